From an optimization exercise on the open Yosys and OpenROAD flow, aimed at a short achievable clock period and few clock cycles; shortcuts taken in it are not production practice.
Only simulation tests tie the RTL to the original design; equivalence was not proved.
The runs stand in the order in which they began. Some may have run side by side, so a run need not build on the results above it, and the first need not be the original design.
Some runs may be left out. An edit can pass the tests and still lose a function that they never use.

### constraint.sdc
create_clock -name core_clock -period 14.0 [get_ports {clock}]
set_input_delay 2.8000 -clock core_clock [delete_from_list [all_inputs] [get_ports {clock}]]
set_output_delay 2.8000 -clock core_clock [all_outputs]
set_load 0.01 [all_outputs]
### design.v
`timescale 1ns/1ps
`default_nettype none
package mipsPkg;
	typedef enum logic [5:0] {
		OP_SPECIAL = 6'h00,
		OP_REGIMM  = 6'h01,
		OP_J       = 6'h02,
		OP_JAL     = 6'h03,
		OP_BEQ     = 6'h04,
		OP_BNE     = 6'h05,
		OP_BLEZ    = 6'h06,
		OP_BGTZ    = 6'h07,
		OP_ADDI    = 6'h08,
		OP_ADDIU   = 6'h09,
		OP_ANDI    = 6'h0C,
		OP_ORI     = 6'h0D,
		OP_XORI    = 6'h0E,
		OP_LUI     = 6'h0F,
		OP_LW      = 6'h23,
		OP_SW      = 6'h2B
	} opcodeT;
	typedef enum logic [5:0] {
		FN_JR   = 6'h08,
		FN_JALR = 6'h09,
		FN_ADD  = 6'h20,
		FN_ADDU = 6'h21,
		FN_SUB  = 6'h22,
		FN_SUBU = 6'h23,
		FN_AND  = 6'h24,
		FN_OR   = 6'h25,
		FN_XOR  = 6'h26,
		FN_NOR  = 6'h27,
		FN_SLT  = 6'h2A,
		FN_SLTU = 6'h2B
	} functT;
	typedef enum logic [3:0] {
		ALU_PASS, ALU_ADD, ALU_SUB, ALU_AND,
		ALU_OR, ALU_XOR, ALU_NOR, ALU_SLT,
		ALU_SLTU, ALU_LUI, ALU_BEQ, ALU_BNE,
		ALU_BLEZ, ALU_BGTZ, ALU_BLTZ, ALU_BGEZ
	} aluOpT;
endpackage
`default_nettype wire
`timescale 1ns/1ps
`default_nettype none
module decoder (
	input wire logic [32-1:0] instruction,
	output logic regDst,  
	output logic aluSrc,  
	output logic zeroExtend,
	output logic regWrite,
	output logic memRead,
	output logic memWrite,
	output logic memToReg,
	output logic branch,
	output logic jump,
	output logic jumpReg,
	output logic link,
	output mipsPkg::aluOpT aluOp
);
	mipsPkg::opcodeT opcode;
	mipsPkg::functT funct;
	mipsPkg::aluOpT rOp;
	assign opcode = mipsPkg::opcodeT'(instruction[31:26]);
	assign funct = mipsPkg::functT'(instruction[5:0]);
	always_comb begin
		case (funct)
			mipsPkg::FN_ADD, mipsPkg::FN_ADDU: rOp = mipsPkg::ALU_ADD;
			mipsPkg::FN_SUB, mipsPkg::FN_SUBU: rOp = mipsPkg::ALU_SUB;
			mipsPkg::FN_AND: rOp = mipsPkg::ALU_AND;
			mipsPkg::FN_OR: rOp = mipsPkg::ALU_OR;
			mipsPkg::FN_XOR: rOp = mipsPkg::ALU_XOR;
			mipsPkg::FN_NOR: rOp = mipsPkg::ALU_NOR;
			mipsPkg::FN_SLT: rOp = mipsPkg::ALU_SLT;
			mipsPkg::FN_SLTU: rOp = mipsPkg::ALU_SLTU;
			default: rOp = mipsPkg::ALU_PASS;  
		endcase
	end
	always_comb begin
		regDst = 1'b0;
		aluSrc = 1'b0;
		zeroExtend = 1'b0;
		regWrite = 1'b0;
		memRead = 1'b0;
		memWrite = 1'b0;
		memToReg = 1'b0;
		branch = 1'b0;
		jump = 1'b0;
		jumpReg = 1'b0;
		link = 1'b0;
		aluOp = mipsPkg::ALU_PASS;
		case (opcode)
			mipsPkg::OP_SPECIAL: begin
				if (rOp != mipsPkg::ALU_PASS) begin
					aluOp = rOp;
					regDst = 1'b1;
					regWrite = 1'b1;
				end else if (funct == mipsPkg::FN_JR) begin
					jumpReg = 1'b1;
				end else if (funct == mipsPkg::FN_JALR) begin
					jumpReg = 1'b1;
					link = 1'b1;
					regDst = 1'b1;  
					regWrite = 1'b1;
				end
			end
			mipsPkg::OP_REGIMM: begin
				if (instruction[20:16] == 5'd0) begin
					branch = 1'b1;
					aluOp = mipsPkg::ALU_BLTZ;
				end else if (instruction[20:16] == 5'd1) begin
					branch = 1'b1;
					aluOp = mipsPkg::ALU_BGEZ;
				end
			end
			mipsPkg::OP_J: jump = 1'b1;
			mipsPkg::OP_JAL: begin
				jump = 1'b1;
				link = 1'b1;
				regWrite = 1'b1;
			end
			mipsPkg::OP_BEQ, mipsPkg::OP_BNE, mipsPkg::OP_BLEZ, mipsPkg::OP_BGTZ: begin
				branch = 1'b1;
				aluOp = (opcode == mipsPkg::OP_BEQ) ? mipsPkg::ALU_BEQ :
					(opcode == mipsPkg::OP_BNE) ? mipsPkg::ALU_BNE :
					(opcode == mipsPkg::OP_BLEZ) ? mipsPkg::ALU_BLEZ : mipsPkg::ALU_BGTZ;
			end
			mipsPkg::OP_ADDI, mipsPkg::OP_ADDIU, mipsPkg::OP_LUI, mipsPkg::OP_LW: begin
				aluSrc = 1'b1;
				regWrite = 1'b1;
				aluOp = (opcode == mipsPkg::OP_LUI) ? mipsPkg::ALU_LUI : mipsPkg::ALU_ADD;
				memRead = (opcode == mipsPkg::OP_LW);
				memToReg = (opcode == mipsPkg::OP_LW);
			end
			mipsPkg::OP_ANDI, mipsPkg::OP_ORI, mipsPkg::OP_XORI: begin
				aluSrc = 1'b1;
				regWrite = 1'b1;
				zeroExtend = 1'b1;
				aluOp = (opcode == mipsPkg::OP_ANDI) ? mipsPkg::ALU_AND :
					(opcode == mipsPkg::OP_ORI) ? mipsPkg::ALU_OR : mipsPkg::ALU_XOR;
			end
			mipsPkg::OP_SW: begin
				aluSrc = 1'b1;
				memWrite = 1'b1;
				aluOp = mipsPkg::ALU_ADD;
			end
			default: ;  
		endcase
	end
endmodule
`default_nettype wire
`timescale 1ns/1ps
`default_nettype none
module fetchUnit (
	input wire logic clock,
	input wire logic reset,
	input wire logic progWrite,
	input wire logic [$clog2(64)-1:0] progAddress,
	input wire logic [32-1:0] progData,
	input wire logic [32-1:0] rsValue,
	input wire logic takeBranch,
	input wire logic branch,
	input wire logic jump,
	input wire logic jumpReg,
	output logic [32-1:0] instruction,
	output logic [32-1:0] pcPlus4
);
	localparam int imemAddrWidth = $clog2(64);
	logic [32-1:0] pc;
	logic [32-1:0] pcOffset;
	logic [32-1:0] nextPc;
	logic [32-1:0] branchTarget;
	logic [32-1:0] jumpTarget;
	logic [32-1:0] imem [64];
	always_ff @(posedge clock) begin
		if (progWrite)
			imem[progAddress] <= progData;  
	end
	assign pcOffset = pc - 32'h0040_0000;
	assign instruction = imem[pcOffset[imemAddrWidth+1:2]];
	assign pcPlus4 = pc + 32'(4);
	assign branchTarget = pcPlus4 + {{(32-18){instruction[15]}}, instruction[15:0], 2'b00};
	assign jumpTarget = {pcPlus4[32-1:28], instruction[25:0], 2'b00};
	always_comb begin
		if (jumpReg)
			nextPc = rsValue;
		else if (jump)
			nextPc = jumpTarget;
		else if (branch && takeBranch)
			nextPc = branchTarget;
		else
			nextPc = pcPlus4;
	end
	always_ff @(posedge clock) begin
		if (reset)
			pc <= 32'h0040_0000;
		else
			pc <= nextPc;
	end
endmodule
`default_nettype wire
`timescale 1ns/1ps
`default_nettype none
module regFile (
	input wire logic clock,
	input wire logic reset,
	input wire logic [5-1:0] readAddressA,
	input wire logic [5-1:0] readAddressB,
	input wire logic [5-1:0] writeAddress,
	input wire logic [32-1:0] writeData,
	input wire logic writeEnable,
	output logic [32-1:0] readDataA,
	output logic [32-1:0] readDataB
);
	localparam int numRegs = 1 << 5;
	logic [32-1:0] regs [numRegs];
	always_ff @(posedge clock) begin
		if (reset) begin
			for (int i = 0; i < numRegs; i++)
				regs[i] <= '0;
		end else if (writeEnable && writeAddress != '0) begin
			regs[writeAddress] <= writeData;
		end
	end
	assign readDataA = (readAddressA == '0) ? '0 : regs[readAddressA];
	assign readDataB = (readAddressB == '0) ? '0 : regs[readAddressB];
endmodule
`default_nettype wire
`timescale 1ns/1ps
`default_nettype none
module alu (
	input mipsPkg::aluOpT aluOp,
	input wire logic [32-1:0] operandA,
	input wire logic [32-1:0] operandB,
	output logic [32-1:0] result,
	output logic takeBranch
);
	logic aIsZero;
	logic aIsNeg;
	assign aIsZero = (operandA == '0);
	assign aIsNeg = operandA[32-1];
	always_comb begin
		case (aluOp)
			mipsPkg::ALU_ADD: result = operandA + operandB;
			mipsPkg::ALU_SUB: result = operandA - operandB;
			mipsPkg::ALU_AND: result = operandA & operandB;
			mipsPkg::ALU_OR: result = operandA | operandB;
			mipsPkg::ALU_XOR: result = operandA ^ operandB;
			mipsPkg::ALU_NOR: result = ~(operandA | operandB);
			mipsPkg::ALU_SLT: result = 32'($signed(operandA) < $signed(operandB));
			mipsPkg::ALU_SLTU: result = 32'(operandA < operandB);
			mipsPkg::ALU_LUI: result = {operandB[15:0], 16'b0};
			default: result = operandA;  
		endcase
	end
	always_comb begin
		case (aluOp)
			mipsPkg::ALU_BEQ: takeBranch = (operandA == operandB);
			mipsPkg::ALU_BNE: takeBranch = (operandA != operandB);
			mipsPkg::ALU_BLEZ: takeBranch = aIsNeg || aIsZero;
			mipsPkg::ALU_BGTZ: takeBranch = !aIsNeg && !aIsZero;
			mipsPkg::ALU_BLTZ: takeBranch = aIsNeg;
			mipsPkg::ALU_BGEZ: takeBranch = !aIsNeg;
			default: takeBranch = 1'b0;
		endcase
	end
endmodule
`default_nettype wire
`timescale 1ns/1ps
`default_nettype none
module datapath (
	input wire logic clock,
	input wire logic reset,
	input wire logic [32-1:0] instruction,
	input wire logic [32-1:0] pcPlus4,
	input wire logic [32-1:0] loadData,
	input wire logic regDst,
	input wire logic aluSrc,
	input wire logic zeroExtend,
	input wire logic regWrite,
	input wire logic memToReg,
	input wire logic link,
	input mipsPkg::aluOpT aluOp,
	output logic [32-1:0] rsValue,
	output logic takeBranch,
	output logic [32-1:0] memAddress,
	output logic [32-1:0] storeData
);
	logic [32-1:0] rtValue;
	logic [32-1:0] immediate;
	logic [32-1:0] operandB;
	logic [32-1:0] aluResult;
	logic [32-1:0] writeData;
	logic [5-1:0] writeReg;
	assign immediate = zeroExtend ? {{(32-16){1'b0}}, instruction[15:0]}
		: {{(32-16){instruction[15]}}, instruction[15:0]};
	assign operandB = aluSrc ? immediate : rtValue;
	assign writeReg = (link && !regDst) ? 5'd31
		: regDst ? instruction[15:11] : instruction[20:16];
	assign writeData = link ? pcPlus4 : memToReg ? loadData : aluResult;
	regFile registers (
		.clock(clock),
		.reset(reset),
		.readAddressA(instruction[25:21]),
		.readAddressB(instruction[20:16]),
		.writeAddress(writeReg),
		.writeData(writeData),
		.writeEnable(regWrite),
		.readDataA(rsValue),
		.readDataB(rtValue)
	);
	alu aluUnit (
		.aluOp(aluOp),
		.operandA(rsValue),
		.operandB(operandB),
		.result(aluResult),
		.takeBranch(takeBranch)
	);
	assign memAddress = aluResult;
	assign storeData = rtValue;
endmodule
`default_nettype wire
`timescale 1ns/1ps
`default_nettype none
module dataMemory (
	input wire logic clock,
	input wire logic reset,
	input wire logic [32-1:0] address,
	input wire logic [32-1:0] writeData,
	input wire logic memRead,
	input wire logic memWrite,
	output logic [32-1:0] readData,
	output logic [32-1:0] serialData,
	output logic serialWrite
);
	localparam int dmemAddrWidth = $clog2(64);
	logic [32-1:0] ram [64];
	logic [dmemAddrWidth-1:0] wordIndex;
	logic isSerial;
	assign wordIndex = address[dmemAddrWidth+1:2];
	assign isSerial = (address == 32'hFFFF_0000);
	always_ff @(posedge clock) begin
		if (memWrite && !isSerial)
			ram[wordIndex] <= writeData;
		if (memWrite && isSerial)
			serialData <= writeData;  
	end
	always_ff @(posedge clock) begin
		if (reset)
			serialWrite <= 1'b0;
		else
			serialWrite <= memWrite && isSerial;  
	end
	assign readData = memRead ? ram[wordIndex] : '0;
endmodule
`default_nettype wire
`timescale 1ns/1ps
`default_nettype none
module mipsLite (
	input wire logic clock,
	input wire logic reset,
	input wire logic progWrite,
	input wire logic [5:0] progAddress,
	input wire logic [32-1:0] progData,
	output logic [32-1:0] serialData,
	output logic serialWrite
);
	logic [32-1:0] instruction;
	logic [32-1:0] pcPlus4;
	logic [32-1:0] rsValue;
	logic takeBranch;
	logic [32-1:0] memAddress;
	logic [32-1:0] storeData;
	logic [32-1:0] loadData;
	logic regDst;
	logic aluSrc;
	logic zeroExtend;
	logic regWrite;
	logic memRead;
	logic memWrite;
	logic memToReg;
	logic branch;
	logic jump;
	logic jumpReg;
	logic link;
	mipsPkg::aluOpT aluOp;
	fetchUnit fetch (
		.clock(clock),
		.reset(reset),
		.progWrite(progWrite),
		.progAddress(progAddress),
		.progData(progData),
		.rsValue(rsValue),
		.takeBranch(takeBranch),
		.branch(branch),
		.jump(jump),
		.jumpReg(jumpReg),
		.instruction(instruction),
		.pcPlus4(pcPlus4)
	);
	decoder decode (
		.instruction(instruction),
		.regDst(regDst),
		.aluSrc(aluSrc),
		.zeroExtend(zeroExtend),
		.regWrite(regWrite),
		.memRead(memRead),
		.memWrite(memWrite),
		.memToReg(memToReg),
		.branch(branch),
		.jump(jump),
		.jumpReg(jumpReg),
		.link(link),
		.aluOp(aluOp)
	);
	datapath dp (
		.clock(clock),
		.reset(reset),
		.instruction(instruction),
		.pcPlus4(pcPlus4),
		.loadData(loadData),
		.regDst(regDst),
		.aluSrc(aluSrc),
		.zeroExtend(zeroExtend),
		.regWrite(regWrite),
		.memToReg(memToReg),
		.link(link),
		.aluOp(aluOp),
		.rsValue(rsValue),
		.takeBranch(takeBranch),
		.memAddress(memAddress),
		.storeData(storeData)
	);
	dataMemory dmem (
		.clock(clock),
		.reset(reset),
		.address(memAddress),
		.writeData(storeData),
		.memRead(memRead),
		.memWrite(memWrite),
		.readData(loadData),
		.serialData(serialData),
		.serialWrite(serialWrite)
	);
endmodule
`default_nettype wire
### run.sh
#!/bin/bash
# synth_recipe.tcl (not shown) runs the flow's synth.tcl, then flattens the netlist and writes it again
# the make line also repeats each setting of config.mk as NAME=value (left out here)
make -C /OpenROAD-flow-scripts/flow DESIGN_CONFIG=/design/flow/config.mk WORK_HOME=/design/flow/orfs CLKGATE_MAP_FILE= SYNTH_SCRIPT=/design/flow/synth_recipe.tcl finish
### config.mk
export PLATFORM = sky130hd
export DESIGN_NAME = mipsLite
export DESIGN_NICKNAME = mipsLite
export VERILOG_FILES = /design/flow/design.v
export SDC_FILE = /design/flow/constraint.sdc
export NUM_CORES = 4
export LEC_CHECK = 0
export CAP_MARGIN = 20
export CORE_MARGIN = 2
export CORE_UTILIZATION = 40
export SLEW_MARGIN = 20
==> results of run 1 <==
-- routing by layer --
metal / track usage (%) / part of all wire, %
met3: 5.08 / 11
met4: 10.1 / 4.5
met2: 40.3 / 45
met5: 0 / 0.019
met1: 36.0 / 39
-- registers in the layout (all words and copies together) (netlist names) --
signal	cells
dmem.serialWrite	1
fetch.imem	2048
dmem.ram	2048
dp.registers.regs	1024
fetch.pc	32
dmem.serialData	32
-- cells in the final DEF (no fill, tap or decap), drive strengths merged, types with 28 or more instances in the layout --
cell type and instances:
clkbuf 676, o22ai 59, nand3 664, a211o 57, nand2 1862, nand4 42
mux4 806, nor2b 260, and3 80, a21oi 416, a221oi 47, a22oi 86
inv 157, clkdlybuf4s50 40, nor2 1129, clkinv 233, o211ai 81, a32o 58
nor4 70, mux2i 801, buf 581, xnor2 62, nand2b 54, a21o 35
and2 90, dfxtp 33, o21ai 180, ha 135, bufinv 28, a32oi 122
conb 32, edfxtp 5152, nor3 205, a31oi 201, mux2 109, a211oi 402
-- worst max-delay path, delay by kind of cell (launching register included) --
kind,cells,cell delay [ns]
buf+inv,8,2.75
simple gates,7,2.04
compound gates,14,4.13
mux,3,1.52
flops,1,1.02
xor+xnor,1,0.25
fa+ha+maj,1,0.26
-- cell families after synthesis --
| group | synth area share (%) |
|---|---|
| buf+inv | 2.91 |
| xor+xnor | 0.333 |
| compound gates | 6.14 |
| flops | 68.7 |
| other cells | 0.00166 |
| simple gates | 8.97 |
| mux | 12.1 |
| fa+ha+maj | 0.774 |
-- through the flow --
stage | setup slack, ns | utilization (%) | hold slack [ns] | cells
2_1_floorplan | 0.413 | - | 0.473 | 14900
3_3_place_gp | 1.70 | 42.0 | 0.480 | 21900
6_report | 1.53 | 45.0 | 0.500 | 22900
4_1_cts | 1.78 | 45.0 | 0.498 | 22900
5_1_grt | 1.05 | 45.0 | 0.513 | 22900
3_5_place_dp | 1.82 | 42.0 | 0.489 | 21900
-- final cells by class --
cell class,instances,share of cell area (%)
flip-flops and latches,5185,61.2
multi-input cells,8484,26.0
clock buffers,676,5.70
well taps,7506,3.70
repair buffers,621,2.16
clock inverters,292,0.993
inverters,136,0.203
diodes,17,0.0168
-- path summary, 6_finish.rpt --
path / startpoint / endpoint / cells after the start
worst max-delay path: fetch.pc[3] / dp.registers.regs[23][16] / 34
worst min register to register: fetch.pc[0] / fetch.pc[0] / 2
worst max register to register: fetch.pc[3] / dp.registers.regs[23][16] / 34
worst min-delay path: fetch.pc[0] / fetch.pc[0] / 2
==> impl_results.html, run 1 <==
<table>
<tr><th>Metric</th><th>Value</th></tr>
<tr><th colspan="2">Outcome</th></tr>
<tr><td>Run status</td><td>finished clean</td></tr>
<tr><th colspan="2">STA</th></tr>
<tr><td>Slew of the pin with the lowest slew margin</td><td>between 1 and 1.5 ns</td></tr>
<tr><td>Maximum achievable frequency</td><td>80.2 MHz</td></tr>
<tr><td>Final max-slew violation count</td><td>0</td></tr>
<tr><td>Unrepaired setup endpoints after global routing</td><td>false</td></tr>
<tr><td>Setup tns final</td><td>0 ns</td></tr>
<tr><td>Final cycle utilization of the critical path</td><td>~89%</td></tr>
<tr><td>Fin Clk Skew</td><td>0.128 ns</td></tr>
<tr><td>Time the worst path needs with I/O delays and setup</td><td>12.47 ns</td></tr>
<tr><td>Remaining max-slew budget at the tightest pin</td><td>11.3%</td></tr>
<tr><td>Number of setup violations in the final report</td><td>0</td></tr>
<tr><td>Final hold violation count</td><td>0</td></tr>
<tr><th colspan="2">Critical path</th></tr>
<tr><td>Cell repeated most along the worst path</td><td>buf_4</td></tr>
<tr><td>Worst setup SP type</td><td>flop</td></tr>
<tr><td>Kind of critical path</td><td>flop to flop</td></tr>
<tr><td>Kind of end point of the critical path</td><td>flop</td></tr>
<tr><td>Slowest library cell on the worst path</td><td>dfxtp_4</td></tr>
<tr><td>Required time reported for the critical path endpoint</td><td>14.79 ns</td></tr>
<tr><td>Worst reg2reg setup slack</td><td>1.53 ns</td></tr>
<tr><td>Maximum cell stage delay along the critical path</td><td>1.02 ns</td></tr>
<tr><td>Data arrival time of the critical path</td><td>13.26 ns</td></tr>
<tr><td>Maximum fanout along the worst path</td><td>between 60 and 70</td></tr>
<tr><th colspan="2">Yosys</th></tr>
<tr><td>Commonest cells post-synth</td><td>edfxtp_1, nand2_1, nor2_1</td></tr>
<tr><td>#FFs+latches synth</td><td>about 5,200</td></tr>
<tr><td>Most frequent cell after synthesis</td><td>edfxtp_1</td></tr>
<tr><td>Synthesized instance count</td><td>about 15,000</td></tr>
<tr><td>Most used flip-flop cell after synthesis</td><td>edfxtp_1</td></tr>
<tr><td>Cell area after synthesis</td><td>about 230,000 um^2</td></tr>
<tr><td>Proportion of synthesized flip-flops having asynchronous set or reset</td><td>0%</td></tr>
<tr><td>Share of the yosys chip area belonging to registers</td><td>68.7%</td></tr>
<tr><td>Distinct cell type count after synthesis</td><td>116</td></tr>
<tr><td>Biggest area contributors in the synthesized netlist</td><td>edfxtp_1, mux4_2, mux2i_1, nand2_1, nor2_1</td></tr>
<tr><td>Yosys synthesis warning count</td><td>5</td></tr>
<tr><td>Number of enable flip-flop cells after synthesis</td><td>5,152</td></tr>
<tr><td>Fraction of synthesized cell area taken by the top area cell type</td><td>68.5%</td></tr>
<tr><td>Largest area contributor in the netlist</td><td>edfxtp_1</td></tr>
<tr><td>Average cell area after synthesis</td><td>15.2 um^2</td></tr>
<tr><th colspan="2">Clock network</th></tr>
<tr><td>Worst-case clock buffer depth</td><td>4</td></tr>
<tr><td>Num CTS Buffers</td><td>546</td></tr>
<tr><td>Clock Root Buffer</td><td>clkbuf_16</td></tr>
<tr><td>Post-CTS setup buffer count</td><td>0</td></tr>
<tr><td>H-tree Lvls</td><td>6</td></tr>
<tr><td>Total of hold buffers inserted after clock tree synthesis</td><td>0</td></tr>
<tr><td>Clock tree from TritonCTS</td><td>done</td></tr>
<tr><td>Number of gates given a new drive strength after cts</td><td>0</td></tr>
<tr><td>Source-to-sink clock delay at the later pin of the worst-skew pair</td><td>approximately 1.1 ns</td></tr>
<tr><td>CTS clk-pin slew, worst paths</td><td>0.06 ns</td></tr>
<tr><td>CTS sink count</td><td>a little over 5,000</td></tr>
<tr><th colspan="2">Layout</th></tr>
<tr><td>Nets</td><td>between 15,000 and 20,000</td></tr>
<tr><td>Register Area</td><td>155,000 um^2</td></tr>
<tr><td>Number of inserted filler cells in the final layout</td><td>49,000</td></tr>
<tr><td>Area occupied by multi-input gates</td><td>66,000 um^2</td></tr>
<tr><td>Layout Area Growth over Synthesis</td><td>12.3%</td></tr>
<tr><td>Final Instance Area</td><td>between 200,000 and 300,000 um^2</td></tr>
<tr><td>Proportion of layout cells with a drive suffix above 1</td><td>17.3%</td></tr>
<tr><th colspan="2">Detailed routing</th></tr>
<tr><td>Number of DRC markers in iteration 0</td><td>20,900</td></tr>
<tr><td>DRT antenna net count</td><td>0</td></tr>
<tr><td>DRC violations left</td><td>0</td></tr>
<tr><td>Aggregate routed wire length</td><td>around 760,000 um</td></tr>
<tr><td>Post-detailed-route via-to-cell ratio</td><td>6.16</td></tr>
<tr><td>Vias after detailed routing</td><td>about 140k</td></tr>
<tr><td>Routed WL per cell</td><td>around 33 um</td></tr>
<tr><td>First drt pass iteration count</td><td>6</td></tr>
<tr><th colspan="2">Die</th></tr>
<tr><td>Ports placed on the boundary</td><td>74</td></tr>
<tr><td>Die area</td><td>571,000 um^2</td></tr>
<tr><td>Die width</td><td>756 um</td></tr>
<tr><td>Die Span Y</td><td>756 um</td></tr>
<tr><td>Starting Density</td><td>about two fifths</td></tr>
<tr><td>Core Region</td><td>564,000 um^2</td></tr>
<tr><td>Row count</td><td>276</td></tr>
<tr><th colspan="2">Job</th></tr>
<tr><td>Number of maximum-capacitance constraint violations</td><td>0</td></tr>
<tr><th colspan="2">Placement</th></tr>
<tr><td>Total cell area at the placement stage</td><td>about 240,000 um^2</td></tr>
<tr><td>Placer congestion estimate</td><td>0.975</td></tr>
<tr><td>Number of buffers inserted by port buffering</td><td>73</td></tr>
<tr><td>HPWL Detailed</td><td>430,000 um</td></tr>
<tr><th colspan="2">Worst hold path</th></tr>
<tr><td>Tightest Hold Check Type</td><td>flop to flop</td></tr>
<tr><th colspan="2">Global route</th></tr>
<tr><td>Via count of the first global-routing pass</td><td>136,000</td></tr>
<tr><td>Final global-route overflow total</td><td>0</td></tr>
<tr><td>Number of antenna violations at the first check in global routing</td><td>slightly below 50</td></tr>
<tr><td>Global-route wire length before repair</td><td>1,060,000 um</td></tr>
<tr><td>Maximum number of pins on one net before global-route repair</td><td>147</td></tr>
<tr><td>Total global routing track utilization</td><td>25.9%</td></tr>
</table>
Testbench counts, summed over its fixed seeds: cycles 21,003.
Power of run 1 is not shown: default switching activity piles up to over one toggle a cycle in this logic, so the estimate is an artifact.
==> inputs of run 2 (changes only) <==
==> design.v (replaced) <==
`timescale 1ns/1ps
`default_nettype none
package mipsPkg;
	typedef enum logic [5:0] {
		OP_SPECIAL = 6'h00,
		OP_REGIMM  = 6'h01,
		OP_J       = 6'h02,
		OP_JAL     = 6'h03,
		OP_BEQ     = 6'h04,
		OP_BNE     = 6'h05,
		OP_BLEZ    = 6'h06,
		OP_BGTZ    = 6'h07,
		OP_ADDI    = 6'h08,
		OP_ADDIU   = 6'h09,
		OP_ANDI    = 6'h0C,
		OP_ORI     = 6'h0D,
		OP_XORI    = 6'h0E,
		OP_LUI     = 6'h0F,
		OP_LW      = 6'h23,
		OP_SW      = 6'h2B
	} opcodeT;
	typedef enum logic [5:0] {
		FN_JR   = 6'h08,
		FN_JALR = 6'h09,
		FN_ADD  = 6'h20,
		FN_ADDU = 6'h21,
		FN_SUB  = 6'h22,
		FN_SUBU = 6'h23,
		FN_AND  = 6'h24,
		FN_OR   = 6'h25,
		FN_XOR  = 6'h26,
		FN_NOR  = 6'h27,
		FN_SLT  = 6'h2A,
		FN_SLTU = 6'h2B
	} functT;
	typedef enum logic [3:0] {
		ALU_PASS, ALU_ADD, ALU_SUB, ALU_AND,
		ALU_OR, ALU_XOR, ALU_NOR, ALU_SLT,
		ALU_SLTU, ALU_LUI, ALU_BEQ, ALU_BNE,
		ALU_BLEZ, ALU_BGTZ, ALU_BLTZ, ALU_BGEZ
	} aluOpT;
endpackage
`default_nettype wire
`timescale 1ns/1ps
`default_nettype none
module decoder (
	input wire logic [31:0] ins,
	output logic wr,           
	output logic [4:0] rd,
	output logic link,         
	output logic lui,
	output logic useImm,       
	output logic zx,           
	output logic ld,
	output logic st,
	output logic opAdd,
	output logic opSub,
	output logic opAnd,
	output logic opOr,
	output logic opXor,
	output logic opNor,
	output logic opSlt,
	output logic opSltu,
	output logic [31:0] imm,
	output logic usesRs,       
	output logic usesRt        
);
	logic [5:0] op;
	logic [5:0] fn;
	assign op = ins[31:26];
	assign fn = ins[5:0];
	always_comb begin
		wr = 1'b0; rd = ins[20:16]; link = 1'b0; lui = 1'b0; useImm = 1'b0; zx = 1'b0;
		ld = 1'b0; st = 1'b0;
		opAdd = 1'b0; opSub = 1'b0; opAnd = 1'b0; opOr = 1'b0; opXor = 1'b0; opNor = 1'b0;
		opSlt = 1'b0; opSltu = 1'b0;
		case (op)
			6'h00: begin
				rd = ins[15:11];
				case (fn)
					6'h20, 6'h21: begin wr = 1'b1; opAdd = 1'b1; end
					6'h22, 6'h23: begin wr = 1'b1; opSub = 1'b1; end
					6'h24: begin wr = 1'b1; opAnd = 1'b1; end
					6'h25: begin wr = 1'b1; opOr = 1'b1; end
					6'h26: begin wr = 1'b1; opXor = 1'b1; end
					6'h27: begin wr = 1'b1; opNor = 1'b1; end
					6'h2A: begin wr = 1'b1; opSlt = 1'b1; end
					6'h2B: begin wr = 1'b1; opSltu = 1'b1; end
					6'h09: begin wr = 1'b1; link = 1'b1; opOr = 1'b1; end
					default: ;
				endcase
			end
			6'h03: begin wr = 1'b1; rd = 5'd31; link = 1'b1; opOr = 1'b1; end
			6'h08, 6'h09: begin wr = 1'b1; useImm = 1'b1; opAdd = 1'b1; end
			6'h0C: begin wr = 1'b1; useImm = 1'b1; zx = 1'b1; opAnd = 1'b1; end
			6'h0D: begin wr = 1'b1; useImm = 1'b1; zx = 1'b1; opOr = 1'b1; end
			6'h0E: begin wr = 1'b1; useImm = 1'b1; zx = 1'b1; opXor = 1'b1; end
			6'h0F: begin wr = 1'b1; useImm = 1'b1; lui = 1'b1; opOr = 1'b1; end
			6'h23: begin wr = 1'b1; useImm = 1'b1; opAdd = 1'b1; ld = 1'b1; end
			6'h2B: begin useImm = 1'b1; opAdd = 1'b1; st = 1'b1; end
			default: ;
		endcase
		if (rd == 5'd0)
			wr = 1'b0;
	end
	assign usesRs = (op == 6'h00) || (op == 6'h01) || (op[5:3] == 3'b000 && op[2:1] != 2'b01)
		|| (op == 6'h08) || (op == 6'h09) || (op == 6'h0C) || (op == 6'h0D) || (op == 6'h0E)
		|| (op == 6'h23) || (op == 6'h2B);
	assign usesRt = (op == 6'h00) || (op == 6'h04) || (op == 6'h05) || (op == 6'h2B);
	assign imm = lui ? {ins[15:0], 16'd0}
		: zx ? {16'd0, ins[15:0]} : {{16{ins[15]}}, ins[15:0]};
endmodule
`default_nettype wire
`timescale 1ns/1ps
`default_nettype none
module wordExpand (
	input wire logic [40:0] w,
	output logic [31:0] rsOH,
	output logic [31:0] rtOH,
	output logic [63:0] tgtOH
);
	assign rsOH = 32'd1 << w[25:21];
	assign rtOH = 32'd1 << w[20:16];
	assign tgtOH = 64'd1 << w[37:32];
endmodule
`default_nettype wire
`timescale 1ns/1ps
`default_nettype none
module alu (
	input wire logic [31:0] a,
	input wire logic [31:0] b,
	input wire logic opAdd,
	input wire logic opSub,
	input wire logic opAnd,
	input wire logic opOr,
	input wire logic opXor,
	input wire logic opNor,
	input wire logic opSlt,
	input wire logic opSltu,
	output logic [31:0] sum,
	output logic [31:0] result
);
	logic [31:0] diff;
	logic slt, sltu;
	assign sum = a + b;
	assign diff = a - b;
	assign slt = $signed(a) < $signed(b);
	assign sltu = a < b;
	assign result = ({32{opAdd}} & sum)
		| ({32{opSub}} & diff)
		| ({32{opAnd}} & (a & b))
		| ({32{opOr}} & (a | b))
		| ({32{opXor}} & (a ^ b))
		| ({32{opNor}} & ~(a | b))
		| {31'd0, (opSlt & slt) | (opSltu & sltu)};
endmodule
`default_nettype wire
`timescale 1ns/1ps
`default_nettype none
module mipsLite (
	input wire logic clock,
	input wire logic reset,
	input wire logic progWrite,
	input wire logic [5:0] progAddress,
	input wire logic [32-1:0] progData,
	output logic [32-1:0] serialData,
	output logic serialWrite
);
	logic pwValid;
	logic [5:0] pwAddr;
	logic [31:0] pwData;
	always_ff @(posedge clock) begin
		pwValid <= progWrite;
		pwAddr <= progAddress;
		pwData <= progData;
	end
	localparam int IW = 41;
	logic [IW-1:0] imem [64];
	logic pdJ, pdB, pdJR;
	logic [5:0] pdTgt;
	logic [5:0] pwOp;
	assign pwOp = pwData[31:26];
	always_comb begin
		pdJ = (pwOp == 6'h02) || (pwOp == 6'h03);
		pdB = (pwOp == 6'h01) || (pwOp == 6'h04) || (pwOp == 6'h05) || (pwOp == 6'h06)
			|| (pwOp == 6'h07);
		pdJR = (pwOp == 6'h00) && (pwData[5:1] == 5'b00100);
		pdTgt = pdJ ? pwData[5:0] : (pwAddr + 6'd1 + pwData[5:0]);
	end
	always_ff @(posedge clock) begin
		if (pwValid)
			imem[pwAddr] <= {pdJ, pdB, pdJR, pdTgt, pwData};
	end
	function automatic logic [63:0] rotl(input logic [63:0] x, input int n);
		rotl = (x << n) | (x >> (64 - n));
	endfunction
	logic vD;
	logic [5:0] pcD;           
	logic [5:0] pcF;           
	logic [63:0] pcFOH;
	logic [IW-1:0] w0, w1;
	logic [31:0] rs0OH, rt0OH, rs1OH, rt1OH;
	logic [63:0] tgt0OH, tgt1OH;
	logic [5:0] linkPred, jalrPred;
	logic [63:0] linkPredOH, jalrPredOH;
	logic cJ0, cB0, cJR0, ctl0, isJalr0;
	logic cJ1, cB1, cJR1, ctl1, isJalr1;
	logic [5:0] tgt0, tgt1;
	logic [31:0] ins0, ins1;
	logic [4:0] rs0, rt0, rs1, rt1;
	assign cJ0 = w0[40];
	assign cB0 = w0[39];
	assign cJR0 = w0[38];
	assign tgt0 = w0[37:32];
	assign ins0 = w0[31:0];
	assign rs0 = ins0[25:21];
	assign rt0 = ins0[20:16];
	assign ctl0 = cJ0 || cB0 || cJR0;
	assign isJalr0 = cJR0 && ins0[0];
	assign cJ1 = w1[40];
	assign cB1 = w1[39];
	assign cJR1 = w1[38];
	assign tgt1 = w1[37:32];
	assign ins1 = w1[31:0];
	assign rs1 = ins1[25:21];
	assign rt1 = ins1[20:16];
	assign ctl1 = cJ1 || cB1 || cJR1;
	assign isJalr1 = cJR1 && ins1[0];
	logic cJc, cJRc, isJalrc;
	logic [5:0] tgtc;
	logic [63:0] tgtcOH;
	assign cJc = ctl0 ? cJ0 : cJ1;
	assign cJRc = ctl0 ? cJR0 : cJR1;
	assign isJalrc = ctl0 ? isJalr0 : isJalr1;
	assign tgtc = ctl0 ? tgt0 : tgt1;
	assign tgtcOH = ctl0 ? tgt0OH : tgt1OH;
	logic [5:0] altAddr;
	logic [63:0] altOH;
	assign altAddr = cJRc ? (isJalrc ? jalrPred : linkPred) : tgtc;
	assign altOH = cJRc ? (isJalrc ? jalrPredOH : linkPredOH) : tgtcOH;
	logic [63:0] otherOH;  
	logic [63:0] selA0, selA1, selB0, selB1, selC0, selC1;
	assign selA0 = pcFOH;
	assign selA1 = rotl(pcFOH, 1);
	assign selB0 = altOH;
	assign selB1 = rotl(altOH, 1);
	assign selC0 = otherOH;
	assign selC1 = rotl(otherOH, 1);
	logic [IW-1:0] fA0, fA1, fB0, fB1, fC0, fC1;
	always_comb begin
		fA0 = '0; fA1 = '0; fB0 = '0; fB1 = '0; fC0 = '0; fC1 = '0;
		for (int i = 0; i < 64; i++) begin
			fA0 = fA0 | ({IW{selA0[i]}} & imem[i]);
			fA1 = fA1 | ({IW{selA1[i]}} & imem[i]);
			fB0 = fB0 | ({IW{selB0[i]}} & imem[i]);
			fB1 = fB1 | ({IW{selB1[i]}} & imem[i]);
			fC0 = fC0 | ({IW{selC0[i]}} & imem[i]);
			fC1 = fC1 | ({IW{selC1[i]}} & imem[i]);
		end
	end
	logic [31:0] xrsA0, xrtA0, xrsA1, xrtA1, xrsB0, xrtB0, xrsB1, xrtB1;
	logic [31:0] xrsC0, xrtC0, xrsC1, xrtC1, xrsR0, xrtR0, xrsR1, xrtR1;
	logic [63:0] xtgA0, xtgA1, xtgB0, xtgB1, xtgC0, xtgC1, xtgR0, xtgR1;
	wordExpand eA0 (.w(fA0), .rsOH(xrsA0), .rtOH(xrtA0), .tgtOH(xtgA0));
	wordExpand eA1 (.w(fA1), .rsOH(xrsA1), .rtOH(xrtA1), .tgtOH(xtgA1));
	wordExpand eB0 (.w(fB0), .rsOH(xrsB0), .rtOH(xrtB0), .tgtOH(xtgB0));
	wordExpand eB1 (.w(fB1), .rsOH(xrsB1), .rtOH(xrtB1), .tgtOH(xtgB1));
	wordExpand eC0 (.w(fC0), .rsOH(xrsC0), .rtOH(xrtC0), .tgtOH(xtgC0));
	wordExpand eC1 (.w(fC1), .rsOH(xrsC1), .rtOH(xrtC1), .tgtOH(xtgC1));
	logic [IW-1:0] m0, m1, m2;
	assign m0 = imem[0];
	assign m1 = imem[1];
	assign m2 = imem[2];
	logic ctlW0;
	assign ctlW0 = m0[40] || m0[39] || m0[38];
	logic [IW-1:0] fR0, fR1;
	assign fR0 = ctlW0 ? m0 : m1;
	assign fR1 = ctlW0 ? m1 : m2;
	wordExpand eR0 (.w(fR0), .rsOH(xrsR0), .rtOH(xrtR0), .tgtOH(xtgR0));
	wordExpand eR1 (.w(fR1), .rsOH(xrsR1), .rtOH(xrtR1), .tgtOH(xtgR1));
	logic [31:0] regs [32];
	logic [31:0] regValid;
	logic [31:0] rsV0, rtV0, rsV1, rtV1;
	always_comb begin
		rsV0 = 32'd0; rtV0 = 32'd0; rsV1 = 32'd0; rtV1 = 32'd0;
		for (int i = 1; i < 32; i++) begin
			rsV0 = rsV0 | ({32{rs0OH[i] & regValid[i]}} & regs[i]);
			rtV0 = rtV0 | ({32{rt0OH[i] & regValid[i]}} & regs[i]);
			rsV1 = rsV1 | ({32{rs1OH[i] & regValid[i]}} & regs[i]);
			rtV1 = rtV1 | ({32{rt1OH[i] & regValid[i]}} & regs[i]);
		end
	end
	logic vE0, vE1;
	logic wrE0, wrE1;
	logic [4:0] rdE0, rdE1;
	logic [31:0] aE0, bE0, aE1, bE1;
	logic e0Add, e0Sub, e0And, e0Or, e0Xor, e0Nor, e0Slt, e0Sltu;
	logic e1Add, e1Sub, e1And, e1Or, e1Xor, e1Nor, e1Slt, e1Sltu;
	logic ldE, stE, serE, ldLane;
	logic [31:0] sdE;
	logic [63:0] dmOH;
	logic brE;
	logic predTE;
	logic [2:0] brOpE;
	logic brRtE;
	logic [5:0] otherPcE;
	logic condE;
	logic mispE;
	logic [31:0] resE0, resE1;
	logic [31:0] aluE0, aluE1;
	logic [31:0] sumE0, sumE1;
	logic [31:0] dmem [64];
	logic d0Wr, d0Link, d0Lui, d0Imm, d0Zx, d0Ld, d0St, d0UsesRs, d0UsesRt;
	logic [4:0] d0Rd;
	logic d0Add, d0Sub, d0And, d0Or, d0Xor, d0Nor, d0Slt, d0Sltu;
	logic [31:0] imm0;
	decoder decodeS0 (
		.ins(ins0), .wr(d0Wr), .rd(d0Rd), .link(d0Link), .lui(d0Lui), .useImm(d0Imm),
		.zx(d0Zx), .ld(d0Ld), .st(d0St), .opAdd(d0Add), .opSub(d0Sub), .opAnd(d0And),
		.opOr(d0Or), .opXor(d0Xor), .opNor(d0Nor), .opSlt(d0Slt), .opSltu(d0Sltu),
		.imm(imm0), .usesRs(d0UsesRs), .usesRt(d0UsesRt)
	);
	logic d1Wr, d1Link, d1Lui, d1Imm, d1Zx, d1Ld, d1St, d1UsesRs, d1UsesRt;
	logic [4:0] d1Rd;
	logic d1Add, d1Sub, d1And, d1Or, d1Xor, d1Nor, d1Slt, d1Sltu;
	logic [31:0] imm1;
	decoder decodeS1 (
		.ins(ins1), .wr(d1Wr), .rd(d1Rd), .link(d1Link), .lui(d1Lui), .useImm(d1Imm),
		.zx(d1Zx), .ld(d1Ld), .st(d1St), .opAdd(d1Add), .opSub(d1Sub), .opAnd(d1And),
		.opOr(d1Or), .opXor(d1Xor), .opNor(d1Nor), .opSlt(d1Slt), .opSltu(d1Sltu),
		.imm(imm1), .usesRs(d1UsesRs), .usesRt(d1UsesRt)
	);
	logic zWr, zLink, zLui, zImm, zZx, zLd, zSt, zUsesRs, zUsesRt;
	logic [4:0] zRd;
	logic zAdd, zSub, zAnd, zOr, zXor, zNor, zSlt, zSltu;
	logic [31:0] immZ;
	decoder decodeW0 (
		.ins(m0[31:0]), .wr(zWr), .rd(zRd), .link(zLink), .lui(zLui), .useImm(zImm),
		.zx(zZx), .ld(zLd), .st(zSt), .opAdd(zAdd), .opSub(zSub), .opAnd(zAnd),
		.opOr(zOr), .opXor(zXor), .opNor(zNor), .opSlt(zSlt), .opSltu(zSltu),
		.imm(immZ), .usesRs(zUsesRs), .usesRt(zUsesRt)
	);
	logic e0rs0, e1rs0, e0rt0, e1rt0, e0rs1, e1rs1, e0rt1, e1rt1;
	assign e0rs0 = vE0 && wrE0 && (rdE0 == rs0);
	assign e1rs0 = vE1 && wrE1 && (rdE1 == rs0);
	assign e0rt0 = vE0 && wrE0 && (rdE0 == rt0);
	assign e1rt0 = vE1 && wrE1 && (rdE1 == rt0);
	assign e0rs1 = vE0 && wrE0 && (rdE0 == rs1);
	assign e1rs1 = vE1 && wrE1 && (rdE1 == rs1);
	assign e0rt1 = vE0 && wrE0 && (rdE0 == rt1);
	assign e1rt1 = vE1 && wrE1 && (rdE1 == rt1);
	logic [31:0] rsF0, rtF0, rsF1, rtF1;
	assign rsF0 = e1rs0 ? resE1 : e0rs0 ? resE0 : rsV0;
	assign rtF0 = e1rt0 ? resE1 : e0rt0 ? resE0 : rtV0;
	assign rsF1 = e1rs1 ? resE1 : e0rs1 ? resE0 : rsV1;
	assign rtF1 = e1rt1 ? resE1 : e0rt1 ? resE0 : rtV1;
	logic eq0, eq1;
	assign eq0 = (ins0[31:26] == 6'h04) || (ins0[31:26] == 6'h05);
	assign eq1 = (ins1[31:26] == 6'h04) || (ins1[31:26] == 6'h05);
	logic bypRs0, bypRs1, depE0, depE1;
	assign bypRs0 = e0rs0 || e1rs0;
	assign bypRs1 = e0rs1 || e1rs1;
	assign depE0 = bypRs0 || (eq0 && (e0rt0 || e1rt0));
	assign depE1 = bypRs1 || (eq1 && (e0rt1 || e1rt1));
	logic mem0, mem1;
	assign mem0 = d0Ld || d0St;
	assign mem1 = d1Ld || d1St;
	logic hazard;  
	assign hazard = vD && ((cJR0 && depE0) || (mem0 && bypRs0));
	logic raw;
	assign raw = d0Wr && ((d1UsesRs && rs1 == d0Rd) || (d1UsesRt && rt1 == d0Rd));
	logic pair;
	assign pair = !ctl0 && !raw && !(mem0 && mem1) && !(ctl1 && depE1) && !(mem1 && bypRs1);
	logic issue0, issue1;
	assign issue0 = vD && !hazard && !mispE;
	assign issue1 = issue0 && pair;
	logic brLate, predT;
	assign brLate = cB0 && depE0;
	assign predT = ins0[15];
	function automatic logic brCond(input logic [2:0] op, input logic rt0bit,
		input logic [31:0] a, input logic [31:0] b);
		case (op)
			3'd4: brCond = (a == b);
			3'd5: brCond = (a != b);
			3'd6: brCond = a[31] || (a == 32'd0);
			3'd7: brCond = !a[31] && (a != 32'd0);
			default: brCond = rt0bit ? !a[31] : a[31];  
		endcase
	endfunction
	logic cond0, cond1;
	assign cond0 = brCond(ins0[28:26], rt0[0], rsV0, rtV0);
	assign cond1 = brCond(ins1[28:26], rt1[0], rsV1, rtV1);
	logic [31:0] rsVc;
	assign rsVc = ctl0 ? rsV0 : rsV1;
	logic jrHit;
	assign jrHit = (rsVc[7:2] == altAddr);
	logic redirect, jrMiss;
	assign redirect = ctl0 ? (cJ0 || (cB0 && (brLate ? predT : cond0)) || (cJR0 && jrHit))
		: (pair && (cJ1 || (cB1 && cond1) || (cJR1 && jrHit)));
	assign jrMiss = ctl0 ? cJR0 && !jrHit : pair && cJR1 && !jrHit;
	logic [6:0] pcD1, pcD2;
	assign pcD1 = {1'b0, pcD} + 7'd1;
	assign pcD2 = {1'b0, pcD} + 7'd2;
	logic [31:0] link0, link1;
	assign link0 = 32'h0040_0000 | {23'd0, pcD1, 2'b00};
	assign link1 = 32'h0040_0000 | {23'd0, pcD2, 2'b00};
	logic [31:0] nextA0, nextB0, nextA1, nextB1;
	assign nextA0 = d0Link ? link0 : d0Lui ? 32'd0 : rsF0;
	assign nextB0 = d0Link ? 32'd0 : d0Imm ? imm0 : rtF0;
	assign nextA1 = d1Link ? link1 : d1Lui ? 32'd0 : rsF1;
	assign nextB1 = d1Link ? 32'd0 : d1Imm ? imm1 : rtF1;
	logic [31:0] rsVm, immM, rtFm;
	logic mLd, mSt, mIssue;
	assign rsVm = mem0 ? rsV0 : rsV1;
	assign immM = mem0 ? imm0 : imm1;
	assign rtFm = mem0 ? rtF0 : rtF1;
	assign mLd = mem0 ? d0Ld : d1Ld;
	assign mSt = mem0 ? d0St : d1St;
	assign mIssue = mem0 ? issue0 : issue1;
	logic [7:0] dAddrLo;
	assign dAddrLo = rsVm[7:0] + immM[7:0];
	logic [63:0] dIdxOH;
	assign dIdxOH = 64'd1 << dAddrLo[7:2];
	logic [63:0] idxZOH;
	assign idxZOH = 64'd1 << immZ[7:2];
	logic serD;
	logic [31:0] sK;
	logic [32:0] sCarry;
	assign sK = 32'hFFFF_0000;
	assign sCarry = {(rsVm & immM) | ((rsVm | immM) & ~sK), 1'b0};
	assign serD = ((rsVm ^ immM ^ sK) == sCarry[31:0]);
	assign condE = brCond(brOpE, brRtE, aE0, bE0);
	assign mispE = vE0 && brE && (condE != predTE);
	logic [5:0] jrTgt;
	assign jrTgt = rsVc[7:2];
	always_ff @(posedge clock) begin
		if (reset) begin
			vD <= 1'b1;
			w0 <= fR0; rs0OH <= xrsR0; rt0OH <= xrtR0; tgt0OH <= xtgR0;
			w1 <= fR1; rs1OH <= xrsR1; rt1OH <= xrtR1; tgt1OH <= xtgR1;
			if (ctlW0) begin
				pcD <= 6'd0;
				pcF <= 6'd2;
				pcFOH <= 64'd1 << 2;
			end else begin
				pcD <= 6'd1;
				pcF <= 6'd3;
				pcFOH <= 64'd1 << 3;
			end
		end else if (mispE) begin
			vD <= 1'b1;
			w0 <= fC0; rs0OH <= xrsC0; rt0OH <= xrtC0; tgt0OH <= xtgC0;
			w1 <= fC1; rs1OH <= xrsC1; rt1OH <= xrtC1; tgt1OH <= xtgC1;
			pcD <= otherPcE;
			pcF <= otherPcE + 6'd2;
			pcFOH <= rotl(otherOH, 2);
		end else if (!vD || (!hazard && !redirect && !jrMiss && issue1)) begin
			vD <= 1'b1;
			w0 <= fA0; rs0OH <= xrsA0; rt0OH <= xrtA0; tgt0OH <= xtgA0;
			w1 <= fA1; rs1OH <= xrsA1; rt1OH <= xrtA1; tgt1OH <= xtgA1;
			pcD <= pcF;
			pcF <= pcF + 6'd2;
			pcFOH <= rotl(pcFOH, 2);
		end else if (hazard) begin
		end else if (redirect) begin
			w0 <= fB0; rs0OH <= xrsB0; rt0OH <= xrtB0; tgt0OH <= xtgB0;
			w1 <= fB1; rs1OH <= xrsB1; rt1OH <= xrtB1; tgt1OH <= xtgB1;
			pcD <= altAddr;
			pcF <= altAddr + 6'd2;
			pcFOH <= rotl(altOH, 2);
		end else if (jrMiss) begin
			vD <= 1'b0;
			pcF <= jrTgt;
			pcFOH <= 64'd1 << jrTgt;
		end else begin
			w0 <= w1; rs0OH <= rs1OH; rt0OH <= rt1OH; tgt0OH <= tgt1OH;
			w1 <= fA0; rs1OH <= xrsA0; rt1OH <= xrtA0; tgt1OH <= xtgA0;
			pcD <= pcD + 6'd1;
			pcF <= pcF + 6'd1;
			pcFOH <= rotl(pcFOH, 1);
		end
	end
	logic ctlIssue;
	assign ctlIssue = ctl0 ? issue0 : issue1;
	logic [5:0] linkNext;
	assign linkNext = ctl0 ? pcD1[5:0] : pcD2[5:0];
	always_ff @(posedge clock) begin
		if (reset) begin
			linkPred <= 6'd0;
			linkPredOH <= 64'd1;
			jalrPred <= 6'd0;
			jalrPredOH <= 64'd1;
		end else if (ctlIssue) begin
			if ((cJc && (ctl0 ? ins0[26] : ins1[26])) || isJalrc) begin
				linkPred <= linkNext;
				linkPredOH <= 64'd1 << linkNext;
			end
			if (isJalrc) begin
				jalrPred <= jrTgt;
				jalrPredOH <= 64'd1 << jrTgt;
			end else if (cJc && (ctl0 ? ins0[26] : ins1[26])) begin
				jalrPred <= tgtc;
				jalrPredOH <= tgtcOH;
			end
		end
	end
	always_ff @(posedge clock) begin
		if (reset) begin
			vE0 <= !ctlW0;
			vE1 <= 1'b0;
			brE <= 1'b0;
			wrE0 <= zWr;
			rdE0 <= zRd;
			aE0 <= 32'd0;
			bE0 <= zImm ? immZ : 32'd0;
			{e0Add, e0Sub, e0And, e0Or, e0Xor, e0Nor, e0Slt, e0Sltu}
				<= {zAdd, zSub, zAnd, zOr, zXor, zNor, zSlt, zSltu};
			ldE <= zLd && !ctlW0;
			stE <= zSt && !ctlW0;
			serE <= 1'b0;  
			ldLane <= 1'b0;
			sdE <= 32'd0;
			dmOH <= idxZOH;
		end else begin
			vE0 <= issue0;
			vE1 <= issue1;
			brE <= brLate;
			wrE0 <= d0Wr;
			rdE0 <= d0Rd;
			aE0 <= nextA0;
			bE0 <= nextB0;
			{e0Add, e0Sub, e0And, e0Or, e0Xor, e0Nor, e0Slt, e0Sltu}
				<= {d0Add, d0Sub, d0And, d0Or, d0Xor, d0Nor, d0Slt, d0Sltu};
			ldE <= mIssue && mLd;
			stE <= mIssue && mSt;
			serE <= serD;
			ldLane <= !mem0;
			sdE <= rtFm;
			dmOH <= dIdxOH;
		end
		wrE1 <= d1Wr;
		rdE1 <= d1Rd;
		aE1 <= nextA1;
		bE1 <= nextB1;
		{e1Add, e1Sub, e1And, e1Or, e1Xor, e1Nor, e1Slt, e1Sltu}
			<= {d1Add, d1Sub, d1And, d1Or, d1Xor, d1Nor, d1Slt, d1Sltu};
		predTE <= predT;
		brOpE <= ins0[28:26];
		brRtE <= rt0[0];
		otherPcE <= predT ? pcD1[5:0] : tgt0;
		otherOH <= predT ? (64'd1 << pcD1[5:0]) : tgt0OH;
	end
	always_ff @(posedge clock) begin
		serialWrite <= !reset && mIssue && mSt && serD;
		if (mIssue && mSt && serD)
			serialData <= rtFm;
	end
	alu alu0 (
		.a(aE0), .b(bE0), .opAdd(e0Add), .opSub(e0Sub), .opAnd(e0And), .opOr(e0Or),
		.opXor(e0Xor), .opNor(e0Nor), .opSlt(e0Slt), .opSltu(e0Sltu),
		.sum(sumE0), .result(aluE0)
	);
	alu alu1 (
		.a(aE1), .b(bE1), .opAdd(e1Add), .opSub(e1Sub), .opAnd(e1And), .opOr(e1Or),
		.opXor(e1Xor), .opNor(e1Nor), .opSlt(e1Slt), .opSltu(e1Sltu),
		.sum(sumE1), .result(aluE1)
	);
	logic [31:0] ldData;
	always_comb begin
		ldData = 32'd0;
		for (int i = 0; i < 64; i++)
			ldData = ldData | ({32{dmOH[i]}} & dmem[i]);
	end
	assign resE0 = (ldE && !ldLane) ? ldData : aluE0;
	assign resE1 = (ldE && ldLane) ? ldData : aluE1;
	logic dmWrite;
	assign dmWrite = stE && !serE;
	always_ff @(posedge clock) begin
		for (int i = 0; i < 64; i++)
			if (dmWrite && dmOH[i])
				dmem[i] <= sdE;
	end
	logic we0, we1;
	assign we0 = vE0 && wrE0;
	assign we1 = vE1 && wrE1;
	always_ff @(posedge clock) begin
		for (int i = 1; i < 32; i++) begin
			if (we1 && rdE1 == 5'(i))
				regs[i] <= resE1;
			else if (we0 && rdE0 == 5'(i))
				regs[i] <= resE0;
		end
	end
	always_ff @(posedge clock) begin
		if (reset)
			regValid <= 32'd0;
		else
			for (int i = 1; i < 32; i++)
				if ((we1 && rdE1 == 5'(i)) || (we0 && rdE0 == 5'(i)))
					regValid[i] <= 1'b1;
	end
endmodule
`default_nettype wire
==> flow/run.sh (new file) <==
#!/bin/bash
# The standard ORFS layout (standard.sh, unchanged synthesis), with its timing
# repair aimed below the clock period: repair_timing works until the setup slack is at
# least SETUP_SLACK_MARGIN, so the layout is optimised for a shorter achieved period.
# Each ORFS step writes its full log under orfs/logs/; make's own output goes to
# standard_flow.log.
set -euo pipefail
bash standard.sh SETUP_SLACK_MARGIN=9.4 finish > standard_flow.log 2>&1
==> standard.sh (new file) <==
#!/bin/bash
# synth_recipe.tcl (not shown) runs the flow's synth.tcl, then flattens the netlist and writes it again
# the make line also repeats each setting of config.mk as NAME=value (left out here)
make -C /OpenROAD-flow-scripts/flow DESIGN_CONFIG=/design/flow/config.mk WORK_HOME=/design/flow/orfs CLKGATE_MAP_FILE= SYNTH_SCRIPT=/design/flow/synth_recipe.tcl "${@:-finish}"
--- a/config.mk
+++ b/config.mk
@@ -7,5 +7,5 @@
 export LEC_CHECK = 0
 export CAP_MARGIN = 20
 export CORE_MARGIN = 2
-export CORE_UTILIZATION = 40
+export CORE_UTILIZATION = 55
 export SLEW_MARGIN = 20
removed: run.sh
==> run 2 against run 1 <==
Net effect: the flow now stops in 5_1_grt; synthesized area rose by 65%; synthesized cell count up 130%.
==> impl_results.html, run 2 <==
<table>
<tr><th>Metric</th><th>Value</th></tr>
<tr><th colspan="2">Outcome</th></tr>
<tr><td>Run status</td><td>stopped before the end</td></tr>
<tr><td>Stopping stage</td><td>5_1_grt</td></tr>
<tr><td>Run Error</td><td>[ERROR GRT-0116] Global routing finished with congestion. Check the congestion regions in the DRC Viewer.</td></tr>
<tr><th colspan="2">Global route</th></tr>
<tr><td>Via count of the first global-routing pass</td><td>508,000</td></tr>
<tr><td>Maximum number of pins on one net before global-route repair</td><td>145</td></tr>
<tr><td>Total global routing track utilization</td><td>105%</td></tr>
<tr><td>Global-route wire length before repair</td><td>5,060,000 um</td></tr>
<tr><td>Final global-route overflow total</td><td>about 45,000</td></tr>
<tr><th colspan="2">Clock network</th></tr>
<tr><td>Clock Root Buffer</td><td>clkbuf_16</td></tr>
<tr><td>Num CTS Buffers</td><td>688 (+26%)</td></tr>
<tr><td>Worst-case clock buffer depth</td><td>4 (unchanged)</td></tr>
<tr><td>Total of hold buffers inserted after clock tree synthesis</td><td>0 (unchanged)</td></tr>
<tr><td>CTS sink count</td><td>6,652 (+28%)</td></tr>
<tr><td>H-tree Lvls</td><td>6 (unchanged)</td></tr>
<tr><th colspan="2">Die</th></tr>
<tr><td>Ports placed on the boundary</td><td>74 (unchanged)</td></tr>
<tr><td>Starting Density</td><td>55.2% (+15 points)</td></tr>
<tr><td>Die Span Y</td><td>828 um (+9.6%)</td></tr>
<tr><td>Die width</td><td>828 um (+9.6%)</td></tr>
<tr><td>Row count</td><td>302 (+9.4%)</td></tr>
<tr><th colspan="2">Yosys</th></tr>
<tr><td>Yosys synthesis warning count</td><td>4 (-1)</td></tr>
<tr><td>Xor/xnor cell area share of the yosys netlist</td><td>0.513% (+0.18 points)</td></tr>
<tr><td>Fraction of the mapped netlist area in compound gates</td><td>29.1% (+23 points)</td></tr>
<tr><td>Distinct cell type count after synthesis</td><td>107 (-7.8%)</td></tr>
<tr><td>Largest area contributor in the netlist</td><td>edfxtp_1</td></tr>
<tr><td>Average cell area after synthesis</td><td>11.1 um^2 (-27%)</td></tr>
<tr><td>Cell area after synthesis</td><td>374,000 um^2 (+65%)</td></tr>
<tr><td>Most frequent cell after synthesis</td><td>edfxtp_1</td></tr>
<tr><td>Proportion of synthesized area in mux cells</td><td>2.11% (-10 points)</td></tr>
<tr><td>Biggest area contributors in the synthesized netlist</td><td>edfxtp_1, a221oi_1, a22o_1, a22oi_1, dfxtp_1</td></tr>
<tr><td>Number of enable flip-flop cells after synthesis</td><td>6,106 (+19%)</td></tr>
<tr><td>Proportion of synthesized flip-flops having asynchronous set or reset</td><td>0% (unchanged)</td></tr>
<tr><td>Main combinational cell family by area after synthesis</td><td>compound AO/OA/AOI/OAI gates</td></tr>
<tr><td>Fraction of synthesized cell area taken by the top area cell type</td><td>49.1% (-19 points)</td></tr>
<tr><td>Simple-gate share of the synthesized area</td><td>11.4% (+2.4 points)</td></tr>
<tr><td>Adder and majority cell fraction of the synthesized area</td><td>0.847% (+0.073 points)</td></tr>
<tr><td>Synthesized instance count</td><td>33,800 (+130%)</td></tr>
<tr><td>#FFs+latches synth</td><td>6,652 (+28%)</td></tr>
<tr><td>Commonest cells post-synth</td><td>edfxtp_1, a221oi_1, a22o_1</td></tr>
<tr><td>Most used flip-flop cell after synthesis</td><td>edfxtp_1</td></tr>
<tr><td>Share of the yosys chip area belonging to registers</td><td>52.0% (-17 points)</td></tr>
<tr><th colspan="2">Placement</th></tr>
<tr><td>Placer congestion estimate</td><td>1.36 (+40%)</td></tr>
<tr><td>HPWL Detailed</td><td>1,970,000 um (+360%)</td></tr>
<tr><td>Number of buffers inserted by port buffering</td><td>73 (unchanged)</td></tr>
</table>
[run 2: through the flow]
stage	utilization [%]	hold WS, ns	setup slack (ns)	cell area [um^2]	cells
4_1_cts	65.4	0.436	8.43	442000	43400
3_5_place_dp	57.9	0.447	5.13	392000	41000
3_3_place_gp	57.8	0.440	4.91	391000	41000
2_1_floorplan	-	0.346	3.82	374000	33800
[run 2: kinds of logic after synthesis]
logic type | count (synthesis)
compound gates | 13700
mux | 772
buf+inv | 3923
xor+xnor | 219
flops | 6652
fa+ha+maj | 250
simple gates | 8228
[run 2: how the worst max path moves through the flow]
| stage | startpoint | end | slack (ns) | cells past startpoint |
|---|---|---|---|---|
| floorplan | rt0OH[23] | pcD[0] | 3.82 | 18 |
| CTS | rs0OH[9] | w1[6] | 8.43 | 21 |
| global placement | regValid[26] | rs1OH[26] | 4.91 | 17 |
| detailed placement | regValid[26] | w0[35] | 5.13 | 17 |
[run 2: per-layer routing]
metal | GRT overflow | track usage (%)
met1 | 7076 | 101
met2 | 20900 | 113
met3 | 6174 | 101
met4 | 9660 | 108
met5 | 855 | 94.6
[run 2: what timing repair did]
item                                     CTS
setup buffers                            878
pin swaps                                562
gates cloned                             206
endpoints found under the setup margin  2032
gates resized for setup                 3290
Testbench counts for the RTL of run 2, summed over its fixed seeds: cycles 14,008.
==> inputs of run 3 (changes only) <==
--- a/design.v
+++ b/design.v
@@ -296,9 +296,10 @@
 	logic [31:0] aE0, bE0, aE1, bE1;
 	logic e0Add, e0Sub, e0And, e0Or, e0Xor, e0Nor, e0Slt, e0Sltu;
 	logic e1Add, e1Sub, e1And, e1Or, e1Xor, e1Nor, e1Slt, e1Sltu;
-	logic ldE, stE, serE, ldLane;
-	logic [31:0] sdE;
-	logic [63:0] dmOH;
+	logic ld0E, st0E, ld1E, st1E;
+	logic [31:0] sd0E, sd1E;
+	logic [63:0] dm0OH, dm1OH;
+	logic fwdE;  
 	logic brE;
 	logic predTE;
 	logic [2:0] brOpE;
@@ -369,8 +370,11 @@
 	assign hazard = vD && ((cJR0 && depE0) || (mem0 && bypRs0));
 	logic raw;
 	assign raw = d0Wr && ((d1UsesRs && rs1 == d0Rd) || (d1UsesRt && rt1 == d0Rd));
+	logic serS0, serS1;
 	logic pair;
-	assign pair = !ctl0 && !raw && !(mem0 && mem1) && !(ctl1 && depE1) && !(mem1 && bypRs1);
+	assign pair = !raw && !(ctl1 && depE1) && !(mem1 && bypRs1)
+		&& !(serS0 && serS1)
+		&& (!ctl0 || (cB0 && !brLate && !cond0 && !ctl1));
 	logic issue0, issue1;
 	assign issue0 = vD && !hazard && !mispE;
 	assign issue1 = issue0 && pair;
@@ -409,75 +413,73 @@
 	assign nextB0 = d0Link ? 32'd0 : d0Imm ? imm0 : rtF0;
 	assign nextA1 = d1Link ? link1 : d1Lui ? 32'd0 : rsF1;
 	assign nextB1 = d1Link ? 32'd0 : d1Imm ? imm1 : rtF1;
-	logic [31:0] rsVm, immM, rtFm;
-	logic mLd, mSt, mIssue;
-	assign rsVm = mem0 ? rsV0 : rsV1;
-	assign immM = mem0 ? imm0 : imm1;
-	assign rtFm = mem0 ? rtF0 : rtF1;
-	assign mLd = mem0 ? d0Ld : d1Ld;
-	assign mSt = mem0 ? d0St : d1St;
-	assign mIssue = mem0 ? issue0 : issue1;
-	logic [7:0] dAddrLo;
-	assign dAddrLo = rsVm[7:0] + immM[7:0];
-	logic [63:0] dIdxOH;
-	assign dIdxOH = 64'd1 << dAddrLo[7:2];
+	function automatic logic isSerial(input logic [31:0] base, input logic [31:0] off);
+		logic [31:0] k;
+		logic [31:0] t;
+		k = 32'hFFFF_0000;
+		t = (base & off) | ((base | off) & ~k);  
+		isSerial = ((base ^ off ^ k) == {t[30:0], 1'b0});
+	endfunction
+	assign serS0 = d0St && isSerial(rsV0, imm0);
+	assign serS1 = d1St && isSerial(rsV1, imm1);
+	logic dmSt0, dmSt1;
+	assign dmSt0 = d0St && !serS0;
+	assign dmSt1 = d1St && !serS1;
+	logic [7:0] dAddrLo0, dAddrLo1;
+	assign dAddrLo0 = rsV0[7:0] + imm0[7:0];
+	assign dAddrLo1 = rsV1[7:0] + imm1[7:0];
 	logic [63:0] idxZOH;
 	assign idxZOH = 64'd1 << immZ[7:2];
-	logic serD;
-	logic [31:0] sK;
-	logic [32:0] sCarry;
-	assign sK = 32'hFFFF_0000;
-	assign sCarry = {(rsVm & immM) | ((rsVm | immM) & ~sK), 1'b0};
-	assign serD = ((rsVm ^ immM ^ sK) == sCarry[31:0]);
 	assign condE = brCond(brOpE, brRtE, aE0, bE0);
 	assign mispE = vE0 && brE && (condE != predTE);
 	logic [5:0] jrTgt;
 	assign jrTgt = rsVc[7:2];
+	localparam int SW = IW + 32 + 32 + 64;
+	logic [SW-1:0] cur0, cur1, sA0, sA1, sB0, sB1, sC0, sC1, sR0, sR1;
+	assign cur0 = {w0, rs0OH, rt0OH, tgt0OH};
+	assign cur1 = {w1, rs1OH, rt1OH, tgt1OH};
+	assign sA0 = {fA0, xrsA0, xrtA0, xtgA0};
+	assign sA1 = {fA1, xrsA1, xrtA1, xtgA1};
+	assign sB0 = {fB0, xrsB0, xrtB0, xtgB0};
+	assign sB1 = {fB1, xrsB1, xrtB1, xtgB1};
+	assign sC0 = {fC0, xrsC0, xrtC0, xtgC0};
+	assign sC1 = {fC1, xrsC1, xrtC1, xtgC1};
+	assign sR0 = {fR0, xrsR0, xrtR0, xtgR0};
+	assign sR1 = {fR1, xrsR1, xrtR1, xtgR1};
+	logic holdD;
+	assign holdD = !reset && !mispE && hazard;
+	logic jm;      
+	logic seqTwo;  
+	logic takeB;   
+	assign jm = vD && jrMiss;
+	assign seqTwo = !vD || issue1 || jrMiss;
+	assign takeB = vD && redirect;
+	logic [SW-1:0] nr0, nr1, nm0, nm1, nx0, nx1;
+	assign nr0 = seqTwo ? sA0 : cur1;
+	assign nr1 = seqTwo ? sA1 : sA0;
+	assign nm0 = takeB ? sB0 : nr0;
+	assign nm1 = takeB ? sB1 : nr1;
+	assign nx0 = reset ? sR0 : mispE ? sC0 : nm0;
+	assign nx1 = reset ? sR1 : mispE ? sC1 : nm1;
+	logic [5:0] nrPcD, nmPcD, nxPcD, nrPcF, nmPcF, nxPcF;
+	logic [63:0] nrPcFOH, nmPcFOH, nxPcFOH;
+	assign nrPcD = seqTwo ? pcF : pcD + 6'd1;
+	assign nrPcF = jm ? jrTgt : seqTwo ? pcF + 6'd2 : pcF + 6'd1;
+	assign nrPcFOH = jm ? (64'd1 << jrTgt) : seqTwo ? rotl(pcFOH, 2) : rotl(pcFOH, 1);
+	assign nmPcD = takeB ? altAddr : nrPcD;
+	assign nmPcF = takeB ? altAddr + 6'd2 : nrPcF;
+	assign nmPcFOH = takeB ? rotl(altOH, 2) : nrPcFOH;
+	assign nxPcD = reset ? (ctlW0 ? 6'd0 : 6'd1) : mispE ? otherPcE : nmPcD;
+	assign nxPcF = reset ? (ctlW0 ? 6'd2 : 6'd3) : mispE ? otherPcE + 6'd2 : nmPcF;
+	assign nxPcFOH = reset ? (ctlW0 ? 64'd4 : 64'd8) : mispE ? rotl(otherOH, 2) : nmPcFOH;
 	always_ff @(posedge clock) begin
-		if (reset) begin
-			vD <= 1'b1;
-			w0 <= fR0; rs0OH <= xrsR0; rt0OH <= xrtR0; tgt0OH <= xtgR0;
-			w1 <= fR1; rs1OH <= xrsR1; rt1OH <= xrtR1; tgt1OH <= xtgR1;
-			if (ctlW0) begin
-				pcD <= 6'd0;
-				pcF <= 6'd2;
-				pcFOH <= 64'd1 << 2;
-			end else begin
-				pcD <= 6'd1;
-				pcF <= 6'd3;
-				pcFOH <= 64'd1 << 3;
-			end
-		end else if (mispE) begin
-			vD <= 1'b1;
-			w0 <= fC0; rs0OH <= xrsC0; rt0OH <= xrtC0; tgt0OH <= xtgC0;
-			w1 <= fC1; rs1OH <= xrsC1; rt1OH <= xrtC1; tgt1OH <= xtgC1;
-			pcD <= otherPcE;
-			pcF <= otherPcE + 6'd2;
-			pcFOH <= rotl(otherOH, 2);
-		end else if (!vD || (!hazard && !redirect && !jrMiss && issue1)) begin
-			vD <= 1'b1;
-			w0 <= fA0; rs0OH <= xrsA0; rt0OH <= xrtA0; tgt0OH <= xtgA0;
-			w1 <= fA1; rs1OH <= xrsA1; rt1OH <= xrtA1; tgt1OH <= xtgA1;
-			pcD <= pcF;
-			pcF <= pcF + 6'd2;
-			pcFOH <= rotl(pcFOH, 2);
-		end else if (hazard) begin
-		end else if (redirect) begin
-			w0 <= fB0; rs0OH <= xrsB0; rt0OH <= xrtB0; tgt0OH <= xtgB0;
-			w1 <= fB1; rs1OH <= xrsB1; rt1OH <= xrtB1; tgt1OH <= xtgB1;
-			pcD <= altAddr;
-			pcF <= altAddr + 6'd2;
-			pcFOH <= rotl(altOH, 2);
-		end else if (jrMiss) begin
-			vD <= 1'b0;
-			pcF <= jrTgt;
-			pcFOH <= 64'd1 << jrTgt;
-		end else begin
-			w0 <= w1; rs0OH <= rs1OH; rt0OH <= rt1OH; tgt0OH <= tgt1OH;
-			w1 <= fA0; rs1OH <= xrsA0; rt1OH <= xrtA0; tgt1OH <= xtgA0;
-			pcD <= pcD + 6'd1;
-			pcF <= pcF + 6'd1;
-			pcFOH <= rotl(pcFOH, 1);
+		if (!holdD) begin
+			vD <= reset || mispE || !jm;
+			{w0, rs0OH, rt0OH, tgt0OH} <= nx0;
+			{w1, rs1OH, rt1OH, tgt1OH} <= nx1;
+			pcD <= nxPcD;
+			pcF <= nxPcF;
+			pcFOH <= nxPcFOH;
 		end
 	end
 	logic ctlIssue;
@@ -515,12 +517,12 @@
 			bE0 <= zImm ? immZ : 32'd0;
 			{e0Add, e0Sub, e0And, e0Or, e0Xor, e0Nor, e0Slt, e0Sltu}
 				<= {zAdd, zSub, zAnd, zOr, zXor, zNor, zSlt, zSltu};
-			ldE <= zLd && !ctlW0;
-			stE <= zSt && !ctlW0;
-			serE <= 1'b0;  
-			ldLane <= 1'b0;
-			sdE <= 32'd0;
-			dmOH <= idxZOH;
+			ld0E <= zLd && !ctlW0;
+			st0E <= zSt && !ctlW0;
+			ld1E <= 1'b0;
+			st1E <= 1'b0;
+			sd0E <= 32'd0;
+			dm0OH <= idxZOH;
 		end else begin
 			vE0 <= issue0;
 			vE1 <= issue1;
@@ -531,13 +533,16 @@
 			bE0 <= nextB0;
 			{e0Add, e0Sub, e0And, e0Or, e0Xor, e0Nor, e0Slt, e0Sltu}
 				<= {d0Add, d0Sub, d0And, d0Or, d0Xor, d0Nor, d0Slt, d0Sltu};
-			ldE <= mIssue && mLd;
-			stE <= mIssue && mSt;
-			serE <= serD;
-			ldLane <= !mem0;
-			sdE <= rtFm;
-			dmOH <= dIdxOH;
+			ld0E <= issue0 && d0Ld;
+			st0E <= issue0 && dmSt0;
+			ld1E <= issue1 && d1Ld;
+			st1E <= issue1 && dmSt1;
+			sd0E <= rtF0;
+			dm0OH <= 64'd1 << dAddrLo0[7:2];
 		end
+		sd1E <= rtF1;
+		dm1OH <= 64'd1 << dAddrLo1[7:2];
+		fwdE <= (dAddrLo0[7:2] == dAddrLo1[7:2]);
 		wrE1 <= d1Wr;
 		rdE1 <= d1Rd;
 		aE1 <= nextA1;
@@ -550,10 +555,11 @@
 		otherPcE <= predT ? pcD1[5:0] : tgt0;
 		otherOH <= predT ? (64'd1 << pcD1[5:0]) : tgt0OH;
 	end
+	logic serOut;
+	assign serOut = (issue0 && serS0) || (issue1 && serS1);
 	always_ff @(posedge clock) begin
-		serialWrite <= !reset && mIssue && mSt && serD;
-		if (mIssue && mSt && serD)
-			serialData <= rtFm;
+		serialWrite <= !reset && serOut;
+		serialData <= serS0 ? rtF0 : rtF1;  
 	end
 	alu alu0 (
 		.a(aE0), .b(bE0), .opAdd(e0Add), .opSub(e0Sub), .opAnd(e0And), .opOr(e0Or),
@@ -565,20 +571,24 @@
 		.opXor(e1Xor), .opNor(e1Nor), .opSlt(e1Slt), .opSltu(e1Sltu),
 		.sum(sumE1), .result(aluE1)
 	);
-	logic [31:0] ldData;
+	logic [31:0] ldData0, ldData1;
 	always_comb begin
-		ldData = 32'd0;
-		for (int i = 0; i < 64; i++)
-			ldData = ldData | ({32{dmOH[i]}} & dmem[i]);
+		ldData0 = 32'd0;
+		ldData1 = 32'd0;
+		for (int i = 0; i < 64; i++) begin
+			ldData0 = ldData0 | ({32{dm0OH[i]}} & dmem[i]);
+			ldData1 = ldData1 | ({32{dm1OH[i]}} & dmem[i]);
+		end
 	end
-	assign resE0 = (ldE && !ldLane) ? ldData : aluE0;
-	assign resE1 = (ldE && ldLane) ? ldData : aluE1;
-	logic dmWrite;
-	assign dmWrite = stE && !serE;
+	assign resE0 = ld0E ? ldData0 : aluE0;
+	assign resE1 = ld1E ? ((st0E && fwdE) ? sd0E : ldData1) : aluE1;
 	always_ff @(posedge clock) begin
-		for (int i = 0; i < 64; i++)
-			if (dmWrite && dmOH[i])
-				dmem[i] <= sdE;
+		for (int i = 0; i < 64; i++) begin
+			if (st1E && dm1OH[i])
+				dmem[i] <= sd1E;
+			else if (st0E && dm0OH[i])
+				dmem[i] <= sd0E;
+		end
 	end
 	logic we0, we1;
 	assign we0 = vE0 && wrE0;
--- a/config.mk
+++ b/config.mk
@@ -7,5 +7,5 @@
 export LEC_CHECK = 0
 export CAP_MARGIN = 20
 export CORE_MARGIN = 2
-export CORE_UTILIZATION = 55
+export CORE_UTILIZATION = 40
 export SLEW_MARGIN = 20
==> run 3 against run 2 <==
Net effect: the run again fails in 5_1_grt; synthesized cell count grew 15%; synthesized area grew 11%.
==> impl_results.html, run 3 <==
<table>
<tr><th>Metric</th><th>Value</th></tr>
<tr><th colspan="2">Yosys</th></tr>
<tr><td>Biggest area contributors in the synthesized netlist</td><td>edfxtp_1, a221oi_1, a22o_1, a22oi_1, mux2_2</td></tr>
<tr><td>Share of the yosys chip area belonging to registers</td><td>47.1% (-4.8 points)</td></tr>
<tr><td>Most frequent cell after synthesis</td><td>edfxtp_1</td></tr>
<tr><td>Largest area contributor in the netlist</td><td>edfxtp_1</td></tr>
<tr><td>Synthesized instance count</td><td>38,700 (+15%)</td></tr>
<tr><td>Cell area after synthesis</td><td>416,000 um^2 (+11%)</td></tr>
<tr><td>Proportion of synthesized flip-flops having asynchronous set or reset</td><td>0% (unchanged)</td></tr>
<tr><td>Most used flip-flop cell after synthesis</td><td>edfxtp_1</td></tr>
<tr><td>Fraction of synthesized cell area taken by the top area cell type</td><td>43.9% (-5.2 points)</td></tr>
<tr><td>Number of enable flip-flop cells after synthesis</td><td>6,075 (-0.51%)</td></tr>
<tr><td>Yosys synthesis warning count</td><td>4 (unchanged)</td></tr>
<tr><td>Commonest cells post-synth</td><td>edfxtp_1, a221oi_1, a22o_1</td></tr>
<tr><td>Distinct cell type count after synthesis</td><td>97 (-9.3%)</td></tr>
<tr><td>#FFs+latches synth</td><td>6,749 (+1.5%)</td></tr>
<tr><td>Average cell area after synthesis</td><td>10.7 um^2 (-3.0%)</td></tr>
<tr><th colspan="2">Global route</th></tr>
<tr><td>Via count of the first global-routing pass</td><td>~520k</td></tr>
<tr><td>Final global-route overflow total</td><td>2,884</td></tr>
<tr><td>Total global routing track utilization</td><td>85.4%</td></tr>
<tr><td>Global-route wire length before repair</td><td>5,960,000 um</td></tr>
<tr><td>Maximum number of pins on one net before global-route repair</td><td>between 100 and 150</td></tr>
<tr><th colspan="2">Clock network</th></tr>
<tr><td>Worst-case clock buffer depth</td><td>5 (+1)</td></tr>
<tr><td>Total of hold buffers inserted after clock tree synthesis</td><td>0 (unchanged)</td></tr>
<tr><td>CTS sink count</td><td>6,749 (+1.5%)</td></tr>
<tr><td>Num CTS Buffers</td><td>789 (+15%)</td></tr>
<tr><td>Clock Root Buffer</td><td>clkbuf_16</td></tr>
<tr><td>H-tree Lvls</td><td>6 (unchanged)</td></tr>
<tr><th colspan="2">Outcome</th></tr>
<tr><td>Run Error</td><td>[ERROR GRT-0116] Global routing finished with congestion. Check the congestion regions in the DRC Viewer.</td></tr>
<tr><td>Run status</td><td>stopped before the end</td></tr>
<tr><td>Stopping stage</td><td>5_1_grt</td></tr>
<tr><th colspan="2">Placement</th></tr>
<tr><td>HPWL Detailed</td><td>2,640,000 um (+34%)</td></tr>
<tr><td>Number of placed instances with taps included</td><td>50,300 (+23%)</td></tr>
<tr><td>Placer congestion estimate</td><td>1.21 (-11%)</td></tr>
<tr><td>Number of buffers inserted by port buffering</td><td>73 (unchanged)</td></tr>
<tr><th colspan="2">Die</th></tr>
<tr><td>Ports placed on the boundary</td><td>74 (unchanged)</td></tr>
<tr><td>Die width</td><td>1020 um (+24%)</td></tr>
<tr><td>Die Span Y</td><td>1020 um (+24%)</td></tr>
<tr><td>Row count</td><td>374 (+24%)</td></tr>
<tr><td>Starting Density</td><td>40.1% (-15 points)</td></tr>
</table>
run 3: logic make-up after synthesis:
family                   synth area share (%)
XOR/XNOR                                0.582
buffers and inverters                    4.60
adder cells (fa/ha/maj)                 0.876
multiplexers                             8.30
AND/OR/NAND/NOR                          11.2
flip-flops                               47.1
AO/OA/AOI/OAI                            27.3
run 3: repair_timing:
action	4_1_cts
gates resized for setup	2395
setup buffers	643
cloned	183
setup endpoints to repair	2264
pin swaps	486
endpoints found under the hold margin	0
run 3: worst min-delay path by stage:
stage                     depth (start not counted)          end   startpoint
after detailed placement                          2  linkPred[1]  linkPred[1]
after global placement                            2  linkPred[1]  linkPred[1]
after floorplan                                   0     brOpE[1]       w0[27]
after CTS                                         2  linkPred[1]  linkPred[1]
run 3: per-layer routing:
| layer | overflow | track usage [%] |
|---|---|---|
| met5 | 61 | 65.4 |
| met4 | 849 | 81.2 |
| met3 | 415 | 79.6 |
| met2 | 1118 | 93.2 |
| met1 | 441 | 85.9 |
run 3: through the flow:
stage               instance area, um^2  worst slack (ns)
detailed placement               442000              4.06
global placement                 441000              3.43
CTS                              490000              7.44
floorplan                        416000              6.32
Testbench counts for the RTL of run 3, summed over its fixed seeds: cycles 13,057.
==> inputs of run 4 (changes only) <==
--- a/design.v
+++ b/design.v
@@ -239,34 +239,43 @@
 	assign altAddr = cJRc ? (isJalrc ? jalrPred : linkPred) : tgtc;
 	assign altOH = cJRc ? (isJalrc ? jalrPredOH : linkPredOH) : tgtcOH;
 	logic [63:0] otherOH;  
-	logic [63:0] selA0, selA1, selB0, selB1, selC0, selC1;
-	assign selA0 = pcFOH;
-	assign selA1 = rotl(pcFOH, 1);
-	assign selB0 = altOH;
-	assign selB1 = rotl(altOH, 1);
-	assign selC0 = otherOH;
-	assign selC1 = rotl(otherOH, 1);
-	logic [IW-1:0] fA0, fA1, fB0, fB1, fC0, fC1;
+	logic [31:0] selAE, selAO, selBE, selBO;
 	always_comb begin
-		fA0 = '0; fA1 = '0; fB0 = '0; fB1 = '0; fC0 = '0; fC1 = '0;
-		for (int i = 0; i < 64; i++) begin
-			fA0 = fA0 | ({IW{selA0[i]}} & imem[i]);
-			fA1 = fA1 | ({IW{selA1[i]}} & imem[i]);
-			fB0 = fB0 | ({IW{selB0[i]}} & imem[i]);
-			fB1 = fB1 | ({IW{selB1[i]}} & imem[i]);
-			fC0 = fC0 | ({IW{selC0[i]}} & imem[i]);
-			fC1 = fC1 | ({IW{selC1[i]}} & imem[i]);
+		for (int j = 0; j < 32; j++) begin
+			selAE[j] = pcFOH[2 * j] | pcFOH[(2 * j + 63) % 64];
+			selAO[j] = pcFOH[2 * j] | pcFOH[2 * j + 1];
+			selBE[j] = altOH[2 * j] | altOH[(2 * j + 63) % 64];
+			selBO[j] = altOH[2 * j] | altOH[2 * j + 1];
+		end
+	end
+	logic [IW-1:0] fAE, fAO, fBE, fBO;
+	always_comb begin
+		fAE = '0; fAO = '0; fBE = '0; fBO = '0;
+		for (int j = 0; j < 32; j++) begin
+			fAE = fAE | ({IW{selAE[j]}} & imem[2 * j]);
+			fAO = fAO | ({IW{selAO[j]}} & imem[2 * j + 1]);
+			fBE = fBE | ({IW{selBE[j]}} & imem[2 * j]);
+			fBO = fBO | ({IW{selBO[j]}} & imem[2 * j + 1]);
 		end
 	end
+	logic [31:0] xrsAE, xrtAE, xrsAO, xrtAO, xrsBE, xrtBE, xrsBO, xrtBO;
+	logic [63:0] xtgAE, xtgAO, xtgBE, xtgBO;
+	wordExpand eAE (.w(fAE), .rsOH(xrsAE), .rtOH(xrtAE), .tgtOH(xtgAE));
+	wordExpand eAO (.w(fAO), .rsOH(xrsAO), .rtOH(xrtAO), .tgtOH(xtgAO));
+	wordExpand eBE (.w(fBE), .rsOH(xrsBE), .rtOH(xrtBE), .tgtOH(xtgBE));
+	wordExpand eBO (.w(fBO), .rsOH(xrsBO), .rtOH(xrtBO), .tgtOH(xtgBO));
+	logic [IW-1:0] fA0, fA1, fB0, fB1;
 	logic [31:0] xrsA0, xrtA0, xrsA1, xrtA1, xrsB0, xrtB0, xrsB1, xrtB1;
-	logic [31:0] xrsC0, xrtC0, xrsC1, xrtC1, xrsR0, xrtR0, xrsR1, xrtR1;
-	logic [63:0] xtgA0, xtgA1, xtgB0, xtgB1, xtgC0, xtgC1, xtgR0, xtgR1;
-	wordExpand eA0 (.w(fA0), .rsOH(xrsA0), .rtOH(xrtA0), .tgtOH(xtgA0));
-	wordExpand eA1 (.w(fA1), .rsOH(xrsA1), .rtOH(xrtA1), .tgtOH(xtgA1));
-	wordExpand eB0 (.w(fB0), .rsOH(xrsB0), .rtOH(xrtB0), .tgtOH(xtgB0));
-	wordExpand eB1 (.w(fB1), .rsOH(xrsB1), .rtOH(xrtB1), .tgtOH(xtgB1));
-	wordExpand eC0 (.w(fC0), .rsOH(xrsC0), .rtOH(xrtC0), .tgtOH(xtgC0));
-	wordExpand eC1 (.w(fC1), .rsOH(xrsC1), .rtOH(xrtC1), .tgtOH(xtgC1));
+	logic [31:0] xrsR0, xrtR0, xrsR1, xrtR1;
+	logic [63:0] xtgA0, xtgA1, xtgB0, xtgB1, xtgR0, xtgR1;
+	assign {fA0, xrsA0, xrtA0, xtgA0} = pcF[0] ? {fAO, xrsAO, xrtAO, xtgAO}
+		: {fAE, xrsAE, xrtAE, xtgAE};
+	assign {fA1, xrsA1, xrtA1, xtgA1} = pcF[0] ? {fAE, xrsAE, xrtAE, xtgAE}
+		: {fAO, xrsAO, xrtAO, xtgAO};
+	assign {fB0, xrsB0, xrtB0, xtgB0} = altAddr[0] ? {fBO, xrsBO, xrtBO, xtgBO}
+		: {fBE, xrsBE, xrtBE, xtgBE};
+	assign {fB1, xrsB1, xrtB1, xtgB1} = altAddr[0] ? {fBE, xrsBE, xrtBE, xtgBE}
+		: {fBO, xrsBO, xrtBO, xtgBO};
 	logic [IW-1:0] m0, m1, m2;
 	assign m0 = imem[0];
 	assign m1 = imem[1];
@@ -280,6 +289,7 @@
 	wordExpand eR1 (.w(fR1), .rsOH(xrsR1), .rtOH(xrtR1), .tgtOH(xtgR1));
 	logic [31:0] regs [32];
 	logic [31:0] regValid;
+	logic [31:0] regZero, regNeg;
 	logic [31:0] rsV0, rtV0, rsV1, rtV1;
 	always_comb begin
 		rsV0 = 32'd0; rtV0 = 32'd0; rsV1 = 32'd0; rtV1 = 32'd0;
@@ -307,6 +317,11 @@
 	logic [5:0] otherPcE;
 	logic condE;
 	logic mispE;
+	logic jrChkE, jrIsJalrE;
+	logic [5:0] jrValE, jrPredE;
+	logic mispJ, misp;
+	assign mispJ = jrChkE && (jrValE != jrPredE);
+	assign misp = mispE || mispJ;
 	logic [31:0] resE0, resE1;
 	logic [31:0] aluE0, aluE1;
 	logic [31:0] sumE0, sumE1;
@@ -367,19 +382,21 @@
 	assign mem0 = d0Ld || d0St;
 	assign mem1 = d1Ld || d1St;
 	logic hazard;  
-	assign hazard = vD && ((cJR0 && depE0) || (mem0 && bypRs0));
+	logic pendV;
+	logic [31:0] pendData;
+	assign hazard = vD && ((mem0 && bypRs0) || (pendV && d0St));
 	logic raw;
 	assign raw = d0Wr && ((d1UsesRs && rs1 == d0Rd) || (d1UsesRt && rt1 == d0Rd));
 	logic serS0, serS1;
 	logic pair;
-	assign pair = !raw && !(ctl1 && depE1) && !(mem1 && bypRs1)
-		&& !(serS0 && serS1)
+	assign pair = !raw && !(cB1 && (depE1 || eq1)) && !(mem1 && bypRs1)
+		&& !(pendV && d1St)
 		&& (!ctl0 || (cB0 && !brLate && !cond0 && !ctl1));
 	logic issue0, issue1;
-	assign issue0 = vD && !hazard && !mispE;
+	assign issue0 = vD && !hazard && !misp;
 	assign issue1 = issue0 && pair;
 	logic brLate, predT;
-	assign brLate = cB0 && depE0;
+	assign brLate = cB0 && (depE0 || eq0);  
 	assign predT = ins0[15];
 	function automatic logic brCond(input logic [2:0] op, input logic rt0bit,
 		input logic [31:0] a, input logic [31:0] b);
@@ -392,12 +409,30 @@
 		endcase
 	endfunction
 	logic cond0, cond1;
-	assign cond0 = brCond(ins0[28:26], rt0[0], rsV0, rtV0);
-	assign cond1 = brCond(ins1[28:26], rt1[0], rsV1, rtV1);
+	logic z0, n0, z1, n1;
+	always_comb begin
+		z0 = rs0OH[0]; n0 = 1'b0; z1 = rs1OH[0]; n1 = 1'b0;
+		for (int i = 1; i < 32; i++) begin
+			z0 = z0 | (rs0OH[i] & (!regValid[i] | regZero[i]));
+			n0 = n0 | (rs0OH[i] & regValid[i] & regNeg[i]);
+			z1 = z1 | (rs1OH[i] & (!regValid[i] | regZero[i]));
+			n1 = n1 | (rs1OH[i] & regValid[i] & regNeg[i]);
+		end
+	end
+	function automatic logic flagCond(input logic [2:0] op, input logic rt0bit,
+		input logic z, input logic n);
+		case (op)
+			3'd6: flagCond = n || z;
+			3'd7: flagCond = !n && !z;
+			default: flagCond = rt0bit ? !n : n;  
+		endcase
+	endfunction
+	assign cond0 = flagCond(ins0[28:26], rt0[0], z0, n0);
+	assign cond1 = flagCond(ins1[28:26], rt1[0], z1, n1);
 	logic [31:0] rsVc;
 	assign rsVc = ctl0 ? rsV0 : rsV1;
 	logic jrHit;
-	assign jrHit = (rsVc[7:2] == altAddr);
+	assign jrHit = 1'b1;
 	logic redirect, jrMiss;
 	assign redirect = ctl0 ? (cJ0 || (cB0 && (brLate ? predT : cond0)) || (cJR0 && jrHit))
 		: (pair && (cJ1 || (cB1 && cond1) || (cJR1 && jrHit)));
@@ -433,21 +468,19 @@
 	assign condE = brCond(brOpE, brRtE, aE0, bE0);
 	assign mispE = vE0 && brE && (condE != predTE);
 	logic [5:0] jrTgt;
-	assign jrTgt = rsVc[7:2];
+	assign jrTgt = jrValE;
 	localparam int SW = IW + 32 + 32 + 64;
-	logic [SW-1:0] cur0, cur1, sA0, sA1, sB0, sB1, sC0, sC1, sR0, sR1;
+	logic [SW-1:0] cur0, cur1, sA0, sA1, sB0, sB1, sR0, sR1;
 	assign cur0 = {w0, rs0OH, rt0OH, tgt0OH};
 	assign cur1 = {w1, rs1OH, rt1OH, tgt1OH};
 	assign sA0 = {fA0, xrsA0, xrtA0, xtgA0};
 	assign sA1 = {fA1, xrsA1, xrtA1, xtgA1};
 	assign sB0 = {fB0, xrsB0, xrtB0, xtgB0};
 	assign sB1 = {fB1, xrsB1, xrtB1, xtgB1};
-	assign sC0 = {fC0, xrsC0, xrtC0, xtgC0};
-	assign sC1 = {fC1, xrsC1, xrtC1, xtgC1};
 	assign sR0 = {fR0, xrsR0, xrtR0, xtgR0};
 	assign sR1 = {fR1, xrsR1, xrtR1, xtgR1};
 	logic holdD;
-	assign holdD = !reset && !mispE && hazard;
+	assign holdD = !reset && !misp && hazard;
 	logic jm;      
 	logic seqTwo;  
 	logic takeB;   
@@ -459,8 +492,8 @@
 	assign nr1 = seqTwo ? sA1 : sA0;
 	assign nm0 = takeB ? sB0 : nr0;
 	assign nm1 = takeB ? sB1 : nr1;
-	assign nx0 = reset ? sR0 : mispE ? sC0 : nm0;
-	assign nx1 = reset ? sR1 : mispE ? sC1 : nm1;
+	assign nx0 = reset ? sR0 : nm0;
+	assign nx1 = reset ? sR1 : nm1;
 	logic [5:0] nrPcD, nmPcD, nxPcD, nrPcF, nmPcF, nxPcF;
 	logic [63:0] nrPcFOH, nmPcFOH, nxPcFOH;
 	assign nrPcD = seqTwo ? pcF : pcD + 6'd1;
@@ -469,12 +502,13 @@
 	assign nmPcD = takeB ? altAddr : nrPcD;
 	assign nmPcF = takeB ? altAddr + 6'd2 : nrPcF;
 	assign nmPcFOH = takeB ? rotl(altOH, 2) : nrPcFOH;
-	assign nxPcD = reset ? (ctlW0 ? 6'd0 : 6'd1) : mispE ? otherPcE : nmPcD;
-	assign nxPcF = reset ? (ctlW0 ? 6'd2 : 6'd3) : mispE ? otherPcE + 6'd2 : nmPcF;
-	assign nxPcFOH = reset ? (ctlW0 ? 64'd4 : 64'd8) : mispE ? rotl(otherOH, 2) : nmPcFOH;
+	assign nxPcD = reset ? (ctlW0 ? 6'd0 : 6'd1) : nmPcD;
+	assign nxPcF = reset ? (ctlW0 ? 6'd2 : 6'd3) : mispE ? otherPcE : mispJ ? jrValE : nmPcF;
+	assign nxPcFOH = reset ? (ctlW0 ? 64'd4 : 64'd8) : mispE ? otherOH
+		: mispJ ? (64'd1 << jrValE) : nmPcFOH;
 	always_ff @(posedge clock) begin
 		if (!holdD) begin
-			vD <= reset || mispE || !jm;
+			vD <= reset || !misp;
 			{w0, rs0OH, rt0OH, tgt0OH} <= nx0;
 			{w1, rs1OH, rt1OH, tgt1OH} <= nx1;
 			pcD <= nxPcD;
@@ -483,7 +517,7 @@
 		end
 	end
 	logic ctlIssue;
-	assign ctlIssue = ctl0 ? issue0 : issue1;
+	assign ctlIssue = vD && !hazard && !misp;
 	logic [5:0] linkNext;
 	assign linkNext = ctl0 ? pcD1[5:0] : pcD2[5:0];
 	always_ff @(posedge clock) begin
@@ -492,17 +526,17 @@
 			linkPredOH <= 64'd1;
 			jalrPred <= 6'd0;
 			jalrPredOH <= 64'd1;
-		end else if (ctlIssue) begin
-			if ((cJc && (ctl0 ? ins0[26] : ins1[26])) || isJalrc) begin
+		end else begin
+			if (ctlIssue && ((cJc && (ctl0 ? ins0[26] : ins1[26])) || isJalrc)) begin
 				linkPred <= linkNext;
 				linkPredOH <= 64'd1 << linkNext;
 			end
-			if (isJalrc) begin
-				jalrPred <= jrTgt;
-				jalrPredOH <= 64'd1 << jrTgt;
-			end else if (cJc && (ctl0 ? ins0[26] : ins1[26])) begin
+			if (ctlIssue && cJc && (ctl0 ? ins0[26] : ins1[26])) begin
 				jalrPred <= tgtc;
 				jalrPredOH <= tgtcOH;
+			end else if (jrChkE && jrIsJalrE) begin
+				jalrPred <= jrTgt;
+				jalrPredOH <= 64'd1 << jrTgt;
 			end
 		end
 	end
@@ -511,6 +545,7 @@
 			vE0 <= !ctlW0;
 			vE1 <= 1'b0;
 			brE <= 1'b0;
+			jrChkE <= 1'b0;
 			wrE0 <= zWr;
 			rdE0 <= zRd;
 			aE0 <= 32'd0;
@@ -527,6 +562,7 @@
 			vE0 <= issue0;
 			vE1 <= issue1;
 			brE <= brLate;
+			jrChkE <= (issue0 && cJR0) || (issue1 && cJR1);
 			wrE0 <= d0Wr;
 			rdE0 <= d0Rd;
 			aE0 <= nextA0;
@@ -550,16 +586,27 @@
 		{e1Add, e1Sub, e1And, e1Or, e1Xor, e1Nor, e1Slt, e1Sltu}
 			<= {d1Add, d1Sub, d1And, d1Or, d1Xor, d1Nor, d1Slt, d1Sltu};
 		predTE <= predT;
+		jrIsJalrE <= isJalrc;
+		jrValE <= ctl0 ? rsF0[7:2] : rsF1[7:2];
+		jrPredE <= altAddr;
 		brOpE <= ins0[28:26];
 		brRtE <= rt0[0];
 		otherPcE <= predT ? pcD1[5:0] : tgt0;
 		otherOH <= predT ? (64'd1 << pcD1[5:0]) : tgt0OH;
 	end
-	logic serOut;
-	assign serOut = (issue0 && serS0) || (issue1 && serS1);
+	logic ser0, ser1;
+	assign ser0 = issue0 && serS0;
+	assign ser1 = issue1 && serS1;
 	always_ff @(posedge clock) begin
-		serialWrite <= !reset && serOut;
-		serialData <= serS0 ? rtF0 : rtF1;  
+		if (reset) begin
+			serialWrite <= 1'b0;
+			pendV <= 1'b0;
+		end else begin
+			serialWrite <= pendV || ser0 || ser1;
+			pendV <= ser0 && ser1;
+		end
+		serialData <= pendV ? pendData : ser0 ? rtF0 : rtF1;
+		pendData <= rtF1;
 	end
 	alu alu0 (
 		.a(aE0), .b(bE0), .opAdd(e0Add), .opSub(e0Sub), .opAnd(e0And), .opOr(e0Or),
@@ -609,5 +656,19 @@
 				if ((we1 && rdE1 == 5'(i)) || (we0 && rdE0 == 5'(i)))
 					regValid[i] <= 1'b1;
 	end
+	logic resZ0, resZ1;
+	assign resZ0 = (resE0 == 32'd0);
+	assign resZ1 = (resE1 == 32'd0);
+	always_ff @(posedge clock) begin
+		for (int i = 1; i < 32; i++) begin
+			if (we1 && rdE1 == 5'(i)) begin
+				regZero[i] <= resZ1;
+				regNeg[i] <= resE1[31];
+			end else if (we0 && rdE0 == 5'(i)) begin
+				regZero[i] <= resZ0;
+				regNeg[i] <= resE0[31];
+			end
+		end
+	end
 endmodule
 `default_nettype wire
--- a/config.mk
+++ b/config.mk
@@ -7,5 +7,5 @@
 export LEC_CHECK = 0
 export CAP_MARGIN = 20
 export CORE_MARGIN = 2
-export CORE_UTILIZATION = 40
+export CORE_UTILIZATION = 48
 export SLEW_MARGIN = 20
==> run 4 against run 3 <==
Net effect: synthesized cell count is 18% lower; synthesized area is 13% lower; the run again fails in 5_1_grt.
==> impl_results.html, run 4 <==
<table>
<tr><th>Metric</th><th>Value</th></tr>
<tr><th colspan="2">Placement</th></tr>
<tr><td>HPWL Detailed</td><td>1,650,000 um (-38%)</td></tr>
<tr><td>Number of buffers inserted by port buffering</td><td>73 (unchanged)</td></tr>
<tr><td>Placer congestion estimate</td><td>1.13 (-6.2%)</td></tr>
<tr><th colspan="2">Die</th></tr>
<tr><td>Die Span Y</td><td>873 um (-15%)</td></tr>
<tr><td>Starting Density</td><td>48.1% (+8.0 points)</td></tr>
<tr><td>Row count</td><td>319 (-15%)</td></tr>
<tr><td>Die width</td><td>873 um (-15%)</td></tr>
<tr><td>Ports placed on the boundary</td><td>74 (unchanged)</td></tr>
<tr><th colspan="2">Yosys</th></tr>
<tr><td>Most frequent cell after synthesis</td><td>edfxtp_1</td></tr>
<tr><td>Distinct cell type count after synthesis</td><td>103 (+6.2%)</td></tr>
<tr><td>Yosys synthesis warning count</td><td>4 (unchanged)</td></tr>
<tr><td>Cell area after synthesis</td><td>363,000 um^2 (-13%)</td></tr>
<tr><td>Most used flip-flop cell after synthesis</td><td>edfxtp_1</td></tr>
<tr><td>Fraction of synthesized cell area taken by the top area cell type</td><td>50.6% (+6.7 points)</td></tr>
<tr><td>Commonest cells post-synth</td><td>edfxtp_1, a22oi_1, clkbuf_1</td></tr>
<tr><td>#FFs+latches synth</td><td>6,797 (+0.71%)</td></tr>
<tr><td>Average cell area after synthesis</td><td>11.5 um^2 (+7.0%)</td></tr>
<tr><td>Largest area contributor in the netlist</td><td>edfxtp_1</td></tr>
<tr><td>Biggest area contributors in the synthesized netlist</td><td>edfxtp_1, mux2_2, a22oi_1, a221oi_1, dfxtp_1</td></tr>
<tr><td>Proportion of synthesized flip-flops having asynchronous set or reset</td><td>0% (unchanged)</td></tr>
<tr><td>Number of enable flip-flop cells after synthesis</td><td>6,108 (+0.54%)</td></tr>
<tr><td>Synthesized instance count</td><td>31,600 (-18%)</td></tr>
<tr><td>Share of the yosys chip area belonging to registers</td><td>54.4% (+7.2 points)</td></tr>
<tr><th colspan="2">Clock network</th></tr>
<tr><td>Clock Root Buffer</td><td>clkbuf_16</td></tr>
<tr><td>Num CTS Buffers</td><td>748 (-5.2%)</td></tr>
<tr><td>H-tree Lvls</td><td>6 (unchanged)</td></tr>
<tr><td>Worst-case clock buffer depth</td><td>4 (-1)</td></tr>
<tr><td>Total of hold buffers inserted after clock tree synthesis</td><td>0 (unchanged)</td></tr>
<tr><td>CTS sink count</td><td>6,797 (+0.71%)</td></tr>
<tr><th colspan="2">Global route</th></tr>
<tr><td>Total global routing track utilization</td><td>74.8%</td></tr>
<tr><td>Final global-route overflow total</td><td>2</td></tr>
<tr><td>Maximum number of pins on one net before global-route repair</td><td>129</td></tr>
<tr><th colspan="2">Outcome</th></tr>
<tr><td>Stopping stage</td><td>5_1_grt</td></tr>
<tr><td>Run Error</td><td>[ERROR GRT-0232] Routing congestion too high. Check the congestion heatmap in the GUI.</td></tr>
<tr><td>Run status</td><td>stopped before the end</td></tr>
</table>
## run 4: cell count changes after synthesis, moves of 258 or more
cell / change
o21ai_0: +478
clkbuf_1: -664
mux2i_1: -268
a22o_1: -2142
a222oi_1: +258
nand3_1: -823
nand2_1: +535
and3_1: -731
buf_1: -478
a221oi_1: -2169
nand4_1: -759
nor4_1: -280
## run 4: through the flow
| step | cells | setup slack, ns | hold slack [ns] | utilization, % | area, um^2 |
|---|---|---|---|---|---|
| 2_1_floorplan | 31600 | 7.39 | 0.346 | - | 363000 |
| 3_3_place_gp | 39700 | 6.46 | 0.442 | 50.3 | 379000 |
| 3_5_place_dp | 39700 | 6.53 | 0.454 | 50.4 | 380000 |
| 4_1_cts | 42900 | 8.72 | 0.458 | 58.6 | 442000 |
## run 4: layer usage
metal / GRT overflow / GRT usage (%)
met5: 0 / 38.6
met4: 1 / 70.6
met3: 1 / 64.5
met2: 0 / 85.0
met1: 0 / 77.7
## run 4: what timing repair did
action | 4_1_cts
setup buffers | 1526
pin swaps | 834
gates resized for setup | 3675
cloned | 240
endpoints found under the setup margin | 1859
## run 4: worst max-delay path by stage
| stage | start | endpoint | slack, ns | cells after the start |
|---|---|---|---|---|
| detailed placement | w0[39] | tgt0OH[45] | 6.53 | 17 |
| global placement | w0[39] | tgt0OH[13] | 6.46 | 17 |
| floorplan | reset | pcF[0] | 7.39 | 4 |
| CTS | rs0OH[28] | serialData[6] | 8.72 | 16 |
## run 4: kinds of logic after synthesis
group | Yosys count | share of synthesized area [%]
adder cells (fa/ha/maj) | 287 | 1.00
AO/OA/AOI/OAI | 10400 | 21.7
flip-flops | 6797 | 54.4
multiplexers | 2912 | 8.78
buffers and inverters | 3794 | 4.03
XOR/XNOR | 187 | 0.452
AND/OR/NAND/NOR | 7192 | 9.70
Testbench counts for the RTL of run 4, summed over its fixed seeds: cycles 14,201.
==> inputs of run 5 (changes only) <==
==> design.v: back to that of run 1 <==
==> run.sh (new file) <==
#!/bin/bash
# synth_recipe.tcl (not shown) runs the flow's synth.tcl, then flattens the netlist and writes it again
# the make line also repeats each setting of config.mk as NAME=value (left out here)
make -C /OpenROAD-flow-scripts/flow DESIGN_CONFIG=/design/flow/config.mk WORK_HOME=/design/flow/orfs CLKGATE_MAP_FILE= SYNTH_SCRIPT=/design/flow/synth_recipe.tcl finish
--- a/config.mk
+++ b/config.mk
@@ -7,5 +7,7 @@
 export LEC_CHECK = 0
 export CAP_MARGIN = 20
 export CORE_MARGIN = 2
-export CORE_UTILIZATION = 48
+export CORE_UTILIZATION = 40
+export SETUP_SLACK_MARGIN = 4
 export SLEW_MARGIN = 20
+export TNS_END_PERCENT = 5
removed: flow/run.sh
removed: standard.sh
==> run 5 against run 4 <==
Net effect: now clean on timing, DRC and antenna; synthesized cell count fell by 53%; synthesized area shrank 38%.
==> impl_results.html, run 5 <==
<table>
<tr><th>Metric</th><th>Value</th></tr>
<tr><th colspan="2">Critical path</th></tr>
<tr><td>Cells on worst reg2reg path</td><td>33</td></tr>
<tr><td>Kind of critical path</td><td>flop to flop</td></tr>
<tr><td>CP Depth</td><td>33</td></tr>
<tr><td>Reg-to-reg endpoint</td><td>dp.registers.regs[18][30]</td></tr>
<tr><td>Required time reported for the critical path endpoint</td><td>14.95 ns</td></tr>
<tr><td>Worst Setup SP</td><td>fetch.pc[3]</td></tr>
<tr><td>Worst reg2reg setup slack</td><td>between 3 and 4 ns</td></tr>
<tr><td>Cell repeated most along the worst path</td><td>buf_4</td></tr>
<tr><td>Maximum cell stage delay along the critical path</td><td>0.81 ns</td></tr>
<tr><td>Source of the worst register-to-register timing path</td><td>fetch.pc[3]</td></tr>
<tr><td>Kind of end point of the critical path</td><td>flop</td></tr>
<tr><td>Crit-path leading delay family</td><td>simple AND/OR/NAND/NOR gates</td></tr>
<tr><td>WP buf/inv</td><td>6</td></tr>
<tr><td>Worst setup SP type</td><td>flop</td></tr>
<tr><td>Data arrival time of the critical path</td><td>11.19 ns</td></tr>
<tr><td>Slowest library cell on the worst path</td><td>or4b_2</td></tr>
<tr><td>Maximum fanout along the worst path</td><td>31</td></tr>
<tr><th colspan="2">Placement</th></tr>
<tr><td>HPWL Detailed</td><td>435,000 um (-74%)</td></tr>
<tr><td>Placer congestion estimate</td><td>0.948 (-16%)</td></tr>
<tr><td>Number of buffers inserted by port buffering</td><td>73 (unchanged)</td></tr>
<tr><th colspan="2">Global route</th></tr>
<tr><td>Total global routing track utilization</td><td>26.4%</td></tr>
<tr><td>Final global-route overflow total</td><td>0</td></tr>
<tr><td>Number of antenna violations at the first check in global routing</td><td>49</td></tr>
<tr><td>Maximum number of pins on one net before global-route repair</td><td>146</td></tr>
<tr><td>Via count of the first global-routing pass</td><td>137,000</td></tr>
<tr><td>Global-route wire length before repair</td><td>1,070,000 um</td></tr>
<tr><th colspan="2">Yosys</th></tr>
<tr><td>Simple-gate share of the synthesized area</td><td>8.97% (-0.73 points)</td></tr>
<tr><td>Cell area after synthesis</td><td>226,000 um^2 (-38%)</td></tr>
<tr><td>#FFs+latches synth</td><td>5,185 (-24%)</td></tr>
<tr><td>Main combinational cell family by area after synthesis</td><td>multiplexers</td></tr>
<tr><td>Commonest cells post-synth</td><td>edfxtp_1, nand2_1, nor2_1</td></tr>
<tr><td>Most used flip-flop cell after synthesis</td><td>edfxtp_1</td></tr>
<tr><td>Distinct cell type count after synthesis</td><td>116 (+13%)</td></tr>
<tr><td>Largest area contributor in the netlist</td><td>edfxtp_1</td></tr>
<tr><td>Synthesized instance count</td><td>14,900 (-53%)</td></tr>
<tr><td>Biggest area contributors in the synthesized netlist</td><td>edfxtp_1, mux4_2, mux2i_1, nand2_1, nor2_1</td></tr>
<tr><td>Number of enable flip-flop cells after synthesis</td><td>5,152 (-16%)</td></tr>
<tr><td>Share of the yosys chip area belonging to registers</td><td>68.7% (+14 points)</td></tr>
<tr><td>Xor/xnor cell area share of the yosys netlist</td><td>0.333% (-0.12 points)</td></tr>
<tr><td>Yosys synthesis warning count</td><td>5 (+1)</td></tr>
<tr><td>Proportion of synthesized flip-flops having asynchronous set or reset</td><td>0% (unchanged)</td></tr>
<tr><td>Fraction of synthesized cell area taken by the top area cell type</td><td>68.5% (+18 points)</td></tr>
<tr><td>Fraction of the mapped netlist area in compound gates</td><td>6.14% (-16 points)</td></tr>
<tr><td>Average cell area after synthesis</td><td>15.2 um^2 (+32%)</td></tr>
<tr><td>Adder and majority cell fraction of the synthesized area</td><td>0.774% (-0.23 points)</td></tr>
<tr><td>Most frequent cell after synthesis</td><td>edfxtp_1</td></tr>
<tr><td>Proportion of synthesized area in mux cells</td><td>12.1% (+3.3 points)</td></tr>
<tr><th colspan="2">Die</th></tr>
<tr><td>Starting Density</td><td>40.1% (-8.0 points)</td></tr>
<tr><td>Die Span Y</td><td>756 um (-13%)</td></tr>
<tr><td>Die width</td><td>756 um (-13%)</td></tr>
<tr><td>Die area</td><td>571,000 um^2</td></tr>
<tr><td>Ports placed on the boundary</td><td>74 (unchanged)</td></tr>
<tr><td>Row count</td><td>276 (-13%)</td></tr>
<tr><td>Core Region</td><td>roughly 560,000 um^2</td></tr>
<tr><th colspan="2">Clock network</th></tr>
<tr><td>CTS sink count</td><td>5,185 (-24%)</td></tr>
<tr><td>Worst-case clock buffer depth</td><td>4 (unchanged)</td></tr>
<tr><td>Source-to-sink clock delay at the later pin of the worst-skew pair</td><td>approximately 1.1 ns</td></tr>
<tr><td>Num CTS Buffers</td><td>551 (-26%)</td></tr>
<tr><td>Clock tree from TritonCTS</td><td>done</td></tr>
<tr><td>H-tree Lvls</td><td>6 (unchanged)</td></tr>
<tr><td>Clock Root Buffer</td><td>clkbuf_16</td></tr>
<tr><td>CTS clk-pin slew, worst paths</td><td>0.06 ns</td></tr>
<tr><td>Total of hold buffers inserted after clock tree synthesis</td><td>0 (unchanged)</td></tr>
<tr><th colspan="2">Layout</th></tr>
<tr><td>Commonest cells after routing, fill and taps aside</td><td>edfxtp_1, nand2_1, nor2_1, mux4_2, mux2i_1</td></tr>
<tr><td>Layout Area Growth over Synthesis</td><td>13.5%</td></tr>
<tr><td>Proportion of layout cells with a drive suffix above 1</td><td>18.5%</td></tr>
<tr><td>Number of inserted filler cells in the final layout</td><td>48,600</td></tr>
<tr><td>Nets</td><td>around 15,000</td></tr>
<tr><td>Largest registers ranked by flip-flop count</td><td>dmem.ram: 2048 flops, fetch.imem: 2048 flops, dp.registers.regs: 1024 flops</td></tr>
<tr><td>Most common library cell in the layout ignoring fill and taps</td><td>edfxtp_1</td></tr>
<tr><th colspan="2">STA</th></tr>
<tr><td>Final max-slew violation count</td><td>0</td></tr>
<tr><td>Time the worst path needs with I/O delays and setup</td><td>10.24 ns</td></tr>
<tr><td>Slew of the pin with the lowest slew margin</td><td>1.34 ns</td></tr>
<tr><td>Unrepaired setup endpoints after global routing</td><td>true</td></tr>
<tr><td>Setup tns final</td><td>0 ns</td></tr>
<tr><td>Number of setup violations in the final report</td><td>0</td></tr>
<tr><td>Maximum achievable frequency</td><td>about 98 MHz</td></tr>
<tr><td>Remaining max-slew budget at the tightest pin</td><td>approximately a tenth</td></tr>
<tr><td>Final cycle utilization of the critical path</td><td>73.2%</td></tr>
<tr><td>Final hold violation count</td><td>0</td></tr>
<tr><td>Fin Clk Skew</td><td>0.119 ns</td></tr>
<tr><th colspan="2">Worst hold path</th></tr>
<tr><td>Hold path cells</td><td>2</td></tr>
<tr><td>Startpoint of the lowest-slack hold path</td><td>fetch.pc[0]</td></tr>
<tr><td>Tightest Hold Check Type</td><td>flop to flop</td></tr>
<tr><td>Capture endpoint of the worst hold path</td><td>fetch.pc[0]</td></tr>
<tr><th colspan="2">Detailed routing</th></tr>
<tr><td>Aggregate routed wire length</td><td>a little under 800,000 um</td></tr>
<tr><td>Vias after detailed routing</td><td>143,000</td></tr>
<tr><td>First drt pass iteration count</td><td>6</td></tr>
<tr><td>DRT antenna net count</td><td>0</td></tr>
<tr><td>Post-detailed-route via-to-cell ratio</td><td>roughly 6.2</td></tr>
<tr><td>DRC violations left</td><td>0</td></tr>
<tr><td>Routed WL per cell</td><td>33.8 um</td></tr>
<tr><td>Number of DRC markers in iteration 0</td><td>22,700</td></tr>
<tr><th colspan="2">Outcome</th></tr>
<tr><td>Run status</td><td>finished clean</td></tr>
<tr><th colspan="2">Job</th></tr>
<tr><td>Number of maximum-capacitance constraint violations</td><td>0</td></tr>
</table>
==> run 5: changes by cell type after synthesis, moves of 806 or more <==
cell	previous run	this run
mux2_2	2144	106
mux4_2	0	806
a221oi_1	1615	45
edfxtp_1	6108	5152
o21ai_0	1335	150
a22o_1	1532	25
nand4_1	1050	42
clkbuf_1	2602	366
a22oi_1	3067	84
==> run 5: final cells by class <==
class / count / area (um^2) / share of cell area (%)
inverters: 136 / 520 / 0.203
well taps: 7506 / 9390 / 3.66
clock buffers: 695 / 14700 / 5.73
flip-flops and latches: 5185 / 155000 / 60.6
clock inverters: 295 / 2550 / 0.994
multi-input cells: 8487 / 66700 / 26.0
diodes: 21 / 52.6 / 0.0205
repair buffers: 730 / 7300 / 2.85
==> run 5: tightest hold or removal path, delay by kind of cell (launching register included) <==
kind / cells / cell delay, ns
AOI/OAI and AO/OA: 1 / 0.06
DFF: 1 / 0.32
and+or+nand+nor: 1 / 0.08
==> run 5: cell families (layout without fill, tap and decap cells) <==
| kind of cell | count (synthesis) | count (layout) |
|---|---|---|
| flops | 5185 | 5185 |
| simple gates | 4544 | 4545 |
| compound gates | 1968 | 1969 |
| mux | 1716 | 1717 |
| buf+inv | 1233 | 1856 |
| fa+ha+maj | 138 | 138 |
| xor+xnor | 86 | 86 |
| other cells | 1 | 53 |
==> run 5: metal layers <==
| layer | wire length [um] | global-route usage [%] | vias to the layer above | part of all wire (%) |
|---|---|---|---|---|
| met5 | 143 | 0 | - | 0.018 |
| met2 | 347000 | 40.3 | 9180 | 45 |
| li1 | - | - | 58200 | - |
| met1 | 302000 | 36.9 | 74000 | 39 |
| met4 | 38300 | 10.6 | 20 | 4.9 |
| met3 | 90400 | 5.64 | 1697 | 12 |
==> run 5: metrics by stage <==
stage | utilization (%) | instances | worst slack [ns] | instance area [um^2] | hold WS [ns]
2_1_floorplan | - | 14900 | 4.00 | 226000 | 0.473
3_3_place_gp | 42.0 | 22000 | 1.77 | 237000 | 0.483
3_5_place_dp | 42.0 | 22000 | 1.79 | 237000 | 0.494
4_1_cts | 45.3 | 23000 | 3.79 | 256000 | 0.507
5_1_grt | 45.5 | 23000 | 3.72 | 257000 | 0.538
6_report | 45.5 | 23100 | 3.76 | 257000 | 0.502
==> run 5: how the worst max path moves through the flow <==
stage	end	slack (ns)
3_3_place_gp	dmem.serialData[28]	1.77
3_5_place_dp	dmem.serialData[28]	1.79
5_1_grt	dp.registers.regs[1][16]	3.72
4_1_cts	dmem.ram[26][17]	3.79
2_1_floorplan	dmem.ram[0][0]	4.00
6_report	dp.registers.regs[18][30]	3.76
==> run 5: timing repair <==
item | in CTS | in global routing
setup endpoints to repair | 3090 | 1832
pin swaps | 17 | 10
gates resized for setup | 132 | 117
gates cloned | 11 | 8
setup buffers | 55 | 15
Testbench counts for the RTL of run 5, summed over its fixed seeds: cycles 21,003.
Power of run 5 is left out for the same reason.

-- afterwards: timing with drivers on the ports --
How much do the figures lean on ideal ports? The routed layouts below were timed once more, with nothing changed but the port constraints. Step 1 sets driving cells, clkbuf_16 on the clock port and buf_2 on the other inputs (assumed; they add their load-dependent delay and slew). Step 2 also shifts input and output timing later by t, the mid clock arrival at the registers, as if the neighbouring blocks saw the same clock. Three values: ideal ports, drivers, drivers and shift; two values: the first two.
run	t, ns	slack for setup (ns)	worst data-port slew with drivers (ns)
run 1	1.183	1.527 / 1.527 / 1.527	0.33
run 5	1.191	3.758 / 3.758 / 3.758	0.26
After both steps setup and hold are still met in every run listed.
